What follows belongs to an exercise in optimizing a design on an open flow for small area; a production flow would make more cautious choices.
Where RTL was checked, it was by simulation tests only, not by an equivalence proof against the original.
Runs are listed by start time; runs that overlapped did not see each other's results, and the first one shown may already differ from the original design.
Some runs may be left out. An edit can pass the tests and still lose a function that they never use.
Function not checked in runs 3, 4 and 10: the RTL went through the layout flow alone.

===== flow/run.sh =====
#!/bin/bash
# synth_recipe.tcl (not shown) runs the flow's synth.tcl, then flattens the netlist and writes it again
# the make line also repeats each setting of config.mk as NAME=value (left out here)
make -C /OpenROAD-flow-scripts/flow DESIGN_CONFIG=/design/flow/config.mk WORK_HOME=/design/flow/orfs CLKGATE_MAP_FILE= SYNTH_SCRIPT=/design/flow/synth_recipe.tcl finish

===== flow/config.mk =====
export PLATFORM = sky130hd
export DESIGN_NAME = issue_stage
export DESIGN_NICKNAME = issue_stage
export VERILOG_FILES = /design/flow/design.v
export SDC_FILE = /design/flow/constraint.sdc
export NUM_CORES = 4
export LEC_CHECK = 0
export CAP_MARGIN = 20
export CORE_MARGIN = 2
export CORE_UTILIZATION = 40
export SLEW_MARGIN = 20

===== flow/constraint.sdc =====
create_clock -name core_clock -period 4.2 [get_ports {clk}]
set_input_delay 0.8400 -clock core_clock [delete_from_list [all_inputs] [get_ports {clk}]]
set_output_delay 0.8400 -clock core_clock [all_outputs]
set_load 0.01 [all_outputs]

===== flow/design.v =====
package issue_pkg;
    typedef enum logic [3:0] {
        OP_NOP    = 4'd0,
        OP_ALU    = 4'd1,
        OP_LOAD   = 4'd2,
        OP_STORE  = 4'd3,
        OP_BRANCH = 4'd4,
        OP_JUMP   = 4'd5,
        OP_JAL    = 4'd6,
        OP_MULDIV = 4'd7,
        OP_PRIV   = 4'd8
    } op_t;
    typedef struct packed {
        op_t         op;
        logic [4:0]  destreg;
        logic [4:0]  srcrega;
        logic [4:0]  srcregb;
        logic        writes_dest;
        logic [31:0] pc;
        logic [15:0] imm;
    } decode_data_t;
    typedef struct packed {
        op_t         op;
        logic [4:0]  destreg;
        logic        writes_dest;
        logic [31:0] pc;
        logic [15:0] imm;
        logic [31:0] rs_val;
        logic [31:0] rt_val;
        logic        rs_ready;
        logic        rt_ready;
    } issue_data_t;
endpackage
module issue_queue (
    input  logic                          clk,
    input  logic                          reset,
    input  logic                          stall,
    input  logic                          flush,
    input  issue_pkg::decode_data_t       in_data_old,
    input  issue_pkg::decode_data_t       in_data_young,
    input  logic [1:0]                    hit,
    output logic                          full,
    output issue_pkg::decode_data_t       head_entry_a,
    output issue_pkg::decode_data_t       head_entry_b,
    output logic                          head_valid_a,
    output logic                          head_valid_b,
    input  logic [1:0]                    head_issue_en
);
    logic [67:0] entries [8];
    logic [8-1:0] valid;
    logic [8-1:0] valid_next;
    logic [3-1:0] head_ptr;
    logic [3-1:0] tail_ptr;
    logic [3-1:0] head_plus1;
    logic [3-1:0] head_plus2;
    logic [3-1:0] tail_plus1;
    logic [3-1:0] tail_plus2;
    logic [3-1:0] head_next;
    logic [3-1:0] tail_next;
    logic [3-1:0] wr_slot_b;
    logic accept;
    assign head_plus1 = head_ptr + 3'd1;
    assign head_plus2 = head_ptr + 3'd2;
    assign tail_plus1 = tail_ptr + 3'd1;
    assign tail_plus2 = tail_ptr + 3'd2;
    assign wr_slot_b = hit[1] ? tail_plus1 : tail_ptr;
    always_comb
    begin
        case (hit)
            2'b11:   full = valid[tail_ptr] || valid[tail_plus1];
            2'b10:   full = valid[tail_ptr];
            2'b01:   full = valid[tail_ptr];
            default: full = 1'b0;
        endcase
    end
    assign accept = !full && !flush;
    assign head_valid_a = valid[head_ptr];
    assign head_valid_b = valid[head_plus1];
    assign head_entry_a = valid[head_ptr] ? entries[head_ptr] : '0;
    assign head_entry_b = valid[head_plus1] ? entries[head_plus1] : '0;
    always_comb
    begin
        valid_next = valid;
        head_next  = head_ptr;
        tail_next  = tail_ptr;
        if (!stall)
        begin
            case (head_issue_en)
                2'b11:
                begin
                    valid_next[head_ptr]   = 1'b0;
                    valid_next[head_plus1] = 1'b0;
                    head_next              = head_plus2;
                end
                2'b10:
                begin
                    valid_next[head_ptr] = 1'b0;
                    head_next            = head_plus1;
                end
                default:
                begin
                    head_next = head_ptr;
                end
            endcase
        end
        if (accept)
        begin
            if (hit[1])
                valid_next[tail_ptr] = 1'b1;
            if (hit[0])
                valid_next[wr_slot_b] = 1'b1;
            case (hit)
                2'b11:   tail_next = tail_plus2;
                2'b10:   tail_next = tail_plus1;
                2'b01:   tail_next = tail_plus1;
                default: tail_next = tail_ptr;
            endcase
        end
    end
    always_ff @(posedge clk)
    begin
        if (accept && hit[1])
            entries[tail_ptr] <= in_data_old;
        if (accept && hit[0])
            entries[wr_slot_b] <= in_data_young;
    end
    always_ff @(posedge clk)
    begin
        if (!reset || flush)
        begin
            valid    <= '0;
            head_ptr <= '0;
            tail_ptr <= '0;
        end
        else
        begin
            valid    <= valid_next;
            head_ptr <= head_next;
            tail_ptr <= tail_next;
        end
    end
endmodule
module pair_check (
    input  issue_pkg::decode_data_t head_entry_a,
    input  issue_pkg::decode_data_t head_entry_b,
    input  logic                    head_valid_a,
    input  logic                    head_valid_b,
    output logic [1:0]              head_issue_en
);
    logic ctrl_a;
    logic ctrl_b;
    logic mem_a;
    logic mem_b;
    logic raw_hazard;
    logic mem_pair;
    logic priv_any;
    logic muldiv_pair;
    logic en_a;
    logic en_b;
    assign ctrl_a = head_entry_a.op == issue_pkg::OP_BRANCH ||
                    head_entry_a.op == issue_pkg::OP_JUMP ||
                    head_entry_a.op == issue_pkg::OP_JAL;
    assign ctrl_b = head_entry_b.op == issue_pkg::OP_BRANCH ||
                    head_entry_b.op == issue_pkg::OP_JUMP ||
                    head_entry_b.op == issue_pkg::OP_JAL;
    assign mem_a = head_entry_a.op == issue_pkg::OP_LOAD ||
                   head_entry_a.op == issue_pkg::OP_STORE;
    assign mem_b = head_entry_b.op == issue_pkg::OP_LOAD ||
                   head_entry_b.op == issue_pkg::OP_STORE;
    assign mem_pair = mem_a && mem_b;
    assign raw_hazard = head_entry_a.writes_dest &&
                        (head_entry_a.destreg == head_entry_b.srcrega ||
                         head_entry_a.destreg == head_entry_b.srcregb);
    assign priv_any = head_entry_a.op == issue_pkg::OP_PRIV ||
                      head_entry_b.op == issue_pkg::OP_PRIV;
    assign muldiv_pair = head_entry_a.op == issue_pkg::OP_MULDIV &&
                         head_entry_b.op == issue_pkg::OP_MULDIV;
    assign en_a = head_valid_a && !(ctrl_a && !head_valid_b);
    assign en_b = en_a && head_valid_b &&
                  !(ctrl_b || mem_pair || raw_hazard || priv_any || muldiv_pair);
    assign head_issue_en = {en_a, en_b};
endmodule
module exec_latch (
    input  logic                         clk,
    input  logic                         reset,
    input  logic                         stall,
    input  logic                         flush,
    input  issue_pkg::decode_data_t      head_entry_a,
    input  issue_pkg::decode_data_t      head_entry_b,
    input  logic [1:0]                   head_issue_en,
    output logic [3:0][4:0]              reg_addr,
    input  logic [3:0][31:0]             reg_data,
    input  logic [3:0]                   reg_ready,
    output issue_pkg::issue_data_t       issue_out_a,
    output issue_pkg::issue_data_t       issue_out_b
);
    issue_pkg::issue_data_t slot_a;
    issue_pkg::issue_data_t slot_b;
    issue_pkg::issue_data_t slot_next_a;
    issue_pkg::issue_data_t slot_next_b;
    function automatic issue_pkg::issue_data_t build_slot(
        input issue_pkg::decode_data_t entry,
        input logic [31:0]             rs_val,
        input logic [31:0]             rt_val,
        input logic                    rs_ready,
        input logic                    rt_ready
    );
        issue_pkg::issue_data_t slot;
        slot.op          = entry.op;
        slot.destreg     = entry.destreg;
        slot.writes_dest = entry.writes_dest;
        slot.pc          = entry.pc;
        slot.imm         = entry.imm;
        slot.rs_val      = rs_val;
        slot.rt_val      = rt_val;
        slot.rs_ready    = rs_ready;
        slot.rt_ready    = rt_ready;
        if (entry.op == issue_pkg::OP_JAL)
        begin
            slot.rt_val   = entry.pc + 32'd8;
            slot.rt_ready = 1'b1;
        end
        build_slot = slot;
    endfunction
    assign reg_addr[3] = head_entry_a.srcrega;
    assign reg_addr[2] = head_entry_a.srcregb;
    assign reg_addr[1] = head_entry_b.srcrega;
    assign reg_addr[0] = head_entry_b.srcregb;
    assign slot_a = build_slot(head_entry_a, reg_data[3], reg_data[2],
                               reg_ready[3], reg_ready[2]);
    assign slot_b = build_slot(head_entry_b, reg_data[1], reg_data[0],
                               reg_ready[1], reg_ready[0]);
    assign slot_next_a = head_issue_en[1] ? slot_a : '0;
    assign slot_next_b = head_issue_en[0] ? slot_b : '0;
    always_ff @(posedge clk)
    begin
        if (!reset || flush)
        begin
            issue_out_a <= '0;
            issue_out_b <= '0;
        end
        else if (!stall)
        begin
            issue_out_a <= slot_next_a;
            issue_out_b <= slot_next_b;
        end
    end
endmodule
module issue_counters (
    input  logic                          clk,
    input  logic                          reset,
    input  logic                          stall,
    input  logic                          flush,
    input  logic [1:0]                    issue_en,
    output logic [32-1:0] single_count,
    output logic [32-1:0] dual_count
);
    logic count_en;
    assign count_en = !stall && !flush;
    always_ff @(posedge clk)
    begin
        if (!reset)
        begin
            single_count <= '0;
            dual_count   <= '0;
        end
        else if (count_en)
        begin
            if (issue_en == 2'b11)
                dual_count <= dual_count + 32'd1;
            if (issue_en == 2'b10)
                single_count <= single_count + 32'd1;
        end
    end
endmodule
module issue_stage (
    input  logic                          clk,
    input  logic                          reset,
    input  logic                          stall,
    input  logic                          flush,
    input  logic [135:0]                  in_data,
    input  logic [1:0]                    hit,
    output logic                          full,
    output logic [19:0]                   reg_addr,
    input  logic [127:0]                  reg_data,
    input  logic [3:0]                    reg_ready,
    output logic [247:0]                  issue_out,
    output logic [32-1:0] single_count,
    output logic [32-1:0] dual_count
);
    issue_pkg::decode_data_t       in_data_old;
    issue_pkg::decode_data_t       in_data_young;
    issue_pkg::issue_data_t        issue_out_a;
    issue_pkg::issue_data_t        issue_out_b;
    logic [3:0][4:0]               reg_addr_s;
    logic [3:0][31:0]              reg_data_s;
    assign in_data_old   = in_data[135:68];
    assign in_data_young = in_data[67:0];
    assign issue_out     = {issue_out_a, issue_out_b};
    assign reg_addr   = reg_addr_s;
    assign reg_data_s = reg_data;
    issue_pkg::decode_data_t head_entry_a;
    issue_pkg::decode_data_t head_entry_b;
    logic head_valid_a;
    logic head_valid_b;
    logic [1:0] head_issue_en;
    issue_queue issue_queue_inst (
        .clk           (clk),
        .reset         (reset),
        .stall         (stall),
        .flush         (flush),
        .in_data_old   (in_data_old),
        .in_data_young (in_data_young),
        .hit           (hit),
        .full          (full),
        .head_entry_a  (head_entry_a),
        .head_entry_b  (head_entry_b),
        .head_valid_a  (head_valid_a),
        .head_valid_b  (head_valid_b),
        .head_issue_en (head_issue_en)
    );
    pair_check pair_check_inst (
        .head_entry_a  (head_entry_a),
        .head_entry_b  (head_entry_b),
        .head_valid_a  (head_valid_a),
        .head_valid_b  (head_valid_b),
        .head_issue_en (head_issue_en)
    );
    exec_latch exec_latch_inst (
        .clk           (clk),
        .reset         (reset),
        .stall         (stall),
        .flush         (flush),
        .head_entry_a  (head_entry_a),
        .head_entry_b  (head_entry_b),
        .head_issue_en (head_issue_en),
        .reg_addr      (reg_addr_s),
        .reg_data      (reg_data_s),
        .reg_ready     (reg_ready),
        .issue_out_a   (issue_out_a),
        .issue_out_b   (issue_out_b)
    );
    issue_counters issue_counters_inst (
        .clk          (clk),
        .reset        (reset),
        .stall        (stall),
        .flush        (flush),
        .issue_en     (head_issue_en),
        .single_count (single_count),
        .dual_count   (dual_count)
    );
endmodule

==> out/metrics.csv, run 1 <==
metric,value,unit
Final setup viols,0,
area grow syn2layout,27.6,%
clk sinks,873,
DIE AREA,117000,µm²
kind of start point of the critical path,flop,
clock latency on the worst-skew pair,0.70,ns
Die Wd,342,µm
Min-Delay Path Depth,2,
reg2reg setup slack,0.11,ns
Post-CTS Hold Buffers,0,
clk slew on worst S/H paths,0.06,ns
post-route ant nets,0,
area of the core,114000,µm²
post-synthesis mux area share,30.7,%
Reg area,22900,µm²
multi-input logic area,21900,µm²
average size of a mapped cell,13.2,µm²
post-synthesis sequential area ratio,50.0,%
fin crit period,4.15,ns
Setup CP Type,reg2out,
number of synthesized flops with an enable pin,544,
CP Capture Type,output port,
"most common cell after layout, fill and taps aside",clkdlybuf4s50_1,
Hold Path Sink,exec_latch_inst.issue_out_b[31]$_SDFFE_PP0N_,
final wirelength,166000,µm
worst r2r dst,issue_counters_inst.single_count[30]$_SDFFE_PN0P_,
max cap viols,0,
Clock Path Buffers,3,
Gate Count Post-Synth,3464,
via count,33700,
Yosys reg bits,873,
clk_skew,0.0253,ns
Max Slew Vio Count,0,
FILL cells,9812,
"leading cell types in the layout, fill and taps excluded","594 x clkdlybuf4s50_1, 556 x mux2_2, 544 x edfxtp_1, 323 x dfxtp_1, 267 x mux4_2",
hold crit path type,reg2reg,
status,timing/DRC/antenna clean,
Worst Max-Slew Pin Slew,1.04,ns
first-pass iteration count of the detailed router,6,
Starting Density,40.2,%
crit path max fanout,5,
final hold vios,0,
Synthesized Nets,3765,
DRC viols,0,
# IOs,607,
Detail Placement HPWL,113000,µm
simple logic cell fraction of the synthesized area,8.00,%
post-synthesis adder-cell area fraction,0.738,%
ys async rst share,0,%
H-tree depth,3,
first-pass GRT wire length,236000,µm
share of cells above drive strength 1,29.6,%
Worst Path Required,3.36,ns
First DRT Iteration DRCs,2854,
XOR/XNOR share of the synthesized area,1.09,%
I/O Buffers,606,
Nets,4406,
Yosys top cell area share,35.7,%
period utilization,98.7,%
Final Util,51.3,%
Hold Slack,0.448,ns
setup_tns,0,ns
Total GRT Usage,27.6,%
FP Rows,124,
cts bufs inserted,101,
WL per Instance,29.1,µm
CTS tree,done,
Final Cell Area,58500,µm²
routability cong.,0.906,
Clk Tree Root Cell,clkbuf_16,
Via density,5.89,
main combinational cell family by area after synthesis,multiplexers,
critical path data arrival time,3.31,ns
initial antenna violation count,27,
library cells used by synthesis,80,
pin count of the biggest net entering global routing,107,
Netlist Area Pre-Place,45800,µm²
"area leader, netlist",edfxtp_1,
Hold Startpoint,exec_latch_inst.issue_out_b[31]$_SDFFE_PP0N_,
vias in the first global route,33400,
Synth Flop Type,edfxtp_1,
complex-gate fraction of the synthesized area,6.56,%
Post-DP Area,54900,µm²
Die Ht,342,µm
top post-synthesis cells by area,"edfxtp_1 36%, dfxtp_1 14%, mux2_2 14%",
global route overflow,0,
Worst R2R Start,issue_queue_inst.head_ptr[0]$_SDFFE_PP0P_,
Max Freq,241,MHz
Max transition margin,31.0,%
Yosys warning count,3,
R2R cell count,14,
==> worst max-delay path by stage <==
stage                                                              end                                      start
after floorplan               issue_queue_inst.entries[3][0]$_DFFE_PP_  issue_queue_inst.tail_ptr[0]$_SDFFE_PP0P_
after global placement    exec_latch_inst.issue_out_b[20]$_SDFFE_PP0N_  issue_queue_inst.head_ptr[0]$_SDFFE_PP0P_
after detailed placement  exec_latch_inst.issue_out_b[20]$_SDFFE_PP0N_  issue_queue_inst.head_ptr[0]$_SDFFE_PP0P_
after CTS                                                 reg_addr[19]  issue_queue_inst.head_ptr[0]$_SDFFE_PP0P_
after global routing      exec_latch_inst.issue_out_b[90]$_SDFFE_PP0N_  issue_queue_inst.head_ptr[0]$_SDFFE_PP0P_
final                                                      reg_addr[3]  issue_queue_inst.head_ptr[0]$_SDFFE_PP0P_
==> cells by family (layout without fill, tap and decap cells) <==
| family | after synthesis | after routing |
|---|---|---|
| AO/OA/AOI/OAI | 480 | 480 |
| XOR/XNOR | 54 | 54 |
| adder cells (fa/ha/maj) | 27 | 27 |
| buffers and inverters | 286 | 1009 |
| flip-flops | 873 | 873 |
| multiplexers | 1000 | 1000 |
| other | 0 | 14 |
| AND/OR/NAND/NOR | 744 | 744 |
==> area by class of cell <==
class,count,share of cell area [%]
Sequential cell,873,39.2
Multi-Input combinational cell,2305,37.5
Timing Repair Buffer,797,14.1
Clock buffer,160,5.28
Tap cell,1512,3.24
Clock inverter,25,0.396
Inverter,27,0.182
Antenna cell,14,0.0599
==> critical path, cell delays in order (launching register included) <==
cell,delay [ns]
dfxtp_4,0.36
ha_1,0.27
buf_4,0.18
xnor2_2,0.19
or3_1,0.51
o22ai_1,0.29
or2_4,0.20
clkdlybuf4s50_1,0.60
==> repair_timing <==
item,CTS,global route
endpoints found under the hold margin,0,0
endpoints found under the setup margin,14,56
pin swaps,1,0
gates resized for setup,5,23
setup buffers,2,4
cloned,0,0
==> state kept, by name (all words and copies together) (netlist names), named ones only <==
register and flops:
issue_queue_inst.head_ptr 3, issue_queue_inst.tail_ptr 3, issue_counters_inst.single_count 32, issue_queue_inst.entries 544, issue_counters_inst.dual_count 32, issue_queue_inst.valid 8
exec_latch_inst.issue_out_b 124, exec_latch_inst.issue_out_a 124
==> cells in the mapped netlist (9+ instances only) <==
master / count
mux4_2: 267
buf_6: 10
xnor2_1: 22
and2_1: 9
or3_1: 53
nand2b_1: 27
nor3b_1: 38
a22o_1: 58
o21ai_0: 141
clkbuf_1: 132
o22ai_1: 12
nand4_1: 28
buf_1: 24
nand3_1: 56
buf_2: 68
inv_1: 24
nor4_1: 10
o211ai_1: 11
and3_1: 17
mux2i_1: 175
buf_4: 23
nor2b_1: 9
mux2_2: 557
nor2_1: 170
dfxtp_1: 329
o31ai_1: 14
edfxtp_1: 544
xor2_1: 30
nand2_1: 225
a22oi_1: 22
a21oi_1: 160
nor3_1: 58
ha_1: 27
==> layer usage <==
layer | global-route usage, % | part of all wire, % | vias up
met2 | 45.6 | 48 | 1461
met4 | 9.61 | 3.1 | 14
met1 | 35.7 | 40 | 17100
met3 | 6.06 | 8.7 | 268
li1 | - | - | 14800
met5 | 0 | 0.058 | -
==> stage by stage <==
stage / cells / worst slack, ns
floorplan: 3464 / 0.00465
global placement: 5508 / -0.170
detailed placement: 5508 / -0.203
CTS: 5695 / 0.00196
global route: 5710 / -0.00481
finish: 5713 / 0.0543
Power of run 1 is not shown: the default activity estimate is doubtful for this run.
==> inputs of run 2 (changes only) <==
==> flow/design.v (replaced) <==
package issue_pkg;
    typedef enum logic [3:0] {
        OP_NOP    = 4'd0,
        OP_ALU    = 4'd1,
        OP_LOAD   = 4'd2,
        OP_STORE  = 4'd3,
        OP_BRANCH = 4'd4,
        OP_JUMP   = 4'd5,
        OP_JAL    = 4'd6,
        OP_MULDIV = 4'd7,
        OP_PRIV   = 4'd8
    } op_t;
    typedef struct packed {
        op_t         op;
        logic [4:0]  destreg;
        logic [4:0]  srcrega;
        logic [4:0]  srcregb;
        logic        writes_dest;
        logic [31:0] pc;
        logic [15:0] imm;
    } decode_data_t;
    typedef struct packed {
        op_t         op;
        logic [4:0]  destreg;
        logic        writes_dest;
        logic [31:0] pc;
        logic [15:0] imm;
        logic [31:0] rs_val;
        logic [31:0] rt_val;
        logic        rs_ready;
        logic        rt_ready;
    } issue_data_t;
endpackage
module issue_stage (
    input  logic                          clk,
    input  logic                          reset,
    input  logic                          stall,
    input  logic                          flush,
    input  logic [135:0]                  in_data,
    input  logic [1:0]                    hit,
    output logic                          full,
    output logic [19:0]                   reg_addr,
    input  logic [127:0]                  reg_data,
    input  logic [3:0]                    reg_ready,
    output logic [247:0]                  issue_out,
    output logic [32-1:0] single_count,
    output logic [32-1:0] dual_count
);
    logic [3:0][67:0] ebank;
    logic [3:0][67:0] obank;
    logic [2:0]       head;
    logic [3:0]       cnt;
    logic [2:0] tail;
    logic       accept;
    logic [67:0] ebus, obus;
    logic [3:0]  we_e, we_o;
    assign tail = head + cnt[2:0];
    always_comb
    begin
        case (hit)
            2'b11:   full = cnt[3] || (cnt[2:0] == 3'd7);
            2'b10:   full = cnt[3];
            2'b01:   full = cnt[3];
            default: full = 1'b0;
        endcase
    end
    assign accept = !full && !flush && reset;
    assign ebus = (!tail[0] && hit[1]) ? in_data[135:68] : in_data[67:0];
    assign obus = ( tail[0] && hit[1]) ? in_data[135:68] : in_data[67:0];
    always_comb
    begin
        for (int j = 0; j < 4; j++)
        begin
            we_e[j] = accept && (((tail == 3'(2*j)) && hit != 2'b00) ||
                                 ((tail == 3'(2*j-1)) && hit == 2'b11));
            we_o[j] = accept && (((tail == 3'(2*j+1)) && hit != 2'b00) ||
                                 ((tail == 3'(2*j)) && hit == 2'b11));
        end
    end
    always_ff @(posedge clk)
    begin
        for (int j = 0; j < 4; j++)
        begin
            if (we_e[j])
                ebank[j] <= ebus;
            if (we_o[j])
                obank[j] <= obus;
        end
    end
    logic [1:0]  re_idx;
    logic [67:0] e_rd, o_rd;
    issue_pkg::decode_data_t ea, eb;
    logic va, vb;
    assign re_idx = head[2:1] + {1'b0, head[0]};
    assign e_rd = ebank[re_idx];
    assign o_rd = obank[head[2:1]];
    assign ea = head[0] ? o_rd : e_rd;
    assign eb = head[0] ? e_rd : o_rd;
    assign va = cnt != 4'd0;
    assign vb = cnt[3] || cnt[2] || cnt[1];
    assign reg_addr = {va ? ea.srcrega : 5'd0, va ? ea.srcregb : 5'd0,
                       vb ? eb.srcrega : 5'd0, vb ? eb.srcregb : 5'd0};
    logic ctrl_a, ctrl_b, mem_a, mem_b, raw, en_a, en_b;
    assign ctrl_a = ea.op == issue_pkg::OP_BRANCH || ea.op == issue_pkg::OP_JUMP ||
                    ea.op == issue_pkg::OP_JAL;
    assign ctrl_b = eb.op == issue_pkg::OP_BRANCH || eb.op == issue_pkg::OP_JUMP ||
                    eb.op == issue_pkg::OP_JAL;
    assign mem_a = ea.op == issue_pkg::OP_LOAD || ea.op == issue_pkg::OP_STORE;
    assign mem_b = eb.op == issue_pkg::OP_LOAD || eb.op == issue_pkg::OP_STORE;
    assign raw = ea.writes_dest && (ea.destreg == eb.srcrega || ea.destreg == eb.srcregb);
    assign en_a = va && !(ctrl_a && !vb);
    assign en_b = en_a && vb && !(ctrl_b || (mem_a && mem_b) || raw ||
                                  ea.op == issue_pkg::OP_PRIV || eb.op == issue_pkg::OP_PRIV ||
                                  (ea.op == issue_pkg::OP_MULDIV && eb.op == issue_pkg::OP_MULDIV));
    logic [1:0] n_iss, n_enq;
    assign n_iss = stall ? 2'd0 : {en_a && en_b, en_a && !en_b};
    assign n_enq = accept ? {hit[1] && hit[0], hit[1] ^ hit[0]} : 2'd0;
    always_ff @(posedge clk)
    begin
        if (!reset || flush)
        begin
            head <= '0;
            cnt  <= '0;
        end
        else
        begin
            head <= head + {1'b0, n_iss};
            cnt  <= cnt - {2'b0, n_iss} + {2'b0, n_enq};
        end
    end
    issue_pkg::issue_data_t sa, sb, oa, ob;
    always_comb
    begin
        sa.op          = ea.op;
        sa.destreg     = ea.destreg;
        sa.writes_dest = ea.writes_dest;
        sa.pc          = ea.pc;
        sa.imm         = ea.imm;
        sa.rs_val      = reg_data[127:96];
        sa.rs_ready    = reg_ready[3];
        if (ea.op == issue_pkg::OP_JAL)
        begin
            sa.rt_val   = ea.pc + 32'd8;
            sa.rt_ready = 1'b1;
        end
        else
        begin
            sa.rt_val   = reg_data[95:64];
            sa.rt_ready = reg_ready[2];
        end
        sb.op          = eb.op;
        sb.destreg     = eb.destreg;
        sb.writes_dest = eb.writes_dest;
        sb.pc          = eb.pc;
        sb.imm         = eb.imm;
        sb.rs_val      = reg_data[63:32];
        sb.rs_ready    = reg_ready[1];
        sb.rt_val      = reg_data[31:0];
        sb.rt_ready    = reg_ready[0];
    end
    always_ff @(posedge clk)
    begin
        if (!reset || flush)
        begin
            oa <= '0;
            ob <= '0;
        end
        else if (!stall)
        begin
            oa <= en_a ? sa : '0;
            ob <= en_b ? sb : '0;
        end
    end
    assign issue_out = {oa, ob};
    always_ff @(posedge clk)
    begin
        if (!reset)
        begin
            single_count <= '0;
            dual_count   <= '0;
        end
        else if (!stall && !flush)
        begin
            if (en_a && en_b)
                dual_count <= dual_count + 32'd1;
            if (en_a && !en_b)
                single_count <= single_count + 32'd1;
        end
    end
endmodule
==> out/metrics.csv, run 2 <==
metric,value,unit
status,timing/DRC/antenna clean,
Worst Max-Slew Pin Slew,1.23,ns
clock latency on the worst-skew pair,0.65,ns
I/O Buffers,606,
hold crit path type,reg2reg,
cts bufs inserted,94,
Synthesized Nets,3110,
XOR/XNOR share of the synthesized area,1.23,%
post-route ant nets,0,
Clock Path Buffers,3,
WL per Instance,24.9,µm
pin count of the biggest net entering global routing,229,
top post-synthesis cells by area,"edfxtp_1 43%, dfxtp_1 17%, mux4_2 8.1%",
final hold vios,0,
area of the core,93500,µm²
FILL cells,7913,
CP Capture Type,flop,
Die Wd,311,µm
Reg area,22700,µm²
"area leader, netlist",edfxtp_1,
Starting Density,40.4,%
synth cell count leaders,"544 x edfxtp_1, 319 x dfxtp_1, 258 x a21oi_1, 226 x nand2_1, 195 x mux2i_1",
Yosys top cell area share,43.3,%
final wirelength,118000,µm
Post-DP Area,45500,µm²
Clk Tree Root Cell,clkbuf_16,
first-pass iteration count of the detailed router,5,
"most common cell after layout, fill and taps aside",clkdlybuf4s50_1,
post-synthesis mux area share,17.8,%
Largest regs,"ebank (272), obank (272)",
Yosys warning count,1,
area grow syn2layout,28.9,%
global route overflow,0,
post-synthesis adder-cell area fraction,0.643,%
post-CTS setup buffer count,0,
Gate Count Post-Synth,2819,
Max Slew Vio Count,0,
critical path data arrival time,4.58,ns
post-synthesis sequential area ratio,60.2,%
max cap viols,0,
Post-CTS Hold Buffers,0,
H-tree depth,3,
first-pass GRT wire length,173000,µm
number of synthesized flops with an enable pin,544,
Synth Flop Type,edfxtp_1,
initial antenna violation count,14,
DRC viols,0,
clk slew on worst S/H paths,0.06,ns
CTS tree,done,
vias in the first global route,26500,
simple logic cell fraction of the synthesized area,12.2,%
Via density,5.53,
complex-gate fraction of the synthesized area,4.93,%
Detail Placement HPWL,79300,µm
setup_tns,0,ns
average size of a mapped cell,13.4,µm²
share of cells above drive strength 1,17.1,%
routability cong.,0.873,
Setup CP Type,reg2reg,
DIE AREA,96900,µm²
most common cell in the netlist,edfxtp_1,
library cells used by synthesis,70,
Final Cell Area,48700,µm²
clk_skew,0.0222,ns
crit path max fanout,6,
Die Ht,311,µm
Final Non-Filler Cells,4745,
multi-input logic area,14100,µm²
Inst Count DP,4563,
Worst Path Required,4.70,ns
main combinational cell family by area after synthesis,multiplexers,
Yosys reg bits,863,
# IOs,607,
fin crit period,4.08,ns
ys async rst share,0,%
Netlist Area Pre-Place,37800,µm²
FP Rows,112,
Final setup viols,0,
via count,26200,
Max transition margin,17.8,%
"leading cell types in the layout, fill and taps excluded","604 x clkdlybuf4s50_1, 544 x edfxtp_1, 316 x dfxtp_1, 257 x a21oi_1, 225 x nand2_1",
RSZ-0062 raised after global routing,yes,
period utilization,97.3,%
clk sinks,863,
Nets,3696,
Total GRT Usage,23.7,%
First DRT Iteration DRCs,1846,
kind of start point of the critical path,flop,
Max Freq,245,MHz
run 2: area by class of cell:
| class | instances | share of cell area (%) |
|---|---|---|
| clock buffers | 136 | 5.75 |
| repair buffers | 716 | 14.7 |
| flip-flops and latches | 863 | 46.7 |
| well taps | 1254 | 3.22 |
| clock inverters | 41 | 0.571 |
| inverters | 15 | 0.118 |
| diodes | 5 | 0.0257 |
| multi-input cells | 1715 | 28.9 |
run 2: critical path: stages, from the launching register on:
cell and delay (ns):
dfxtp_4 0.36, ha_4 0.33, mux4_2 0.55, xor2_1 0.17, or4_1 0.51, o22a_2 0.29
o211a_4 0.24, and3_4 0.18, inv_1 0.08, fa_1 0.45, ha_1 0.29, a21o_1 0.17
a21oi_2 0.14, xnor2_1 0.13, nor2_1 0.05
run 2: final timing paths:
path	start	endpoint	slack, ns	depth (start not counted)
hold / removal	ob[2]$_SDFFE_PP0N_	ob[2]$_SDFFE_PP0N_	0.46	2
setup / recovery	head[1]$_SDFF_PP0_	cnt[3]$_SDFF_PP0_	0.12	14
setup reg to reg	head[1]$_SDFF_PP0_	cnt[3]$_SDFF_PP0_	0.12	14
hold reg to reg	ob[2]$_SDFFE_PP0N_	ob[2]$_SDFFE_PP0N_	0.46	2
run 2: logic make-up after synthesis:
family | Yosys count
simple gates | 839
xor+xnor | 51
mux | 478
buf+inv | 241
fa+ha+maj | 17
compound gates | 330
flops | 863
run 2: timing repair:
item / 4_1_cts / 5_1_grt
hold endpoints to repair: 0 / 0
gates resized for setup: 0 / 11
setup endpoints to repair: 0 / 66
run 2: metal layers:
layer	share of wire [%]	track usage (%)
met1	40	29.6
met2	50	41.0
met5	0.091	0
met4	1.8	5.71
met3	8.0	6.14
run 2: through the flow:
stage          utilization (%)  worst slack (ns)  hold slack [ns]
3_3_place_gp              48.7             0.110            0.449
2_1_floorplan                -            -0.879            0.486
5_1_grt                   52.1           -0.0136            0.480
4_1_cts                   52.0           0.00799            0.461
6_report                  52.1             0.115            0.460
3_5_place_dp              48.7            0.0194            0.453
Power of run 2 is not shown: the default activity estimate is doubtful for this run.
==> inputs of run 3 (changes only) <==
--- a/flow/design.v
+++ b/flow/design.v
@@ -83,6 +83,4 @@
         begin
-            if (we_e[j])
-                ebank[j] <= ebus;
-            if (we_o[j])
-                obank[j] <= obus;
+            ebank[j] <= ({68{we_e[j]}} & ebus) | ({68{!we_e[j]}} & ebank[j]);
+            obank[j] <= ({68{we_o[j]}} & obus) | ({68{!we_o[j]}} & obank[j]);
         end
@@ -160,14 +158,10 @@
     end
+    logic hold, load_a, load_b;
+    assign hold   = reset && !flush && stall;
+    assign load_a = reset && !flush && !stall && en_a;
+    assign load_b = reset && !flush && !stall && en_b;
     always_ff @(posedge clk)
     begin
-        if (!reset || flush)
-        begin
-            oa <= '0;
-            ob <= '0;
-        end
-        else if (!stall)
-        begin
-            oa <= en_a ? sa : '0;
-            ob <= en_b ? sb : '0;
-        end
+        oa <= ({124{hold}} & oa) | ({124{load_a}} & sa);
+        ob <= ({124{hold}} & ob) | ({124{load_b}} & sb);
     end
==> flow/flow/run.sh (new file) <==
#!/bin/bash
set -euo pipefail
export BUFFER_PORTS_ARGS="-buffer_cell sky130_fd_sc_hd__buf_1"
export CTS_ARGS="-sink_clustering_enable -repair_clock_nets -dont_use_dummy_load"
bash standard.sh > standard_flow.log 2>&1
==> flow/standard.sh (new file) <==
#!/bin/bash
# synth_recipe.tcl (not shown) runs the flow's synth.tcl, then flattens the netlist and writes it again
# the make line also repeats each setting of config.mk as NAME=value (left out here)
make -C /OpenROAD-flow-scripts/flow DESIGN_CONFIG=/design/flow/config.mk WORK_HOME=/design/flow/orfs CLKGATE_MAP_FILE= SYNTH_SCRIPT=/design/flow/synth_recipe.tcl "${@:-finish}"
removed: flow/run.sh
==> out/metrics.csv, run 3 <==
metric,value,unit
status,timing/DRC/antenna clean,
RSZ-0062 raised after global routing,yes,
first-pass iteration count of the detailed router,5,
DIE AREA,90400,µm²
final wirelength,107000,µm
pin count of the biggest net entering global routing,95,
ys async rst share,0,%
crit path max fanout,4,
vias in the first global route,23500,
CP dominant cell by count,a21oi_2,
Yosys warning count,1,
global route overflow,0,
Netlist Area Pre-Place,35200,µm²
multi-input logic area,11900,µm²
First DRT Iteration DRCs,1811,
CP Cell Sequence,"ha_4, xnor2_4, buf_6, clkbuf_16, buf_4, mux4_2, xnor2_2, nand4_1, a221oi_2, a21oi_2, and2_4, nor2b_4, fa_1, inv_1, ha_1, a21o_1, a21oi_2, xnor2_1, nor2_1",
hold crit path type,in2reg,
clk_skew,0.0412,ns
"leading cell types in the layout, fill and taps excluded","605 x buf_1, 544 x edfxtp_1, 316 x dfxtp_1, 193 x nand2_1, 172 x o21ai_0",
DRC viols,0,
average size of a mapped cell,14.7,µm²
"most common cell after layout, fill and taps aside",buf_1,
synth cell count leaders,"544 x edfxtp_1, 319 x dfxtp_1, 194 x nand2_1, 172 x o21ai_0, 157 x mux2i_1",
Post-DP Area,39300,µm²
"delay-heaviest family, CP",adder cells,
WL per Instance,25.5,µm
Nets,3337,
post-synthesis adder-cell area fraction,0.689,%
Yosys top cell area share,46.4,%
first-pass GRT wire length,154000,µm
FILL cells,7549,
Reg area,22700,µm²
FP Rows,108,
number of synthesized flops with an enable pin,544,
Max Slew Vio Count,0,
complex-gate fraction of the synthesized area,7.05,%
Clk Tree Root Cell,clkbuf_16,
Final Cell Area,41800,µm²
kind of start point of the critical path,flop,
Via density,5.51,
Die Ht,301,µm
critical path data arrival time,4.59,ns
max cap viols,0,
CTS tree,done,
Worst Max-Slew Pin Slew,0.993,ns
clock latency on the worst-skew pair,0.64,ns
fin crit period,4.09,ns
WP buf/inv,4,
cts bufs inserted,92,
Final setup viols,0,
pre-CTS WS,0.0176,ns
Clock Path Buffers,3,
I/O Buffers,606,
Synthesized Nets,2679,
final worst slack,0.113,ns
# IOs,607,
Starting Density,40.5,%
area grow syn2layout,18.8,%
Worst Path Required,4.71,ns
area of the core,87000,µm²
CP Capture Type,flop,
routability cong.,0.898,
Synth Flop Type,edfxtp_1,
post-synthesis mux area share,17.6,%
post-route ant nets,0,
Yosys reg bits,863,
XOR/XNOR share of the synthesized area,1.51,%
slowest cell delay on critical path,0.55,ns
via count,23200,
H-tree depth,3,
Crit-path slowest cell,mux4_2,
Detail Placement HPWL,74800,µm
post-synthesis sequential area ratio,64.5,%
period utilization,97.3,%
clk sinks,863,
clk slew on worst S/H paths,0.05,ns
Total GRT Usage,23.1,%
top post-synthesis cells by area,"edfxtp_1 46%, dfxtp_1 18%, mux4_2 8.3%",
simple logic cell fraction of the synthesized area,6.19,%
Setup CP Type,reg2reg,
final hold vios,0,
Max transition margin,33.5,%
Die Wd,301,µm
Max Freq,245,MHz
Gate Count Post-Synth,2388,
share of cells above drive strength 1,16.9,%
main combinational cell family by area after synthesis,multiplexers,
most common cell in the netlist,edfxtp_1,
library cells used by synthesis,66,
initial antenna violation count,19,
"area leader, netlist",edfxtp_1,
[run 3: cells by family (layout without fill, tap and decap cells)]
group                      Yosys count  in the layout
buffers and inverters              177            833
xor gates and xnor gates            60             60
muxes                              433            433
AOI/OAI and AO/OA                  382            382
adders and majority gates           17             17
DFF                                863            863
other                                0              8
and+or+nand+nor                    456            456
[run 3: what timing repair did]
action	CTS	global route
pin swaps	0	10
gates cloned	0	1
setup endpoints to repair	1	8
hold buffers	0	0
hold endpoints to repair	0	0
setup buffers	0	9
resized for setup	0	11
[run 3: worst reg2reg max path: stages, from the launching register on]
cell	delay [ns]
dfxtp_4	0.35
ha_4	0.18
xnor2_4	0.19
buf_6	0.14
clkbuf_16	0.13
buf_4	0.10
mux4_2	0.55
xnor2_2	0.17
nand4_1	0.14
a221oi_2	0.31
a21oi_2	0.10
and2_4	0.18
nor2b_4	0.13
fa_1	0.52
inv_1	0.05
ha_1	0.27
a21o_1	0.17
a21oi_2	0.13
xnor2_1	0.13
nor2_1	0.05
[run 3: per-layer routing]
metal	GRT usage, %	vias to the layer above	part of all wire (%)
met1	27.7	11600	38
li1	-	10400	-
met4	8.61	18	3.6
met5	0	-	0.11
met2	40.2	895	51
met3	5.45	189	7.6
[run 3: worst paths after layout]
check	start	end	cells past startpoint	slack [ns]
worst max register to register	head[0]$_SDFF_PP0_	cnt[3]$_SDFF_PP0_	19	0.11
worst min-delay path	reg_data[123]	oa[61]$_DFF_P_	2	0.43
worst max-delay path	head[0]$_SDFF_PP0_	cnt[3]$_SDFF_PP0_	19	0.11
worst min register to register	ob[102]$_DFF_P_	ob[102]$_DFF_P_	2	0.46
[run 3: through the flow]
stage,setup TNS [ns],util (%),cells,hold WS (ns)
after floorplan,-216.73,-,2388,0.483
after global placement,0,45.2,4097,0.439
after detailed placement,0,45.2,4097,0.444
after CTS,-0.00161,47.8,4189,0.386
after global routing,-0.0580,48.0,4201,0.405
final,0,48.1,4207,0.427
[run 3: layout make-up]
class,count,share of cell area (%)
well taps,1155,3.46
diodes,8,0.0479
repair buffers,709,8.00
multi-input cells,1348,28.3
flip-flops and latches,863,54.4
inverters,32,0.293
clock buffers,92,5.50
Power of run 3 is not shown: the default activity estimate is doubtful for this run.
==> inputs of run 4 (changes only) <==
==> flow/flow/run.sh (replaced) <==
#!/bin/bash
set -euo pipefail
export BUFFER_PORTS_ARGS="-buffer_cell sky130_fd_sc_hd__buf_1"
export CTS_ARGS="-sink_clustering_enable -repair_clock_nets -dont_use_dummy_load -buf_list {sky130_fd_sc_hd__clkbuf_4 sky130_fd_sc_hd__clkbuf_8}"
bash standard.sh > standard_flow.log 2>&1
--- a/flow/config.mk
+++ b/flow/config.mk
@@ -9,3 +9,3 @@
 export CORE_MARGIN = 2
-export CORE_UTILIZATION = 40
+export CORE_UTILIZATION = 60
 export SLEW_MARGIN = 20
==> out/metrics.csv, run 4 <==
metric,value,unit
Total GRT Usage,32.3,%
Final Util,70.9,%
final worst slack,0.0726,ns
Gate Count Post-Synth,2388,
Final Non-Filler Cells,3872,
top post-synthesis cells by area,"edfxtp_1 46%, dfxtp_1 18%, mux4_2 8.3%",
pin count of the biggest net entering global routing,94,
WL per Instance,25.6,µm
post-synthesis sequential area ratio,64.5,%
Max transition margin,39.3,%
initial antenna violation count,10,
via count,23600,
Yosys warning count,1,
slowest cell delay on critical path,0.52,ns
Worst Max-Slew Pin Slew,0.907,ns
multi-input logic area,11900,µm²
first-pass iteration count of the detailed router,8,
post-route ant nets,0,
Reg area,22700,µm²
Nets,3389,
DIE AREA,60600,µm²
clk slew on worst S/H paths,0.06,ns
Yosys top cell area share,46.4,%
Post-CTS Hold Buffers,0,
routability cong.,0.869,
Starting Density,60.8,%
# IOs,607,
CP Capture Type,flop,
"leading cell types in the layout, fill and taps excluded","606 x buf_1, 544 x edfxtp_1, 316 x dfxtp_1, 193 x nand2_1, 172 x o21ai_0",
max cap viols,0,
complex-gate fraction of the synthesized area,7.05,%
Max Slew Vio Count,0,
Inst Count DP,3703,
"most common cell after layout, fill and taps aside",buf_1,
Die Ht,246,µm
critical path data arrival time,4.74,ns
WP buf/inv,2,
XOR/XNOR share of the synthesized area,1.51,%
CTS tree,done,
clk sinks,863,
final hold vios,0,
kind of start point of the critical path,flop,
Detail Placement HPWL,68400,µm
first-pass GRT wire length,144000,µm
Via density,6.10,
simple logic cell fraction of the synthesized area,6.19,%
period utilization,98.3,%
Yosys reg bits,863,
Final setup viols,0,
post-synthesis adder-cell area fraction,0.689,%
post-synthesis mux area share,17.6,%
average size of a mapped cell,14.7,µm²
clock latency on the worst-skew pair,0.77,ns
main combinational cell family by area after synthesis,multiplexers,
H-tree depth,4,
Hold Slack,0.289,ns
FP Rows,88,
Synth Flop Type,edfxtp_1,
Clock Path Buffers,3,
Max Freq,242,MHz
Netlist Area Pre-Place,35200,µm²
most common cell in the netlist,edfxtp_1,
area grow syn2layout,16.6,%
pre-CTS WS,-0.0718,ns
final wirelength,99000,µm
Die Wd,246,µm
cts bufs inserted,138,
number of synthesized flops with an enable pin,544,
"area leader, netlist",edfxtp_1,
ys async rst share,0,%
Synthesized Nets,2679,
synth cell count leaders,"544 x edfxtp_1, 319 x dfxtp_1, 194 x nand2_1, 172 x o21ai_0, 157 x mux2i_1",
area of the core,57900,µm²
global route overflow,0,
CP dominant cell by count,a21oi_2,
"delay-heaviest family, CP",adder cells,
share of cells above drive strength 1,18.3,%
Clk Tree Root Cell,clkbuf_8,
status,timing/DRC/antenna clean,
library cells used by synthesis,66,
RSZ-0062 raised after global routing,yes,
crit path max fanout,6,
First DRT Iteration DRCs,1822,
Crit-path slowest cell,mux4_2,
Worst Path Required,4.81,ns
Setup CP Type,reg2reg,
CP Cell Sequence,"ha_4, xnor2_4, buf_12, mux4_2, xor2_1, or3_1, a221oi_2, a21oi_2, and2_4, nor2b_4, fa_1, inv_1, ha_1, a21o_1, a21oi_2, xnor2_1, nor2_1",
vias in the first global route,23200,
FILL cells,4089,
DRC viols,0,
fin crit period,4.13,ns
clk_skew,0.0533,ns
I/O Buffers,606,
hold crit path type,in2reg,
==> run 4: changes by cell type in the layout (fill, tap and decap cells not counted), moves of 2 or more <==
cell / delta
clkbuf_16: -92
mux2i_4: +2
clkbuf_8: +138
mux2i_1: -3
diode_2: +3
xnor2_1: +3
buf_12: +5
xnor2_2: -3
==> run 4: kinds of logic after synthesis <==
logic type,after synthesis
adder cells (fa/ha/maj),17
AND/OR/NAND/NOR,456
AO/OA/AOI/OAI,382
flip-flops,863
multiplexers,433
buffers and inverters,177
XOR/XNOR,60
==> run 4: path summary, 6_finish.rpt <==
| check | start | endpoint | slack [ns] | cells past startpoint |
|---|---|---|---|---|
| setup reg to reg | head[1]$_SDFF_PP0_ | cnt[3]$_SDFF_PP0_ | 0.07 | 17 |
| hold / removal | reg_data[21] | ob[23]$_DFF_P_ | 0.29 | 2 |
| setup / recovery | head[1]$_SDFF_PP0_ | cnt[3]$_SDFF_PP0_ | 0.07 | 17 |
| hold reg to reg | oa[107]$_DFF_P_ | oa[107]$_DFF_P_ | 0.45 | 2 |
==> run 4: routing by layer <==
layer,GRT usage [%],vias up,wire length [µm]
met5,0,-,27
met4,14.3,4,3600
met3,7.16,191,8140
met2,52.6,1077,48500
met1,41.7,11900,38800
li1,-,10500,-
==> run 4: worst register-to-register path, delay by kind of cell, from the launching register on <==
family                     cells  cell delay, ns
AOI/OAI and AO/OA              4            0.67
xor gates and xnor gates       3            0.52
adders and majority gates      3            0.99
buffers and inverters          2            0.22
DFF                            1            0.37
muxes                          1            0.53
and+or+nand+nor                4            0.71
==> run 4: through the flow <==
| step | setup TNS, ns | cell area (µm²) |
|---|---|---|
| detailed placement | -0.135 | 38900 |
| CTS | 0 | 40900 |
| global placement | 0 | 38900 |
| finish | 0 | 41100 |
| floorplan | -216.73 | 35300 |
| global route | -0.0801 | 41100 |
==> run 4: layout make-up <==
| type | count | share of cell area, % |
|---|---|---|
| antenna | 11 | 0.0670 |
| timing repair buffer | 715 | 8.45 |
| sequential | 863 | 55.3 |
| clock buffer | 138 | 4.62 |
| tap | 765 | 2.33 |
| inverter | 32 | 0.299 |
| multi-input combinational | 1348 | 28.9 |
==> run 4: repair_timing <==
action | in CTS | in global routing
setup buffers | 7 | 12
setup endpoints to repair | 10 | 6
pin swaps | 4 | 15
cloned | 1 | 1
resized for setup | 6 | 11
Power of run 4 is not shown: the default activity estimate is doubtful for this run.
==> inputs of run 5 (changes only) <==
--- a/flow/design.v
+++ b/flow/design.v
@@ -66,3 +66,3 @@
     end
-    assign accept = !full && !flush && reset;
+    assign accept = !full && !flush;
     assign ebus = (!tail[0] && hit[1]) ? in_data[135:68] : in_data[67:0];
@@ -112,5 +112,10 @@
                                   (ea.op == issue_pkg::OP_MULDIV && eb.op == issue_pkg::OP_MULDIV));
-    logic [1:0] n_iss, n_enq;
-    assign n_iss = stall ? 2'd0 : {en_a && en_b, en_a && !en_b};
-    assign n_enq = accept ? {hit[1] && hit[0], hit[1] ^ hit[0]} : 2'd0;
+    logic [1:0] n_enq;
+    logic [3:0] cnt_enq, cnt_m1, cnt_m2;
+    logic       go;
+    assign n_enq   = accept ? {hit[1] && hit[0], hit[1] ^ hit[0]} : 2'd0;
+    assign cnt_enq = cnt + {2'b0, n_enq};
+    assign cnt_m1  = cnt_enq - 4'd1;
+    assign cnt_m2  = cnt_enq - 4'd2;
+    assign go      = !stall && en_a;
     always_ff @(posedge clk)
@@ -122,6 +127,13 @@
         end
+        else if (!go)
+            cnt <= cnt_enq;
+        else if (en_b)
+        begin
+            head <= head + 3'd2;
+            cnt  <= cnt_m2;
+        end
         else
         begin
-            head <= head + {1'b0, n_iss};
-            cnt  <= cnt - {2'b0, n_iss} + {2'b0, n_enq};
+            head <= head + 3'd1;
+            cnt  <= cnt_m1;
         end
==> flow/flow/run.sh (replaced) <==
#!/bin/bash
set -euo pipefail
export BUFFER_PORTS_ARGS="-buffer_cell sky130_fd_sc_hd__buf_1"
export CTS_ARGS="-sink_clustering_enable -repair_clock_nets -dont_use_dummy_load -buf_list {sky130_fd_sc_hd__clkbuf_8} -sink_clustering_size 14 -sink_clustering_max_diameter 50"
bash standard.sh > standard_flow.log 2>&1
==> out/metrics.csv, run 5 <==
metric,value,unit
H-tree depth,3,
Setup CP Type,reg2reg,
post-synthesis sequential area ratio,64.6,%
Yosys warning count,1,
clk sinks,863,
I/O Buffers,606,
FP Rows,88,
library cells used by synthesis,64,
Clk Tree Root Cell,clkbuf_8,
reg2reg setup slack,0.14,ns
max cap viols,0,
CP Cell Sequence,"ha_4, xnor2_2, buf_12, mux4_2, xor2_1, or4_1, a2111oi_4, nor4_4, buf_12, nand3_1, buf_4, nor2_4, buf_12, a22o_1",
post-route ant nets,0,
crit path launch,head[0]$_SDFFE_PP0P_,
Max Slew Vio Count,0,
post-CTS setup buffer count,0,
clk slew on worst S/H paths,0.09,ns
Hold Path Sink,oa[62]$_DFF_P_,
R2R cell count,14,
Worst Path Required,4.78,ns
slowest cell delay on critical path,0.58,ns
DIE AREA,60500,µm²
first-pass iteration count of the detailed router,5,
share of cells above drive strength 1,16.2,%
WL per Instance,26.1,µm
Die Ht,246,µm
Final setup viols,0,
critical path data arrival time,4.64,ns
via count,23200,
Min-Delay Path Depth,2,
Yosys top cell area share,46.5,%
Max transition margin,30.1,%
CP Capture Type,flop,
period utilization,96.7,%
Detail Placement HPWL,69500,µm
Max Freq,246,MHz
"delay-heaviest family, CP",simple AND/OR/NAND/NOR gates,
average size of a mapped cell,14.7,µm²
fin crit period,4.06,ns
worst r2r dst,ob[54]$_DFF_P_,
Hold Startpoint,reg_data[124],
DRC viols,0,
Synthesized Nets,2675,
Die Wd,246,µm
pin count of the biggest net entering global routing,149,
Netlist Area Pre-Place,35200,µm²
clock latency on the worst-skew pair,0.70,ns
area grow syn2layout,14.0,%
Total GRT Usage,32.1,%
"most common cell after layout, fill and taps aside",buf_1,
Hold Slack,0.358,ns
initial antenna violation count,11,
vias in the first global route,22200,
final wirelength,98800,µm
Post-CTS Hold Buffers,0,
WP buf/inv,4,
top post-synthesis cells by area,"edfxtp_1 46%, dfxtp_1 18%, mux4_2 8.7%",
Crit-path slowest cell,mux4_2,
"area leader, netlist",edfxtp_1,
number of synthesized flops with an enable pin,544,
global route overflow,0,
Via density,6.15,
most common cell in the netlist,edfxtp_1,
ys async rst share,0,%
Worst R2R Start,head[0]$_SDFFE_PP0P_,
kind of start point of the critical path,flop,
area of the core,57800,µm²
"leading cell types in the layout, fill and taps excluded","606 x buf_1, 544 x edfxtp_1, 316 x dfxtp_1, 186 x nand2_1, 144 x mux2i_1",
CP dominant cell by count,buf_12,
setup_tns,0,ns
Worst Max-Slew Pin Slew,1.05,ns
synth cell count leaders,"544 x edfxtp_1, 319 x dfxtp_1, 188 x nand2_1, 145 x mux2i_1, 142 x o21ai_0",
clk_skew,0.0657,ns
first-pass GRT wire length,142000,µm
routability cong.,0.942,
First DRT Iteration DRCs,2063,
final hold vios,0,
Nets,3294,
Yosys reg bits,863,
Gate Count Post-Synth,2387,
RSZ-0062 raised after global routing,no,
Starting Density,60.8,%
Clock Path Buffers,3,
status,timing/DRC/antenna clean,
# IOs,607,
cts bufs inserted,82,
crit path max fanout,66,
CTS tree,done,
hold crit path type,in2reg,
Synth Flop Type,edfxtp_1,
## run 5: cell types whose count changed in the layout (fill, tap and decap cells not counted), moves of 9 or more
cell	previous run	this run
clkbuf_8	138	82
o21ai_0	172	142
buf_4	79	51
a22oi_1	18	1
nand2b_1	24	11
nor3_1	11	22
a221o_1	0	10
xor2_1	25	35
a31o_2	0	9
mux2i_1	153	144
nor2_1	69	78
## run 5: layout make-up
class	count	area [µm²]
Sequential cell	863	22700
Multi-Input combinational cell	1340	11900
Antenna cell	10	25.0
Tap cell	765	957
Timing Repair Buffer	683	3210
Inverter	36	135
Clock buffer	82	1130
Fill cell	4200	17700
## run 5: worst max path at each step
stage / endpoint / cells past startpoint / slack [ns]
final: ob[54]$_DFF_P_ / 14 / 0.14
after global routing: ob[54]$_DFF_P_ / 14 / 0.02
after CTS: oa[27]$_DFF_P_ / 13 / 0.02
after detailed placement: oa[27]$_DFF_P_ / 12 / -0.14
after global placement: oa[27]$_DFF_P_ / 12 / -0.14
after floorplan: flop / 10 / 0.02
## run 5: metrics by stage
stage                     worst slack, ns  instances  area, µm²  util [%]
after global routing               0.0158       3775      40100      69.3
after detailed placement           -0.135       3684      38800      67.1
final                               0.138       3779      40100      69.3
after global placement             -0.139       3684      38800      67.1
after CTS                          0.0171       3766      39900      69.0
after floorplan                    0.0190       2387      35200         -
## run 5: cells by family after synthesis
family          count (synthesis)  synth area share [%]
fa+ha+maj                      14                 0.541
xor+xnor                       65                  1.66
flops                         863                  64.6
compound gates                388                  7.56
buf+inv                       184                  2.18
mux                           420                  17.3
simple gates                  453                  6.14
## run 5: worst register-to-register path: cells and delay by family, from the launching register on
kind | cells | cell delay [ns]
flip-flops | 1 | 0.37
adder cells (fa/ha/maj) | 1 | 0.19
multiplexers | 1 | 0.59
AND/OR/NAND/NOR | 4 | 0.83
AO/OA/AOI/OAI | 2 | 0.86
XOR/XNOR | 2 | 0.37
buffers and inverters | 4 | 0.76
## run 5: metal layers
layer	global-route usage, %	part of all wire (%)	up-vias
li1	-	-	10300
met1	46.8	41	11700
met2	48.8	47	956
met3	6.39	8.6	179
met4	10.4	3.1	8
met5	0	0.050	-
## run 5: timing repair
action                                  CTS  global route
hold endpoints to repair                  0             0
resized for setup                         2             6
endpoints found under the setup margin    1           138
cloned                                    0             2
Power of run 5 is not shown: the default activity estimate is doubtful for this run.
==> inputs of run 6 (changes only) <==
==> flow/flow/run.sh (replaced) <==
#!/bin/bash
set -euo pipefail
export BUFFER_PORTS_ARGS="-buffer_cell sky130_fd_sc_hd__buf_1"
export CTS_ARGS="-sink_clustering_enable -repair_clock_nets -dont_use_dummy_load -buf_list {sky130_fd_sc_hd__clkbuf_8} -sink_clustering_size 18 -sink_clustering_max_diameter 50"
bash standard.sh > standard_flow.log 2>&1
==> out/metrics.csv, run 6 <==
metric,value,unit
first-pass GRT wire length,143000,µm
Max Slew Vio Count,0,
Crit-path slowest cell,mux4_2,
CP Capture Type,flop,
FP Rows,88,
status,timing/DRC/antenna clean,
clk sinks,863,
DIE AREA,60500,µm²
Gate Count Post-Synth,2387,
max cap viols,0,
WL per Instance,26.2,µm
reg2reg setup slack,0.12,ns
synth cell count leaders,"544 x edfxtp_1, 319 x dfxtp_1, 188 x nand2_1, 145 x mux2i_1, 142 x o21ai_0",
post-route ant nets,0,
Worst R2R Start,head[0]$_SDFFE_PP0P_,
First DRT Iteration DRCs,2177,
cts bufs inserted,76,
global route overflow,0,
I/O Buffers,606,
Max Freq,245,MHz
Total GRT Usage,32.1,%
final wirelength,98900,µm
worst r2r dst,ob[47]$_DFF_P_,
most common cell in the netlist,edfxtp_1,
library cells used by synthesis,64,
"leading cell types in the layout, fill and taps excluded","606 x buf_1, 544 x edfxtp_1, 316 x dfxtp_1, 186 x nand2_1, 145 x mux2i_1",
fin crit period,4.08,ns
area grow syn2layout,13.7,%
Nets,3288,
Hold Startpoint,reg_data[116],
crit path max fanout,66,
Yosys reg bits,863,
slowest cell delay on critical path,0.58,ns
clk_skew,0.0874,ns
Via density,6.16,
Worst Path Required,4.75,ns
crit path launch,head[0]$_SDFFE_PP0P_,
routability cong.,0.942,
CP Cell Sequence,"ha_4, xnor2_2, buf_12, mux4_2, xor2_1, or4_1, a2111oi_4, nor4_4, buf_12, nand3_1, buf_4, nor2_4, buf_12, a22o_1",
clk slew on worst S/H paths,0.10,ns
Setup CP Type,reg2reg,
area of the core,57800,µm²
ys async rst share,0,%
Min-Delay Path Depth,2,
top post-synthesis cells by area,"edfxtp_1 46%, dfxtp_1 18%, mux4_2 8.7%",
R2R cell count,14,
critical path data arrival time,4.63,ns
final hold vios,0,
"area leader, netlist",edfxtp_1,
# IOs,607,
CTS tree,done,
Yosys top cell area share,46.5,%
Detail Placement HPWL,69500,µm
Hold Path Sink,oa[54]$_DFF_P_,
Final Util,69.1,%
pin count of the biggest net entering global routing,149,
DRC viols,0,
Die Ht,246,µm
first-pass iteration count of the detailed router,6,
Worst Max-Slew Pin Slew,1.05,ns
average size of a mapped cell,14.7,µm²
number of synthesized flops with an enable pin,544,
Synthesized Nets,2675,
Final setup viols,0,
hold crit path type,in2reg,
clock latency on the worst-skew pair,0.71,ns
Netlist Area Pre-Place,35200,µm²
H-tree depth,3,
"delay-heaviest family, CP",simple AND/OR/NAND/NOR gates,
via count,23200,
period utilization,97.2,%
post-CTS setup buffer count,0,
Clk Tree Root Cell,clkbuf_8,
Clock Path Buffers,3,
vias in the first global route,22100,
"most common cell after layout, fill and taps aside",buf_1,
Die Wd,246,µm
Synth Flop Type,edfxtp_1,
Yosys warning count,1,
WP buf/inv,4,
share of cells above drive strength 1,16.0,%
kind of start point of the critical path,flop,
Starting Density,60.8,%
initial antenna violation count,9,
RSZ-0062 raised after global routing,no,
Max transition margin,30.1,%
CP dominant cell by count,buf_12,
post-synthesis sequential area ratio,64.6,%
## run 6: logic make-up (layout without fill, tap and decap cells)
kind of cell,after synthesis,after routing,share of synthesized area [%]
compound gates,388,388,7.56
xor+xnor,65,65,1.66
fa+ha+maj,14,14,0.541
buf+inv,184,795,2.18
flops,863,863,64.6
mux,420,420,17.3
other cells,0,6,0
simple gates,453,453,6.14
## run 6: routing by layer
metal	up-vias	wire (µm)	global-route usage (%)
li1	10300	-	-
met1	11800	41200	46.8
met2	951	46300	49.0
met3	174	8270	6.76
met4	8	2980	9.88
met5	-	50	0
## run 6: repair_timing
action | 4_1_cts | 5_1_grt
setup endpoints to repair | 1 | 130
hold buffers | 0 | 0
resized for setup | 1 | 6
cloned | 0 | 2
## run 6: area by class of cell
type	count	area, µm²
Timing Repair Buffer	683	3210
Sequential cell	863	22700
Fill cell	4217	17800
Clock buffer	76	1050
Inverter	36	135
Multi-Input combinational cell	1340	11900
Antenna cell	6	15.0
Tap cell	765	957
## run 6: metrics by stage
step           hold WS [ns]  worst slack [ns]  cells  TNS (ns)  cell area, µm²
3_3_place_gp          0.436            -0.139   3684    -0.139           38800
2_1_floorplan         0.474            0.0190   2387         0           35200
4_1_cts               0.283            0.0133   3760         0           39800
5_1_grt               0.298           0.00990   3768         0           40000
3_5_place_dp          0.441            -0.135   3684    -0.135           38800
6_report              0.327             0.117   3769         0           40000
## run 6: worst max-delay path by stage
stage,slack (ns),depth (start not counted),endpoint
6_report,0.12,14,ob[47]$_DFF_P_
3_5_place_dp,-0.14,12,oa[27]$_DFF_P_
3_3_place_gp,-0.14,12,oa[27]$_DFF_P_
2_1_floorplan,0.02,10,flop
5_1_grt,0.01,14,ob[47]$_DFF_P_
4_1_cts,0.01,13,oa[27]$_DFF_P_
Power of run 6 is not shown: the default activity estimate is doubtful for this run.
==> inputs of run 7 (changes only) <==
==> flow/flow/run.sh (replaced) <==
#!/bin/bash
set -euo pipefail
export BUFFER_PORTS_ARGS="-buffer_cell sky130_fd_sc_hd__buf_1"
export CTS_ARGS="-sink_clustering_enable -repair_clock_nets -dont_use_dummy_load -buf_list {sky130_fd_sc_hd__clkbuf_8} -root_buf sky130_fd_sc_hd__clkbuf_16 -sink_clustering_size 14 -sink_clustering_max_diameter 50"
bash standard.sh > standard_flow.log 2>&1
==> out/metrics.csv, run 7 <==
metric,value,unit
routability cong.,0.942,
kind of start point of the critical path,flop,
Detail Placement HPWL,69500,µm
global route overflow,0,
most common cell in the netlist,edfxtp_1,
post-route ant nets,0,
Die Ht,246,µm
clk sinks,863,
CTS tree,done,
Crit-path slowest cell,mux4_2,
Yosys warning count,1,
first-pass iteration count of the detailed router,7,
CP Capture Type,flop,
Hold Slack,0.448,ns
"leading cell types in the layout, fill and taps excluded","606 x buf_1, 544 x edfxtp_1, 316 x dfxtp_1, 186 x nand2_1, 145 x mux2i_1",
average size of a mapped cell,14.7,µm²
Max Freq,246,MHz
cts bufs inserted,82,
"delay-heaviest family, CP",simple AND/OR/NAND/NOR gates,
# IOs,607,
initial antenna violation count,9,
WP buf/inv,4,
First DRT Iteration DRCs,2105,
share of cells above drive strength 1,16.1,%
fin crit period,4.07,ns
clk slew on worst S/H paths,0.08,ns
Synthesized Nets,2675,
status,timing/DRC/antenna clean,
Post-CTS Hold Buffers,0,
clk_skew,0.0606,ns
Clock Path Buffers,3,
slowest cell delay on critical path,0.58,ns
CP Cell Sequence,"ha_4, xnor2_2, buf_12, mux4_2, xor2_1, or4_1, a2111oi_4, nor4_4, buf_12, nand3_1, buf_4, nor2_4, buf_12, a22o_1",
RSZ-0062 raised after global routing,yes,
gr busiest metal,met2,
Nets,3294,
Netlist Area Pre-Place,35200,µm²
synth cell count leaders,"544 x edfxtp_1, 319 x dfxtp_1, 188 x nand2_1, 145 x mux2i_1, 142 x o21ai_0",
max cap viols,0,
FILL cells,4190,
vias in the first global route,22200,
pin count of the biggest net entering global routing,149,
CP dominant cell by count,buf_12,
Final setup viols,0,
GR Util met2,48.8,%
final hold vios,0,
Clk Tree Root Cell,clkbuf_16,
Yosys top cell area share,46.5,%
first-pass GRT wire length,142000,µm
grt met1 use,46.9,%
Total GRT Usage,32.1,%
Gate Count Post-Synth,2387,
WL per Instance,26.2,µm
Via density,6.18,
reg2reg setup slack,0.13,ns
Starting Density,60.8,%
via count,23300,
grt met3 use,6.38,%
H-tree depth,3,
hold crit path type,reg2reg,
post-synthesis sequential area ratio,64.6,%
number of synthesized flops with an enable pin,544,
DRC viols,0,
DIE AREA,60500,µm²
Worst Path Required,4.66,ns
crit path max fanout,66,
critical path data arrival time,4.53,ns
Max Slew Vio Count,0,
final wirelength,99000,µm
Yosys reg bits,863,
I/O Buffers,606,
FP Rows,88,
area of the core,57800,µm²
"area leader, netlist",edfxtp_1,
Setup CP Type,reg2reg,
Max transition margin,30.2,%
ys async rst share,0,%
Worst Max-Slew Pin Slew,1.05,ns
top post-synthesis cells by area,"edfxtp_1 46%, dfxtp_1 18%, mux4_2 8.7%",
period utilization,96.8,%
Synth Flop Type,edfxtp_1,
clock latency on the worst-skew pair,0.61,ns
Die Wd,246,µm
"most common cell after layout, fill and taps aside",buf_1,
library cells used by synthesis,64,
area grow syn2layout,14.2,%
-- run 7: logic make-up after synthesis --
| group | share of synthesized area [%] |
|---|---|
| flip-flops | 64.6 |
| XOR/XNOR | 1.66 |
| buffers and inverters | 2.18 |
| AO/OA/AOI/OAI | 7.56 |
| AND/OR/NAND/NOR | 6.14 |
| adder cells (fa/ha/maj) | 0.541 |
| multiplexers | 17.3 |
-- run 7: worst paths after layout --
kind,cells after the start,to,from
worst max-delay path,14,ob[10]$_DFF_P_,head[0]$_SDFFE_PP0P_
worst min-delay path,2,ob[113]$_DFF_P_,ob[113]$_DFF_P_
worst max register to register,14,ob[10]$_DFF_P_,head[0]$_SDFFE_PP0P_
worst min register to register,2,ob[113]$_DFF_P_,ob[113]$_DFF_P_
-- run 7: worst min-delay path: stages, from the launching register on --
cell and delay, ns:
dfxtp_1 0.32, nand2_1 0.05, o21ai_0 0.05
-- run 7: what timing repair did --
item / in CTS / in global routing
endpoints found under the setup margin: 1 / 135
pin swaps: 0 / 0
cloned: 0 / 2
resized for setup: 2 / 5
setup buffers: 0 / 0
-- run 7: layout make-up --
type / instances / area [µm²] / area share [%]
flip-flops and latches: 863 / 22700 / 56.6
multi-input cells: 1340 / 11900 / 29.6
repair buffers: 683 / 3210 / 8.00
clock buffers: 82 / 1230 / 3.06
well taps: 765 / 957 / 2.38
inverters: 36 / 135 / 0.337
diodes: 6 / 15.0 / 0.0374
-- run 7: per-layer routing --
metal  routed length (µm)  vias to the layer above  part of all wire [%]
met1                41200                    11800                    42
met2                46500                      979                    47
met4                 3130                        8                   3.2
met3                 8200                      187                   8.3
met5                   47                        -                 0.047
li1                     -                    10300                     -
-- run 7: metrics by stage --
step / std cells / worst slack, ns / instance area (µm²) / utilization, % / setup TNS, ns
after global routing: 3773 / -0.00186 / 40100 / 69.5 / -0.00186
after floorplan: 2387 / 0.0190 / 35200 / - / 0
after global placement: 3684 / -0.139 / 38800 / 67.1 / -0.139
after CTS: 3766 / 0.00530 / 40000 / 69.2 / 0
after detailed placement: 3684 / -0.135 / 38800 / 67.1 / -0.135
final: 3775 / 0.134 / 40200 / 69.5 / 0
Power of run 7 is not shown: the default activity estimate is doubtful for this run.
==> inputs of run 8 (changes only) <==
==> flow/flow/run.sh (replaced) <==
#!/bin/bash
set -euo pipefail
export BUFFER_PORTS_ARGS="-buffer_cell sky130_fd_sc_hd__buf_1"
export CTS_ARGS="-sink_clustering_enable -repair_clock_nets -dont_use_dummy_load -buf_list {sky130_fd_sc_hd__clkbuf_8} -sink_clustering_size 14 -sink_clustering_max_diameter 50"
bash standard.sh > standard_flow.log 2>&1
--- a/flow/config.mk
+++ b/flow/config.mk
@@ -9,3 +9,4 @@
 export CORE_MARGIN = 2
-export CORE_UTILIZATION = 60
+export CORE_UTILIZATION = 75
+export PLACE_DENSITY = 0.8
 export SLEW_MARGIN = 20
==> out/metrics.csv, run 8 <==
metric,value,unit
Worst R2R Start,head[1]$_SDFFE_PP0P_,
Hold Startpoint,reg_data[58],
Die Wd,221,µm
Hold Slack,0.358,ns
Starting Density,75.7,%
period utilization,97.4,%
Max transition margin,34.5,%
crit path max fanout,13,
Total GRT Usage,41.8,%
clk_skew,0.0564,ns
CP Capture Type,flop,
FP Rows,79,
initial antenna violation count,18,
Max Slew Vio Count,0,
fin crit period,4.09,ns
Die Ht,221,µm
Gate Count Post-Synth,2387,
multi-input logic area,11900,µm²
library cells used by synthesis,64,
via count,24800,
Yosys reg bits,863,
Reg area,22700,µm²
I/O Buffers,606,
synth cell count leaders,"544 x edfxtp_1, 319 x dfxtp_1, 188 x nand2_1, 145 x mux2i_1, 142 x o21ai_0",
area grow syn2layout,13.1,%
final wirelength,104000,µm
crit path launch,head[1]$_SDFFE_PP0P_,
routability cong.,0.994,
post-synthesis sequential area ratio,64.6,%
clk slew on worst S/H paths,0.10,ns
final hold vios,0,
DIE AREA,48600,µm²
"leading cell types in the layout, fill and taps excluded","606 x buf_1, 544 x edfxtp_1, 316 x dfxtp_1, 186 x nand2_1, 144 x mux2i_1",
FILL cells,2177,
hold crit path type,in2reg,
share of cells above drive strength 1,16.2,%
ys async rst share,0,%
WL per Instance,28.8,µm
area of the core,46500,µm²
clk sinks,863,
Yosys warning count,1,
Final setup viols,0,
max cap viols,0,
first-pass GRT wire length,146000,µm
number of synthesized flops with an enable pin,544,
pin count of the biggest net entering global routing,113,
cts bufs inserted,74,
Max Freq,245,MHz
average size of a mapped cell,14.7,µm²
vias in the first global route,23700,
Via density,6.84,
post-route ant nets,0,
Worst Max-Slew Pin Slew,0.982,ns
"most common cell after layout, fill and taps aside",buf_1,
clock latency on the worst-skew pair,0.70,ns
Yosys top cell area share,46.5,%
status,timing/DRC/antenna clean,
Synthesized Nets,2675,
"area leader, netlist",edfxtp_1,
Netlist Area Pre-Place,35200,µm²
most common cell in the netlist,edfxtp_1,
critical path data arrival time,4.66,ns
Clk Tree Root Cell,clkbuf_8,
First DRT Iteration DRCs,3194,
Post-CTS Hold Buffers,0,
top post-synthesis cells by area,"edfxtp_1 46%, dfxtp_1 18%, mux4_2 8.7%",
Setup CP Type,reg2reg,
first-pass iteration count of the detailed router,6,
Detail Placement HPWL,70000,µm
CTS tree,done,
Clock Path Buffers,3,
Nets,3294,
H-tree depth,3,
DRC viols,0,
# IOs,607,
Synth Flop Type,edfxtp_1,
kind of start point of the critical path,flop,
global route overflow,0,
Worst Path Required,4.77,ns
run 8: cell counts after synthesis:
Identical to the previous run, type by type.
run 8: worst paths after layout:
kind	end	slack (ns)	cells past startpoint
worst min register to register	ob[121]$_DFF_P_	0.45	2
worst min-delay path	ob[60]$_DFF_P_	0.36	2
worst max register to register	single_count[16]$_SDFFE_PN0P_	0.11	13
worst max-delay path	single_count[16]$_SDFFE_PN0P_	0.11	13
run 8: layout make-up:
class / count / area share, %
antenna: 14 / 0.0881
clock buffer: 74 / 2.56
inverter: 36 / 0.340
multi-input combinational: 1341 / 29.9
sequential: 863 / 57.2
tap: 607 / 1.91
timing repair buffer: 690 / 8.05
run 8: logic make-up after synthesis:
group           synth area share [%]
xor+xnor                        1.66
buf+inv                         2.18
mux                             17.3
fa+ha+maj                      0.541
compound gates                  7.56
simple gates                    6.14
flops                           64.6
run 8: stage by stage:
| stage | setup TNS, ns | setup slack [ns] | instances | utilization, % | cell area, µm² |
|---|---|---|---|---|---|
| detailed placement | -3.48 | -0.107 | 3526 | 83.0 | 38500 |
| global placement | 0 | 0.0774 | 3526 | 83.0 | 38500 |
| finish | 0 | 0.111 | 3625 | 85.6 | 39800 |
| floorplan | 0 | 0.0190 | 2387 | - | 35200 |
| CTS | 0 | 0.0172 | 3600 | 85.2 | 39600 |
| global route | -0.00535 | -0.00535 | 3622 | 85.6 | 39800 |
run 8: worst max-delay path, cell delays in order (launching register included):
cell       delay, ns
dfxtp_4         0.37
ha_4            0.19
xnor2_2         0.18
buf_12          0.19
mux4_2          0.57
xor2_1          0.20
or4_1           0.57
a2111oi_4       0.45
nor4_4          0.15
buf_4           0.22
a2111oi_4       0.38
buf_4           0.21
nand4_1         0.10
a21oi_1         0.21
run 8: timing repair:
action                                  4_1_cts  5_1_grt
resized for setup                             5        7
endpoints found under the setup margin       65       68
gates cloned                                  0        3
setup buffers                                 0        8
pin swaps                                     0        2
run 8: routing by layer:
layer / vias up / wire length (µm) / track usage (%)
li1: 10400 / - / -
met1: 12100 / 34500 / 51.6
met2: 1869 / 49700 / 65.4
met3: 404 / 13300 / 13.3
met4: 10 / 6940 / 25.0
met5: - / 70 / 0
Power of run 8 is not shown: the default activity estimate is doubtful for this run.
==> inputs of run 9 (changes only) <==
--- a/flow/config.mk
+++ b/flow/config.mk
@@ -7,6 +7,5 @@
 export LEC_CHECK = 0
-export CAP_MARGIN = 20
+export CAP_MARGIN = 0
 export CORE_MARGIN = 2
-export CORE_UTILIZATION = 75
-export PLACE_DENSITY = 0.8
-export SLEW_MARGIN = 20
+export CORE_UTILIZATION = 60
+export SLEW_MARGIN = 0
==> out/metrics.csv, run 9 <==
metric,value,unit
WL per Instance,26.2,µm
final hold vios,0,
critical path data arrival time,4.62,ns
Hold Startpoint,reg_data[124],
Gate Count Post-Synth,2387,
pin count of the biggest net entering global routing,149,
Clock Path Buffers,3,
WP buf/inv,4,
reg2reg setup slack,0.13,ns
First DRT Iteration DRCs,2059,
area grow syn2layout,13.9,%
# IOs,607,
CP Cell Sequence,"ha_4, xnor2_2, buf_12, mux4_2, xor2_1, or4_1, a2111oi_4, nor4_4, buf_12, nand3_1, buf_4, nor2_4, buf_12, a22o_1",
slowest cell delay on critical path,0.58,ns
Synth Flop Type,edfxtp_1,
clk slew on worst S/H paths,0.09,ns
Synthesized Nets,2675,
fin crit period,4.07,ns
Setup CP Type,reg2reg,
Yosys reg bits,863,
hold crit path type,in2reg,
CP Capture Type,flop,
final wirelength,98900,µm
clock latency on the worst-skew pair,0.70,ns
Worst Max-Slew Pin Slew,1.22,ns
global route overflow,0,
Final setup viols,0,
CP dominant cell by count,buf_12,
Total GRT Usage,32.1,%
cts bufs inserted,82,
Reg area,22700,µm²
CTS tree,done,
post-route ant nets,0,
clk_skew,0.0676,ns
Crit-path slowest cell,mux4_2,
Via density,6.14,
Max Freq,246,MHz
max cap viols,0,
I/O Buffers,606,
vias in the first global route,22200,
"delay-heaviest family, CP",simple AND/OR/NAND/NOR gates,
worst r2r dst,ob[10]$_DFF_P_,
RSZ-0062 raised after global routing,no,
most common cell in the netlist,edfxtp_1,
Max transition margin,18.7,%
multi-input logic area,11900,µm²
initial antenna violation count,11,
Die Ht,246,µm
number of synthesized flops with an enable pin,544,
Min-Delay Path Depth,2,
H-tree depth,3,
via count,23200,
post-synthesis sequential area ratio,64.6,%
Worst Path Required,4.75,ns
average size of a mapped cell,14.7,µm²
"most common cell after layout, fill and taps aside",buf_1,
share of cells above drive strength 1,16.2,%
area of the core,57800,µm²
first-pass iteration count of the detailed router,6,
Max Slew Vio Count,0,
"area leader, netlist",edfxtp_1,
routability cong.,0.942,
post-CTS setup buffer count,0,
kind of start point of the critical path,flop,
FP Rows,88,
setup_tns,0,ns
clk sinks,863,
Die Wd,246,µm
crit path max fanout,66,
FILL cells,4205,
top post-synthesis cells by area,"edfxtp_1 46%, dfxtp_1 18%, mux4_2 8.7%",
R2R cell count,14,
period utilization,96.8,%
"leading cell types in the layout, fill and taps excluded","606 x buf_1, 544 x edfxtp_1, 316 x dfxtp_1, 186 x nand2_1, 144 x mux2i_1",
Final Non-Filler Cells,3776,
library cells used by synthesis,64,
Starting Density,60.8,%
Netlist Area Pre-Place,35200,µm²
Final Util,69.3,%
first-pass GRT wire length,142000,µm
Yosys warning count,1,
Nets,3293,
ys async rst share,0,%
Worst R2R Start,head[0]$_SDFFE_PP0P_,
Detail Placement HPWL,69500,µm
Hold Path Sink,oa[62]$_DFF_P_,
status,timing/DRC/antenna clean,
Clk Tree Root Cell,clkbuf_8,
synth cell count leaders,"544 x edfxtp_1, 319 x dfxtp_1, 188 x nand2_1, 145 x mux2i_1, 142 x o21ai_0",
Yosys top cell area share,46.5,%
DIE AREA,60500,µm²
DRC viols,0,
Inst Count DP,3684,
run 9: cell counts after synthesis:
No cell type changed its count.
run 9: worst register-to-register path: cells and delay by family, from the launching register on:
kind | cells | cell delay [ns]
compound gates | 2 | 0.84
xor+xnor | 2 | 0.37
fa+ha+maj | 1 | 0.19
buf+inv | 4 | 0.75
flops | 1 | 0.37
mux | 1 | 0.59
simple gates | 4 | 0.83
run 9: area by class of cell:
cell class / count / area share, %
repair buffers: 682 / 7.95
clock buffers: 82 / 2.82
flip-flops and latches: 863 / 56.8
multi-input cells: 1340 / 29.7
well taps: 765 / 2.39
diodes: 8 / 0.0500
inverters: 36 / 0.338
run 9: worst max path at each step:
stage	to	slack (ns)	startpoint	cells past startpoint
2_1_floorplan	flop	0.02	head[2]$_SDFFE_PP0P_	10
3_3_place_gp	oa[27]$_DFF_P_	-0.14	head[2]$_SDFFE_PP0P_	12
4_1_cts	oa[27]$_DFF_P_	0.02	head[2]$_SDFFE_PP0P_	13
3_5_place_dp	oa[27]$_DFF_P_	-0.14	head[2]$_SDFFE_PP0P_	12
5_1_grt	ob[54]$_DFF_P_	0.02	head[0]$_SDFFE_PP0P_	14
6_report	ob[10]$_DFF_P_	0.13	head[0]$_SDFFE_PP0P_	14
run 9: through the flow:
step                      hold slack [ns]  instance area, µm²  setup WS, ns
after floorplan                     0.474               35200        0.0190
after global placement              0.436               38800        -0.139
after detailed placement            0.441               38800        -0.135
after CTS                           0.311               39900        0.0171
after global routing                0.328               40000        0.0158
final                               0.360               40000         0.134
run 9: repair_timing:
item                                    in CTS  in global routing
endpoints found under the setup margin       1                138
gates resized for setup                      2                  6
hold buffers                                 0                  0
gates cloned                                 0                  2
run 9: cell families (layout without fill, tap and decap cells):
logic type | count (synthesis) | count (layout) | share of synthesized area (%)
AOI/OAI and AO/OA | 388 | 388 | 7.56
xor gates and xnor gates | 65 | 65 | 1.66
adders and majority gates | 14 | 14 | 0.541
buffers and inverters | 184 | 800 | 2.18
DFF | 863 | 863 | 64.6
muxes | 420 | 420 | 17.3
other | 0 | 8 | 0
and+or+nand+nor | 453 | 453 | 6.14
run 9: metal layers:
layer  GRT usage (%)  up-vias  routed length [µm]
met5               0        -                  49
li1                -    10300                   -
met4            10.4        8                3070
met1            46.8    11700               40800
met3            6.39      179                8530
met2            48.8      944               46400
Power of run 9 is not shown: the default activity estimate is doubtful for this run.
==> inputs of run 10 (changes only) <==
--- a/flow/design.v
+++ b/flow/design.v
@@ -180,16 +180,20 @@
     assign issue_out = {oa, ob};
-    always_ff @(posedge clk)
-    begin
-        if (!reset)
-        begin
-            single_count <= '0;
-            dual_count   <= '0;
-        end
-        else if (!stall && !flush)
-        begin
-            if (en_a && en_b)
-                dual_count <= dual_count + 32'd1;
-            if (en_a && !en_b)
-                single_count <= single_count + 32'd1;
-        end
+    logic inc_d, inc_s;
+    logic [32:0] cy_d, cy_s;
+    assign inc_d = !stall && !flush && en_a && en_b;
+    assign inc_s = !stall && !flush && en_a && !en_b;
+    assign cy_d[0] = inc_d;
+    assign cy_s[0] = inc_s;
+    always_comb
+    begin
+        for (int i = 0; i < 32; i++)
+        begin
+            cy_d[i+1] = cy_d[i] && dual_count[i];
+            cy_s[i+1] = cy_s[i] && single_count[i];
+        end
+    end
+    always_ff @(posedge clk)
+    begin
+        dual_count   <= {32{reset}} & (dual_count ^ cy_d[32-1:0]);
+        single_count <= {32{reset}} & (single_count ^ cy_s[32-1:0]);
     end
--- a/flow/config.mk
+++ b/flow/config.mk
@@ -9,3 +9,4 @@
 export CORE_MARGIN = 2
-export CORE_UTILIZATION = 60
+export CORE_UTILIZATION = 75
+export PLACE_DENSITY = 0.8
 export SLEW_MARGIN = 0
==> out/metrics.csv, run 10 <==
metric,value,unit
Clock Path Buffers,3,
area grow syn2layout,17.4,%
H-tree depth,3,
FP Rows,78,
Die Wd,219,µm
status,failed layout checks,
CP dominant cell by count,ha_4,
final hold vios,0,
initial antenna violation count,44,
average size of a mapped cell,15.7,µm²
Via density,7.03,
Nets,3265,
"leading cell types in the layout, fill and taps excluded","605 x buf_1, 544 x edfxtp_1, 316 x dfxtp_1, 162 x nand2_1, 139 x mux2_2",
Crit-path slowest cell,mux4_2,
FILL cells,1739,
via count,25000,
clk sinks,863,
library cells used by synthesis,58,
Worst Path Required,4.79,ns
Failed Checks,negative setup slack,
First DRT Iteration DRCs,3999,
synth cell count leaders,"544 x edfxtp_1, 319 x dfxtp_1, 163 x nand2_1, 141 x mux2i_1, 139 x mux2_2",
kind of start point of the critical path,flop,
post-route ant nets,0,
clk_skew,0.0703,ns
Starting Density,76.4,%
Yosys warning count,1,
DRC viols,0,
first-pass GRT wire length,159000,µm
Yosys top cell area share,46.9,%
RSZ-0062 raised after global routing,yes,
Synthesized Nets,2560,
critical path data arrival time,8.55,ns
Yosys reg bits,863,
clock latency on the worst-skew pair,0.73,ns
Worst Max-Slew Pin Slew,1.24,ns
Max Freq,126,MHz
Final setup viols,57,
WL per Instance,33.1,µm
final worst slack,-3.76,ns
post-synthesis sequential area ratio,65.3,%
Post-DP Area,39400,µm²
crit path max fanout,6,
max cap viols,0,
pin count of the biggest net entering global routing,83,
ys async rst share,0,%
final wirelength,118000,µm
Clk Tree Root Cell,clkbuf_8,
slowest cell delay on critical path,0.57,ns
global route overflow,0,
first-pass iteration count of the detailed router,7,
most common cell in the netlist,edfxtp_1,
Detail Placement HPWL,74700,µm
"most common cell after layout, fill and taps aside",buf_1,
hold crit path type,in2reg,
Synth Flop Type,edfxtp_1,
DIE AREA,48100,µm²
Max transition margin,17.0,%
Die Ht,219,µm
Total GRT Usage,46.7,%
Setup CP Type,reg2reg,
Final Cell Area,40900,µm²
Gate Count Post-Synth,2212,
clk slew on worst S/H paths,0.10,ns
# IOs,607,
period utilization,190,%
"area leader, netlist",edfxtp_1,
CP Capture Type,flop,
top post-synthesis cells by area,"edfxtp_1 47%, dfxtp_1 18%, mux4_2 8.0%",
fin crit period,7.96,ns
vias in the first global route,24200,
CTS tree,done,
area of the core,45600,µm²
cts bufs inserted,74,
Netlist Area Pre-Place,34800,µm²
I/O Buffers,606,
number of synthesized flops with an enable pin,544,
share of cells above drive strength 1,22.2,%
routability cong.,0.943,
Max Slew Vio Count,0,
[run 10: path summary, 6_finish.rpt]
path,startpoint,endpoint,slack (ns),depth (start not counted)
worst min-delay path,reg_data[51],ob[53]$_DFF_P_,0.35,2
worst min register to register,ob[121]$_DFF_P_,ob[121]$_DFF_P_,0.46,2
worst max register to register,head[0]$_SDFFE_PP0P_,single_count[31]$_DFF_P_,-3.76,44
worst max-delay path,head[0]$_SDFFE_PP0P_,single_count[31]$_DFF_P_,-3.76,44
[run 10: layout make-up]
type                            count  area, µm²  area share [%]
Sequential cell                   863      22700            55.6
Tap cell                          600        751            1.84
Clock buffer                       74       1020            2.49
Timing Repair Buffer              763       3800            9.30
Multi-Input combinational cell   1208      12400            30.4
Antenna cell                       42        105           0.257
Inverter                            7       26.3          0.0643
[run 10: worst max-delay path, delay by kind of cell, from the launching register on]
family	cells	cell delay, ns
adders and majority gates	32	5.06
and+or+nand+nor	4	0.69
xor gates and xnor gates	3	0.59
muxes	1	0.57
buffers and inverters	3	0.39
DFF	1	0.37
AOI/OAI and AO/OA	1	0.14
[run 10: per-stage QoR]
step           TNS, ns  instances  setup WS (ns)  utilization, %  hold slack, ns
2_1_floorplan   -91.45       2212          -3.36               -           0.472
3_3_place_gp    -86.88       3420          -3.50            86.4           0.432
3_5_place_dp    -95.71       3420          -3.73            86.4           0.444
4_1_cts         -87.87       3506          -3.55            89.1           0.331
5_1_grt        -102.83       3543          -3.86            89.6           0.340
6_report        -97.92       3557          -3.76            89.6           0.350
[run 10: timing repair]
action,CTS,global route
gates resized for setup,16,17
pin swaps,12,9
setup endpoints to repair,52,58
setup buffers,11,10
hold buffers,0,0
gates cloned,1,0
[run 10: cells by family (layout without fill, tap and decap cells)]
family	count (synthesis)	count (layout)	synth area share, %
DFF	863	863	65.3
muxes	416	416	17.4
and+or+nand+nor	358	358	5.03
AOI/OAI and AO/OA	305	305	6.10
buffers and inverters	141	844	2.04
adders and majority gates	74	74	2.70
xor gates and xnor gates	55	55	1.44
other	0	42	0
[run 10: per-layer routing]
metal,track usage (%),share of wire [%],vias up
li1,-,-,9857
met1,56.7,31,12000
met2,71.9,47,2505
met3,15.5,14,633
met4,30.7,8.0,16
met5,0,0.082,-
Power of run 10 is not shown: the default activity estimate is doubtful for this run.
==> inputs of run 11 (changes only) <==
--- a/flow/design.v
+++ b/flow/design.v
@@ -180,21 +180,17 @@
     assign issue_out = {oa, ob};
-    logic inc_d, inc_s;
-    logic [32:0] cy_d, cy_s;
-    assign inc_d = !stall && !flush && en_a && en_b;
-    assign inc_s = !stall && !flush && en_a && !en_b;
-    assign cy_d[0] = inc_d;
-    assign cy_s[0] = inc_s;
-    always_comb
+    always_ff @(posedge clk)
     begin
-        for (int i = 0; i < 32; i++)
+        if (!reset)
         begin
-            cy_d[i+1] = cy_d[i] && dual_count[i];
-            cy_s[i+1] = cy_s[i] && single_count[i];
+            single_count <= '0;
+            dual_count   <= '0;
+        end
+        else if (!stall && !flush)
+        begin
+            if (en_a && en_b)
+                dual_count <= dual_count + 32'd1;
+            if (en_a && !en_b)
+                single_count <= single_count + 32'd1;
         end
     end
-    always_ff @(posedge clk)
-    begin
-        dual_count   <= {32{reset}} & (dual_count ^ cy_d[32-1:0]);
-        single_count <= {32{reset}} & (single_count ^ cy_s[32-1:0]);
-    end
 endmodule
==> out/metrics.csv, run 11 <==
metric,value,unit
status,timing/DRC/antenna clean,
"leading cell types in the layout, fill and taps excluded","606 x buf_1, 544 x edfxtp_1, 316 x dfxtp_1, 186 x nand2_1, 144 x mux2i_1",
Hold Startpoint,reg_data[58],
Die Wd,221,µm
share of cells above drive strength 1,16.2,%
Yosys reg bits,863,
Total GRT Usage,41.8,%
kind of start point of the critical path,flop,
period utilization,97.4,%
critical path data arrival time,4.66,ns
reg2reg setup slack,0.11,ns
post-route ant nets,0,
most common cell in the netlist,edfxtp_1,
clk sinks,863,
"most common cell after layout, fill and taps aside",buf_1,
Post-CTS Hold Buffers,0,
final wirelength,104000,µm
Nets,3294,
Synthesized Nets,2675,
Clk Tree Root Cell,clkbuf_8,
WL per Instance,28.8,µm
max cap viols,0,
R2R cell count,13,
Netlist Area Pre-Place,35200,µm²
Die Ht,221,µm
via count,24800,
vias in the first global route,23700,
Worst Path Required,4.77,ns
Starting Density,75.7,%
# IOs,607,
Max transition margin,34.5,%
Detail Placement HPWL,70000,µm
global route overflow,0,
Final setup viols,0,
H-tree depth,3,
Clock Path Buffers,3,
clk_skew,0.0564,ns
hold crit path type,in2reg,
routability cong.,0.994,
Worst R2R Start,head[1]$_SDFFE_PP0P_,
area of the core,46500,µm²
crit path launch,head[1]$_SDFFE_PP0P_,
top post-synthesis cells by area,"edfxtp_1 46%, dfxtp_1 18%, mux4_2 8.7%",
Worst Max-Slew Pin Slew,0.982,ns
clk slew on worst S/H paths,0.10,ns
CP Capture Type,flop,
first-pass GRT wire length,146000,µm
crit path max fanout,13,
clock latency on the worst-skew pair,0.70,ns
"area leader, netlist",edfxtp_1,
Yosys top cell area share,46.5,%
worst r2r dst,single_count[16]$_SDFFE_PN0P_,
Max Slew Vio Count,0,
post-synthesis sequential area ratio,64.6,%
DIE AREA,48600,µm²
average size of a mapped cell,14.7,µm²
CTS tree,done,
Hold Path Sink,ob[60]$_DFF_P_,
cts bufs inserted,74,
Final Cell Area,39800,µm²
Post-DP Area,38500,µm²
First DRT Iteration DRCs,3194,
Yosys warning count,1,
Via density,6.84,
ys async rst share,0,%
synth cell count leaders,"544 x edfxtp_1, 319 x dfxtp_1, 188 x nand2_1, 145 x mux2i_1, 142 x o21ai_0",
fin crit period,4.09,ns
number of synthesized flops with an enable pin,544,
library cells used by synthesis,64,
Gate Count Post-Synth,2387,
area grow syn2layout,13.1,%
Max Freq,245,MHz
final hold vios,0,
Min-Delay Path Depth,2,
Synth Flop Type,edfxtp_1,
Setup CP Type,reg2reg,
FP Rows,79,
first-pass iteration count of the detailed router,6,
initial antenna violation count,18,
pin count of the biggest net entering global routing,113,
I/O Buffers,606,
DRC viols,0,
run 11: critical path, stage by stage, from the launching register on:
cell and delay, ns:
dfxtp_4 0.37, ha_4 0.19, xnor2_2 0.18, buf_12 0.19, mux4_2 0.57, xor2_1 0.20
or4_1 0.57, a2111oi_4 0.45, nor4_4 0.15, buf_4 0.22, a2111oi_4 0.38, buf_4 0.21
nand4_1 0.10, a21oi_1 0.21
run 11: what timing repair did:
action,CTS,global route
gates resized for setup,5,7
pin swaps,0,2
setup buffers,0,8
gates cloned,0,3
endpoints found under the setup margin,65,68
run 11: cells by family (layout without fill, tap and decap cells):
group	count (synthesis)	in the layout	share of synthesized area (%)
buffers and inverters	184	800	2.18
AOI/OAI and AO/OA	388	388	7.56
and+or+nand+nor	453	454	6.14
adders and majority gates	14	14	0.541
xor gates and xnor gates	65	65	1.66
other	0	14	0
DFF	863	863	64.6
muxes	420	420	17.3
run 11: final cells by class:
class	count	area, µm²
fillers	2177	6690
well taps	607	759
diodes	14	35.0
repair buffers	690	3200
inverters	36	135
clock buffers	74	1020
flip-flops and latches	863	22700
multi-input cells	1341	11900
run 11: worst max path at each step:
stage                                          to  slack (ns)  depth (start not counted)
floorplan                                    flop        0.02                         10
global placement                   ob[51]$_DFF_P_        0.08                         11
detailed placement                 ob[49]$_DFF_P_       -0.11                         11
CTS                                   reg_addr[0]        0.02                          7
global route        single_count[16]$_SDFFE_PN0P_      -0.005                         13
finish              single_count[16]$_SDFFE_PN0P_        0.11                         13
run 11: per-stage QoR:
step	setup TNS, ns	std cells	util, %	setup slack [ns]	hold WS, ns
5_1_grt	-0.00535	3622	85.6	-0.00535	0.351
4_1_cts	0	3600	85.2	0.0172	0.338
3_5_place_dp	-3.48	3526	83.0	-0.107	0.440
2_1_floorplan	0	2387	-	0.0190	0.474
3_3_place_gp	0	3526	83.0	0.0774	0.433
6_report	0	3625	85.6	0.111	0.358
run 11: per-layer routing:
layer  routed length, µm  track usage, %
met1               34500            51.6
met2               49700            65.4
met3               13300            13.3
met4                6940            25.0
met5                  70               0
Power of run 11 is not shown: the default activity estimate is doubtful for this run.
==> inputs of run 12 (changes only) <==
==> flow/flow/run.sh (replaced) <==
#!/bin/bash
set -euo pipefail
export BUFFER_PORTS_ARGS="-buffer_cell sky130_fd_sc_hd__buf_1"
export CTS_ARGS="-sink_clustering_enable -repair_clock_nets -dont_use_dummy_load -buf_list {sky130_fd_sc_hd__clkbuf_4} -root_buf sky130_fd_sc_hd__clkbuf_16 -sink_clustering_size 10 -sink_clustering_max_diameter 40"
bash standard.sh > standard_flow.log 2>&1
==> out/metrics.csv, run 12 <==
metric,value,unit
status,timing/DRC/antenna clean,
I/O Buffers,606,
First DRT Iteration DRCs,2976,
cts bufs inserted,108,
pin count of the biggest net entering global routing,113,
slowest cell delay on critical path,0.58,ns
R2R cell count,13,
CP Cell Sequence,"ha_4, xnor2_2, buf_12, mux4_2, xor2_1, or4_1, a2111oi_4, nor4_4, buf_4, a2111oi_2, buf_4, nand4_1, a21oi_1",
DIE AREA,48600,µm²
period utilization,96.8,%
hold crit path type,in2reg,
WL per Instance,27.9,µm
clk sinks,863,
via count,24900,
Die Ht,221,µm
Final Cell Area,39700,µm²
Yosys top cell area share,46.5,%
share of cells above drive strength 1,16.9,%
Nets,3323,
final wirelength,102000,µm
setup_tns,0,ns
clock latency on the worst-skew pair,0.62,ns
CTS tree,done,
CP Capture Type,flop,
vias in the first global route,24000,
# IOs,607,
global route overflow,0,
Detail Placement HPWL,70000,µm
clk slew on worst S/H paths,0.11,ns
Crit-path slowest cell,mux4_2,
Clock Path Buffers,3,
Max transition margin,36.4,%
post-route ant nets,0,
final hold vios,0,
FILL cells,2253,
CP dominant cell by count,buf_4,
kind of start point of the critical path,flop,
first-pass GRT wire length,145000,µm
number of synthesized flops with an enable pin,544,
Hold Path Sink,ob[60]$_DFF_P_,
Post-DP Area,38500,µm²
reg2reg setup slack,0.13,ns
DRC viols,0,
"most common cell after layout, fill and taps aside",buf_1,
Hold Slack,0.430,ns
Max Slew Vio Count,0,
Netlist Area Pre-Place,35200,µm²
area grow syn2layout,12.8,%
Min-Delay Path Depth,2,
Reg area,22700,µm²
Worst R2R Start,head[0]$_SDFFE_PP0P_,
multi-input logic area,11900,µm²
Setup CP Type,reg2reg,
initial antenna violation count,20,
critical path data arrival time,4.55,ns
Die Wd,221,µm
RSZ-0062 raised after global routing,no,
Synth Flop Type,edfxtp_1,
max cap viols,0,
post-synthesis sequential area ratio,64.6,%
top post-synthesis cells by area,"edfxtp_1 46%, dfxtp_1 18%, mux4_2 8.7%",
ys async rst share,0,%
Via density,6.79,
Worst Path Required,4.68,ns
area of the core,46500,µm²
clk_skew,0.0612,ns
library cells used by synthesis,64,
Clk Tree Root Cell,clkbuf_16,
Yosys reg bits,863,
Hold Startpoint,reg_data[58],
most common cell in the netlist,edfxtp_1,
FP Rows,79,
synth cell count leaders,"544 x edfxtp_1, 319 x dfxtp_1, 188 x nand2_1, 145 x mux2i_1, 142 x o21ai_0",
Final setup viols,0,
routability cong.,0.994,
Synthesized Nets,2675,
Total GRT Usage,41.4,%
Gate Count Post-Synth,2387,
Max Freq,246,MHz
H-tree depth,3,
Worst Max-Slew Pin Slew,0.954,ns
Starting Density,75.7,%
worst r2r dst,single_count[16]$_SDFFE_PN0P_,
"area leader, netlist",edfxtp_1,
fin crit period,4.07,ns
crit path max fanout,14,
first-pass iteration count of the detailed router,5,
average size of a mapped cell,14.7,µm²
"leading cell types in the layout, fill and taps excluded","606 x buf_1, 544 x edfxtp_1, 316 x dfxtp_1, 186 x nand2_1, 145 x mux2i_1",
Yosys warning count,1,
Final Util,85.4,%
-- run 12: changes by cell type in the layout (fill, tap and decap cells not counted), sizes merged --
cell / delta
clkbuf: +34
diode: +4
buf: -5
-- run 12: what timing repair did --
action | CTS | global route
pin swaps | 1 | 2
resized for setup | 5 | 0
setup buffers | 3 | 1
setup endpoints to repair | 51 | 28
hold buffers | 0 | 0
cloned | 1 | 1
-- run 12: critical path: cells and delay by family (launching register included) --
family / cells / cell delay (ns)
muxes: 1 / 0.58
and+or+nand+nor: 3 / 0.82
AOI/OAI and AO/OA: 3 / 1.00
adders and majority gates: 1 / 0.19
xor gates and xnor gates: 2 / 0.38
buffers and inverters: 3 / 0.64
DFF: 1 / 0.36
-- run 12: how the worst max path moves through the flow --
stage | startpoint | to | slack (ns) | depth (start not counted)
floorplan | head[2]$_SDFFE_PP0P_ | flop | 0.02 | 10
global placement | head[2]$_SDFFE_PP0P_ | ob[51]$_DFF_P_ | 0.08 | 11
detailed placement | head[2]$_SDFFE_PP0P_ | ob[49]$_DFF_P_ | -0.11 | 11
CTS | head[2]$_SDFFE_PP0P_ | single_count[16]$_SDFFE_PN0P_ | 0.06 | 13
global route | head[2]$_SDFFE_PP0P_ | single_count[16]$_SDFFE_PN0P_ | 0.006 | 13
finish | head[0]$_SDFFE_PP0P_ | single_count[16]$_SDFFE_PN0P_ | 0.13 | 13
-- run 12: metal layers --
layer	global-route usage [%]	share of wire [%]	routed length [µm]
met4	27.3	6.6	6790
met2	62.9	47	48000
met1	50.3	33	34000
met3	14.9	13	13300
met5	1.82	0.16	160
-- run 12: through the flow --
step                setup WS (ns)  std cells
floorplan                  0.0190       2387
global route              0.00632       3654
finish                      0.134       3658
global placement           0.0774       3526
CTS                        0.0552       3638
detailed placement         -0.107       3526
-- run 12: final cells by class --
class | count | area share (%)
flip-flops and latches | 863 | 57.3
well taps | 607 | 1.91
multi-input cells | 1341 | 29.9
clock buffers | 108 | 2.44
repair buffers | 685 | 7.97
inverters | 36 | 0.341
diodes | 18 | 0.114
-- run 12: kinds of logic after synthesis --
family                     synth area share [%]
xor gates and xnor gates                   1.66
buffers and inverters                      2.18
and+or+nand+nor                            6.14
AOI/OAI and AO/OA                          7.56
muxes                                      17.3
adders and majority gates                 0.541
DFF                                        64.6
Power of run 12 is not shown: the default activity estimate is doubtful for this run.
==> inputs of run 13 (changes only) <==
==> flow/flow/run.sh (replaced) <==
#!/bin/bash
set -euo pipefail
export BUFFER_PORTS_ARGS="-buffer_cell sky130_fd_sc_hd__buf_1"
export CTS_ARGS="-sink_clustering_enable -repair_clock_nets -dont_use_dummy_load -buf_list {sky130_fd_sc_hd__clkbuf_4} -root_buf sky130_fd_sc_hd__clkbuf_8 -sink_clustering_size 11 -sink_clustering_max_diameter 40"
bash standard.sh > standard_flow.log 2>&1
==> out/metrics.csv, run 13 <==
metric,value,unit
crit path max fanout,14,
Max transition margin,35.5,%
First DRT Iteration DRCs,2875,
H-tree depth,3,
Worst Path Required,4.78,ns
ys async rst share,0,%
Yosys warning count,1,
Yosys top cell area share,46.5,%
"most common cell after layout, fill and taps aside",buf_1,
kind of start point of the critical path,flop,
simple logic cell fraction of the synthesized area,6.14,%
Netlist Area Pre-Place,35200,µm²
Die Wd,221,µm
main combinational cell family by area after synthesis,multiplexers,
share of cells above drive strength 1,16.9,%
Final Util,85.1,%
CTS tree,done,
Synthesized Nets,2675,
global route overflow,0,
pin count of the biggest net entering global routing,113,
FILL cells,2268,
FP Rows,79,
status,timing/DRC/antenna clean,
area of the core,46500,µm²
complex-gate fraction of the synthesized area,7.56,%
Worst R2R Start,head[0]$_SDFFE_PP0P_,
Nets,3320,
clk sinks,863,
I/O Buffers,606,
worst r2r dst,single_count[16]$_SDFFE_PN0P_,
DRC viols,0,
post-route ant nets,0,
max cap viols,0,
via count,24800,
average size of a mapped cell,14.7,µm²
Max Slew Vio Count,0,
# IOs,607,
Detail Placement HPWL,70000,µm
Max Freq,245,MHz
critical path data arrival time,4.66,ns
Yosys reg bits,863,
post-synthesis adder-cell area fraction,0.541,%
first-pass iteration count of the detailed router,7,
CP Capture Type,flop,
routability cong.,0.994,
vias in the first global route,23800,
Hold Path Sink,ob[60]$_DFF_P_,
Hold Startpoint,reg_data[58],
hold crit path type,in2reg,
Setup CP Type,reg2reg,
clock latency on the worst-skew pair,0.73,ns
post-synthesis sequential area ratio,64.6,%
XOR/XNOR share of the synthesized area,1.66,%
number of synthesized flops with an enable pin,544,
library cells used by synthesis,64,
first-pass GRT wire length,144000,µm
final hold vios,0,
Gate Count Post-Synth,2387,
final wirelength,103000,µm
fin crit period,4.08,ns
Starting Density,75.7,%
setup_tns,0,ns
post-synthesis mux area share,17.3,%
Worst Max-Slew Pin Slew,0.967,ns
Min-Delay Path Depth,2,
"area leader, netlist",edfxtp_1,
top post-synthesis cells by area,"edfxtp_1 46%, dfxtp_1 18%, mux4_2 8.7%",
Die Ht,221,µm
Via density,6.78,
clk_skew,0.0851,ns
reg2reg setup slack,0.12,ns
Clock Path Buffers,3,
area grow syn2layout,12.5,%
Clk Tree Root Cell,clkbuf_8,
R2R cell count,13,
initial antenna violation count,21,
clk slew on worst S/H paths,0.12,ns
synth cell count leaders,"544 x edfxtp_1, 319 x dfxtp_1, 188 x nand2_1, 145 x mux2i_1, 142 x o21ai_0",
Synth Flop Type,edfxtp_1,
"leading cell types in the layout, fill and taps excluded","606 x buf_1, 544 x edfxtp_1, 316 x dfxtp_1, 186 x nand2_1, 145 x mux2i_1",
DIE AREA,48600,µm²
cts bufs inserted,103,
period utilization,97.1,%
WL per Instance,28.2,µm
most common cell in the netlist,edfxtp_1,
Final setup viols,0,
Total GRT Usage,41.1,%
RSZ-0062 raised after global routing,no,
## run 13: cell count changes in the layout (fill, tap and decap cells not counted)
cell       before  now
diode_2        18   16
a21oi_2         0    1
a21oi_1        57   56
clkbuf_4       99   94
buf_4          56   58
clkbuf_16      10    1
clkbuf_8        0    9
## run 13: timing repair
item / in CTS / in global routing
hold buffers: 0 / 0
endpoints found under the setup margin: 55 / 66
setup buffers: 0 / 6
resized for setup: 4 / 2
gates cloned: 0 / 2
pin swaps: 0 / 3
## run 13: how the worst max path moves through the flow
| stage | from | end | slack, ns | cells after the start |
|---|---|---|---|---|
| global placement | head[2]$_SDFFE_PP0P_ | ob[51]$_DFF_P_ | 0.08 | 11 |
| CTS | head[2]$_SDFFE_PP0P_ | reg_addr[0] | 0.002 | 7 |
| finish | head[0]$_SDFFE_PP0P_ | single_count[16]$_SDFFE_PN0P_ | 0.12 | 13 |
| detailed placement | head[2]$_SDFFE_PP0P_ | ob[49]$_DFF_P_ | -0.11 | 11 |
| floorplan | head[2]$_SDFFE_PP0P_ | flop | 0.02 | 10 |
| global route | head[2]$_SDFFE_PP0P_ | single_count[16]$_SDFFE_PN0P_ | 0.003 | 13 |
## run 13: stage by stage
step / hold slack, ns / setup WS [ns] / area [µm²] / std cells
floorplan: 0.474 / 0.0190 / 35200 / 2387
global placement: 0.433 / 0.0774 / 38500 / 3526
detailed placement: 0.440 / -0.107 / 38500 / 3526
CTS: 0.307 / 0.00160 / 39400 / 3629
global route: 0.314 / 0.00276 / 39500 / 3650
finish: 0.317 / 0.121 / 39500 / 3653
## run 13: worst max-delay path, cell delays in order, from the launching register on
cell       delay, ns
dfxtp_4         0.36
ha_4            0.19
xnor2_2         0.18
buf_12          0.20
mux4_2          0.57
xor2_1          0.20
or4_1           0.57
a2111oi_4       0.44
nor4_4          0.15
buf_4           0.21
a2111oi_2       0.35
buf_4           0.23
nand4_1         0.11
a21oi_1         0.21
## run 13: layout make-up
cell class / instances / area, µm² / share of cell area [%]
clock buffer: 103 / 830 / 2.10
inverter: 36 / 135 / 0.342
timing repair buffer: 687 / 3170 / 8.03
antenna: 16 / 40.0 / 0.101
tap: 607 / 759 / 1.92
multi-input combinational: 1341 / 11900 / 30.0
sequential: 863 / 22700 / 57.5
## run 13: layer usage
metal	track usage (%)	up-vias	routed length (µm)
met5	1.31	-	38
met4	25.4	6	7150
met3	15.2	391	13800
met2	63.0	1880	48200
met1	49.8	12000	33900
li1	-	10500	-
## run 13: cells by family (layout without fill, tap and decap cells)
kind of cell,count (synthesis),in the layout
AOI/OAI and AO/OA,388,388
xor gates and xnor gates,65,65
adders and majority gates,14,14
buffers and inverters,184,826
DFF,863,863
muxes,420,420
other,0,16
and+or+nand+nor,453,454
Power of run 13 is not shown: the default activity estimate is doubtful for this run.

[re-timing with driven ports]
The results above use ideal ports. As a check the final layouts listed here were re-extracted and re-timed, cells and wires unchanged. Step 1 assumes that a clkbuf_16 drives the clock port and a buf_2 every other input. Step 2, shift: input delay + t, output delay - t, t = (earliest + latest rising clock arrival at the registers) / 2. This alone moves slack from input paths to output paths. Slacks: ideal ports / drivers / drivers and shift; pairs: ideal ports / drivers.
run | t, ns | slack for setup (ns) | worst register clock-pin slew, ns | worst data-port slew with drivers (ns)
run 1 | 0.761 | 0.054 / -0.018 / 0.115 | 0.06 / 0.06 | 0.16
run 2 | 0.710 | 0.115 / 0.101 / 0.115 | 0.07 / 0.07 | 0.13
run 3 | 0.686 | 0.113 / 0.113 / 0.113 | 0.06 / 0.06 | 0.18
run 4 | 0.811 | 0.073 / 0.073 / 0.073 | 0.06 / 0.06 | 0.16
run 5 | 0.730 | 0.138 / 0.138 / 0.138 | 0.10 / 0.10 | 0.12
run 6 | 0.734 | 0.117 / 0.117 / 0.117 | 0.11 / 0.11 | 0.12
run 7 | 0.647 | 0.134 / 0.134 / 0.134 | 0.09 / 0.09 | 0.12
run 8 | 0.730 | 0.111 / 0.111 / 0.111 | 0.10 / 0.10 | 0.25
run 9 | 0.732 | 0.134 / 0.134 / 0.134 | 0.09 / 0.09 | 0.12
run 10 | 0.762 | -3.760 / -3.760 / -3.760 | 0.11 / 0.11 | 0.28
run 11 | 0.730 | 0.111 / 0.111 / 0.111 | 0.10 / 0.10 | 0.25
run 12 | 0.646 | 0.134 / 0.134 / 0.134 | 0.11 / 0.11 | 0.18
run 13 | 0.747 | 0.121 / 0.095 / 0.121 | 0.12 / 0.12 | 0.25
